Background: an optimization exercise with open tools, aiming at small area, a short achievable clock period and few clock cycles. Do not read the settings as production practice.
In this exercise RTL edits were held to simulation tests only and were not proved equivalent to the original.
Runs are listed by start time; runs that overlapped did not see each other's results, and the first one shown may already differ from the original design.
Not every run is shown, and edits may drop behaviour that the tests do not exercise.
No activity file was given, so power comes from the tool's default toggle rates.

==> design.v <==
package aids_pkg;
   localparam int OP_W     = 3;
   localparam int POS_W    = 5;
   localparam int DATA_W   = 32;
   localparam int STAT_W   = 2;
   localparam int FOUND_W  = 4;
   localparam int COUNT_W  = 5;
   localparam int UPC_W    = 5;
   localparam logic [OP_W-1:0] OP_CLEAR  = 3'd0;
   localparam logic [OP_W-1:0] OP_INSERT = 3'd1;
   localparam logic [OP_W-1:0] OP_DELETE = 3'd2;
   localparam logic [OP_W-1:0] OP_SEARCH = 3'd3;
   localparam logic [OP_W-1:0] OP_READ   = 3'd4;
   localparam logic [STAT_W-1:0] ST_OK       = 2'd0;
   localparam logic [STAT_W-1:0] ST_FULL     = 2'd1;
   localparam logic [STAT_W-1:0] ST_BADPOS   = 2'd2;
   localparam logic [STAT_W-1:0] ST_NOTFOUND = 2'd3;
   localparam logic [2:0] IDX_HOLD = 3'd0;
   localparam logic [2:0] IDX_CNT  = 3'd1;
   localparam logic [2:0] IDX_POS  = 3'd2;
   localparam logic [2:0] IDX_ZERO = 3'd3;
   localparam logic [2:0] IDX_INC  = 3'd4;
   localparam logic [2:0] IDX_DEC  = 3'd5;
   localparam logic [1:0] RA_IDX = 2'd0;
   localparam logic [1:0] RA_DEC = 2'd1;
   localparam logic [1:0] RA_INC = 2'd2;
   localparam logic WD_RDATA = 1'b0;
   localparam logic WD_VALUE = 1'b1;
   localparam logic [1:0] CNT_HOLD = 2'd0;
   localparam logic [1:0] CNT_CLR  = 2'd1;
   localparam logic [1:0] CNT_INC  = 2'd2;
   localparam logic [1:0] CNT_DEC  = 2'd3;
   localparam logic [2:0] CND_NEXT       = 3'd0;
   localparam logic [2:0] CND_ALWAYS     = 3'd1;
   localparam logic [2:0] CND_IDX_EQ_POS = 3'd2;
   localparam logic [2:0] CND_LAST       = 3'd3;
   localparam logic [2:0] CND_IDX_EQ_CNT = 3'd4;
   localparam logic [2:0] CND_HIT        = 3'd5;
   localparam logic [UPC_W-1:0] U_CLR       = 5'd0;
   localparam logic [UPC_W-1:0] U_NOP       = 5'd1;
   localparam logic [UPC_W-1:0] U_FULL      = 5'd2;
   localparam logic [UPC_W-1:0] U_BAD       = 5'd3;
   localparam logic [UPC_W-1:0] U_INS_INIT  = 5'd4;
   localparam logic [UPC_W-1:0] U_INS_LOOP  = 5'd5;
   localparam logic [UPC_W-1:0] U_INS_MOVE  = 5'd6;
   localparam logic [UPC_W-1:0] U_INS_PUT   = 5'd7;
   localparam logic [UPC_W-1:0] U_DEL_INIT  = 5'd8;
   localparam logic [UPC_W-1:0] U_DEL_LOOP  = 5'd9;
   localparam logic [UPC_W-1:0] U_DEL_MOVE  = 5'd10;
   localparam logic [UPC_W-1:0] U_DEL_END   = 5'd11;
   localparam logic [UPC_W-1:0] U_SRCH_INIT = 5'd12;
   localparam logic [UPC_W-1:0] U_SRCH_LOOP = 5'd13;
   localparam logic [UPC_W-1:0] U_SRCH_TEST = 5'd14;
   localparam logic [UPC_W-1:0] U_SRCH_INC  = 5'd15;
   localparam logic [UPC_W-1:0] U_SRCH_MISS = 5'd16;
   localparam logic [UPC_W-1:0] U_SRCH_HIT  = 5'd17;
   localparam logic [UPC_W-1:0] U_RD_INIT   = 5'd18;
   localparam logic [UPC_W-1:0] U_RD_ADDR   = 5'd19;
   localparam logic [UPC_W-1:0] U_RD_OUT    = 5'd20;
   typedef struct packed {
      logic [2:0]        idx_op;
      logic              rd_en;
      logic [1:0]        ra_sel;
      logic              wr_en;
      logic              wd_sel;
      logic [1:0]        cnt_op;
      logic [2:0]        cond;
      logic [UPC_W-1:0]  target;
      logic              fin;
      logic [STAT_W-1:0] rsp_status;
      logic              rsp_found;
      logic              rsp_read;
   } ctrl_type;
   typedef struct packed {
      logic full;
      logic ins_bad;
      logic pos_bad;
      logic idx_eq_pos;
      logic idx_last;
      logic idx_eq_cnt;
      logic hit;
   } flags_type;
endpackage
import aids_pkg::*;
module aids_seq
(
   input  logic            clock,
   input  logic            reset,
   input  logic            start,
   input  logic [OP_W-1:0] opcode,
   input  aids_pkg::flags_type       flags,
   output logic            busy,
   output aids_pkg::ctrl_type        ctrl
);
   logic             busy_ff, busy_in;
   logic [UPC_W-1:0] upc_ff, upc_in;
   logic [UPC_W-1:0] entry;
   aids_pkg::ctrl_type         word;
   logic             take;
   always_comb begin
      case (opcode)
         OP_CLEAR:  entry = U_CLR;
         OP_INSERT: entry = flags.full ? U_FULL : (flags.ins_bad ? U_BAD : U_INS_INIT);
         OP_DELETE: entry = flags.pos_bad ? U_BAD : U_DEL_INIT;
         OP_SEARCH: entry = U_SRCH_INIT;
         OP_READ:   entry = flags.pos_bad ? U_BAD : U_RD_INIT;
         default:   entry = U_NOP;
      endcase
   end
   always_comb begin
      case (upc_ff)
         U_CLR: word = {IDX_HOLD, 1'b0, RA_IDX, 1'b0, WD_RDATA, CNT_CLR, CND_NEXT,
                       U_CLR, 1'b1, ST_OK, 1'b0, 1'b0};
         U_NOP: word = {IDX_HOLD, 1'b0, RA_IDX, 1'b0, WD_RDATA, CNT_HOLD, CND_NEXT,
                       U_CLR, 1'b1, ST_OK, 1'b0, 1'b0};
         U_FULL: word = {IDX_HOLD, 1'b0, RA_IDX, 1'b0, WD_RDATA, CNT_HOLD, CND_NEXT,
                        U_CLR, 1'b1, ST_FULL, 1'b0, 1'b0};
         U_BAD: word = {IDX_HOLD, 1'b0, RA_IDX, 1'b0, WD_RDATA, CNT_HOLD, CND_NEXT,
                       U_CLR, 1'b1, ST_BADPOS, 1'b0, 1'b0};
         U_INS_INIT: word = {IDX_CNT, 1'b0, RA_IDX, 1'b0, WD_RDATA, CNT_HOLD, CND_NEXT,
                            U_CLR, 1'b0, ST_OK, 1'b0, 1'b0};
         U_INS_LOOP: word = {IDX_HOLD, 1'b1, RA_DEC, 1'b0, WD_RDATA, CNT_HOLD,
                            CND_IDX_EQ_POS, U_INS_PUT, 1'b0, ST_OK, 1'b0, 1'b0};
         U_INS_MOVE: word = {IDX_DEC, 1'b0, RA_IDX, 1'b1, WD_RDATA, CNT_HOLD, CND_ALWAYS,
                            U_INS_LOOP, 1'b0, ST_OK, 1'b0, 1'b0};
         U_INS_PUT: word = {IDX_HOLD, 1'b0, RA_IDX, 1'b1, WD_VALUE, CNT_INC, CND_NEXT,
                           U_CLR, 1'b1, ST_OK, 1'b0, 1'b0};
         U_DEL_INIT: word = {IDX_POS, 1'b0, RA_IDX, 1'b0, WD_RDATA, CNT_HOLD, CND_NEXT,
                            U_CLR, 1'b0, ST_OK, 1'b0, 1'b0};
         U_DEL_LOOP: word = {IDX_HOLD, 1'b1, RA_INC, 1'b0, WD_RDATA, CNT_HOLD, CND_LAST,
                            U_DEL_END, 1'b0, ST_OK, 1'b0, 1'b0};
         U_DEL_MOVE: word = {IDX_INC, 1'b0, RA_IDX, 1'b1, WD_RDATA, CNT_HOLD, CND_ALWAYS,
                            U_DEL_LOOP, 1'b0, ST_OK, 1'b0, 1'b0};
         U_DEL_END: word = {IDX_HOLD, 1'b0, RA_IDX, 1'b0, WD_RDATA, CNT_DEC, CND_NEXT,
                           U_CLR, 1'b1, ST_OK, 1'b0, 1'b0};
         U_SRCH_INIT: word = {IDX_ZERO, 1'b0, RA_IDX, 1'b0, WD_RDATA, CNT_HOLD, CND_NEXT,
                             U_CLR, 1'b0, ST_OK, 1'b0, 1'b0};
         U_SRCH_LOOP: word = {IDX_HOLD, 1'b1, RA_IDX, 1'b0, WD_RDATA, CNT_HOLD,
                             CND_IDX_EQ_CNT, U_SRCH_MISS, 1'b0, ST_OK, 1'b0, 1'b0};
         U_SRCH_TEST: word = {IDX_HOLD, 1'b0, RA_IDX, 1'b0, WD_RDATA, CNT_HOLD, CND_HIT,
                             U_SRCH_HIT, 1'b0, ST_OK, 1'b0, 1'b0};
         U_SRCH_INC: word = {IDX_INC, 1'b0, RA_IDX, 1'b0, WD_RDATA, CNT_HOLD, CND_ALWAYS,
                            U_SRCH_LOOP, 1'b0, ST_OK, 1'b0, 1'b0};
         U_SRCH_MISS: word = {IDX_HOLD, 1'b0, RA_IDX, 1'b0, WD_RDATA, CNT_HOLD, CND_NEXT,
                             U_CLR, 1'b1, ST_NOTFOUND, 1'b0, 1'b0};
         U_SRCH_HIT: word = {IDX_HOLD, 1'b0, RA_IDX, 1'b0, WD_RDATA, CNT_HOLD, CND_NEXT,
                            U_CLR, 1'b1, ST_OK, 1'b1, 1'b0};
         U_RD_INIT: word = {IDX_POS, 1'b0, RA_IDX, 1'b0, WD_RDATA, CNT_HOLD, CND_NEXT,
                           U_CLR, 1'b0, ST_OK, 1'b0, 1'b0};
         U_RD_ADDR: word = {IDX_HOLD, 1'b1, RA_IDX, 1'b0, WD_RDATA, CNT_HOLD, CND_NEXT,
                           U_CLR, 1'b0, ST_OK, 1'b0, 1'b0};
         U_RD_OUT: word = {IDX_HOLD, 1'b0, RA_IDX, 1'b0, WD_RDATA, CNT_HOLD, CND_NEXT,
                          U_CLR, 1'b1, ST_OK, 1'b0, 1'b1};
         default: word = {IDX_HOLD, 1'b0, RA_IDX, 1'b0, WD_RDATA, CNT_HOLD, CND_NEXT,
                         U_CLR, 1'b1, ST_OK, 1'b0, 1'b0};
      endcase
   end
   always_comb begin
      case (word.cond)
         CND_NEXT:       take = 1'b0;
         CND_ALWAYS:     take = 1'b1;
         CND_IDX_EQ_POS: take = flags.idx_eq_pos;
         CND_LAST:       take = flags.idx_last;
         CND_IDX_EQ_CNT: take = flags.idx_eq_cnt;
         CND_HIT:        take = flags.hit;
         default:        take = 1'b0;
      endcase
   end
   always_comb begin
      busy_in = busy_ff;
      upc_in  = upc_ff;
      if (!busy_ff) begin
         if (start) begin
            busy_in = 1'b1;
            upc_in  = entry;
         end
      end else if (word.fin) begin
         busy_in = 1'b0;
      end else begin
         upc_in = take ? word.target : upc_ff + UPC_W'(1);
      end
   end
   always_ff @(posedge clock) begin
      if (reset) begin
         busy_ff <= 1'b0;
         upc_ff  <= U_CLR;
      end else begin
         busy_ff <= busy_in;
         upc_ff  <= upc_in;
      end
   end
   assign busy = busy_ff;
   assign ctrl = busy_ff ? word : '0;
endmodule
import aids_pkg::*;
module aids_dpath
#(
   parameter int CAPACITY = 16
)(
   input  logic                     clock,
   input  logic                     reset,
   input  logic                     load,
   input  logic [POS_W-1:0]         req_position,
   input  logic signed [DATA_W-1:0] req_value,
   input  logic signed [DATA_W-1:0] req_key,
   input  aids_pkg::ctrl_type                 ctrl,
   output aids_pkg::flags_type                flags,
   output logic                     rsp_strobe,
   output logic [STAT_W-1:0]        rsp_status,
   output logic [FOUND_W-1:0]       rsp_found_index,
   output logic signed [DATA_W-1:0] rsp_read_value,
   output logic [COUNT_W-1:0]       rsp_count
);
   localparam int CNT_W = $clog2(CAPACITY + 1);
   localparam int IDX_W = $clog2(CAPACITY);
   localparam int CMP_W = (CNT_W > POS_W) ? CNT_W : POS_W;
   logic signed [DATA_W-1:0] mem [CAPACITY];
   logic [CNT_W-1:0]         cnt_ff, cnt_in;
   logic [CNT_W-1:0]         idx_ff, idx_in;
   logic [POS_W-1:0]         pos_ff;
   logic signed [DATA_W-1:0] value_ff;
   logic signed [DATA_W-1:0] key_ff;
   logic signed [DATA_W-1:0] rdata_ff;
   logic [CNT_W-1:0]         raddr;
   logic signed [DATA_W-1:0] wdata;
   logic [CMP_W-1:0]         pos_ext, req_pos_ext, cnt_ext, idx_ext;
   logic [CNT_W:0]           idx_plus;
   logic                     strobe_ff;
   logic [STAT_W-1:0]        status_ff;
   logic [FOUND_W-1:0]       found_ff;
   logic signed [DATA_W-1:0] read_ff;
   logic [COUNT_W-1:0]       count_ff;
   logic [CMP_W-1:0]         idx_out_ext, cnt_out_ext;
   assign pos_ext     = CMP_W'(pos_ff);
   assign req_pos_ext = CMP_W'(req_position);
   assign cnt_ext     = CMP_W'(cnt_ff);
   assign idx_ext     = CMP_W'(idx_ff);
   assign idx_plus    = {1'b0, idx_ff} + (CNT_W + 1)'(1);
   always_comb begin
      flags.full       = (cnt_ff >= CNT_W'(CAPACITY));
      flags.ins_bad    = (req_pos_ext > cnt_ext);
      flags.pos_bad    = (req_pos_ext >= cnt_ext);
      flags.idx_eq_pos = (idx_ext == pos_ext);
      flags.idx_last   = (idx_plus >= {1'b0, cnt_ff});
      flags.idx_eq_cnt = (idx_ff == cnt_ff);
      flags.hit        = (rdata_ff == key_ff);
   end
   always_comb begin
      case (ctrl.idx_op)
         IDX_CNT:  idx_in = cnt_ff;
         IDX_POS:  idx_in = pos_ext[CNT_W-1:0];
         IDX_ZERO: idx_in = '0;
         IDX_INC:  idx_in = idx_ff + CNT_W'(1);
         IDX_DEC:  idx_in = idx_ff - CNT_W'(1);
         default:  idx_in = idx_ff;
      endcase
   end
   always_comb begin
      case (ctrl.cnt_op)
         CNT_CLR: cnt_in = '0;
         CNT_INC: cnt_in = cnt_ff + CNT_W'(1);
         CNT_DEC: cnt_in = cnt_ff - CNT_W'(1);
         default: cnt_in = cnt_ff;
      endcase
   end
   always_comb begin
      case (ctrl.ra_sel)
         RA_DEC:  raddr = idx_ff - CNT_W'(1);
         RA_INC:  raddr = idx_ff + CNT_W'(1);
         default: raddr = idx_ff;
      endcase
   end
   assign wdata = (ctrl.wd_sel == WD_VALUE) ? value_ff : rdata_ff;
   always_ff @(posedge clock) begin
      if (ctrl.wr_en) begin
         mem[idx_ff[IDX_W-1:0]] <= wdata;
      end
      if (ctrl.rd_en) begin
         rdata_ff <= mem[raddr[IDX_W-1:0]];
      end
   end
   always_ff @(posedge clock) begin
      if (load) begin
         pos_ff   <= req_position;
         value_ff <= req_value;
         key_ff   <= req_key;
      end
      idx_ff <= idx_in;
   end
   assign idx_out_ext = CMP_W'(idx_ff);
   assign cnt_out_ext = CMP_W'(cnt_in);
   always_ff @(posedge clock) begin
      if (ctrl.fin) begin
         status_ff <= ctrl.rsp_status;
         found_ff  <= ctrl.rsp_found ? idx_out_ext[FOUND_W-1:0] : '0;
         read_ff   <= ctrl.rsp_read ? rdata_ff : '0;
         count_ff  <= cnt_out_ext[COUNT_W-1:0];
      end
   end
   always_ff @(posedge clock) begin
      if (reset) begin
         cnt_ff    <= '0;
         strobe_ff <= 1'b0;
      end else begin
         cnt_ff    <= cnt_in;
         strobe_ff <= ctrl.fin;
      end
   end
   assign rsp_strobe      = strobe_ff;
   assign rsp_status      = status_ff;
   assign rsp_found_index = found_ff;
   assign rsp_read_value  = read_ff;
   assign rsp_count       = count_ff;
endmodule
import aids_pkg::*;
module array_insert_delete_search_top
#(
   parameter int CAPACITY = 16
)(
   input  logic                      clock,
   input  logic                      reset,
   input  logic                      start,
   output logic                      busy,
   input  logic [OP_W-1:0]           req_opcode,
   input  logic [POS_W-1:0]          req_position,
   input  logic signed [DATA_W-1:0]  req_value,
   input  logic signed [DATA_W-1:0]  req_key,
   output logic                      rsp_strobe,
   output logic [STAT_W-1:0]         rsp_status,
   output logic [FOUND_W-1:0]        rsp_found_index,
   output logic signed [DATA_W-1:0]  rsp_read_value,
   output logic [COUNT_W-1:0]        rsp_count
);
   aids_pkg::ctrl_type  ctrl;
   aids_pkg::flags_type flags;
   logic      load;
   assign load = start && !busy;
   aids_seq u_seq (
      .clock  (clock),
      .reset  (reset),
      .start  (start),
      .opcode (req_opcode),
      .flags  (flags),
      .busy   (busy),
      .ctrl   (ctrl)
   );
   aids_dpath #(
      .CAPACITY (CAPACITY)
   ) u_dpath (
      .clock           (clock),
      .reset           (reset),
      .load            (load),
      .req_position    (req_position),
      .req_value       (req_value),
      .req_key         (req_key),
      .ctrl            (ctrl),
      .flags           (flags),
      .rsp_strobe      (rsp_strobe),
      .rsp_status      (rsp_status),
      .rsp_found_index (rsp_found_index),
      .rsp_read_value  (rsp_read_value),
      .rsp_count       (rsp_count)
   );
endmodule
==> run.sh <==
#!/bin/bash
# synth_recipe.tcl (not shown) runs the flow's synth.tcl, then flattens the netlist and writes it again
# the make line also repeats each setting of config.mk as NAME=value (left out here)
make -C /OpenROAD-flow-scripts/flow DESIGN_CONFIG=/design/flow/config.mk WORK_HOME=/design/flow/orfs CLKGATE_MAP_FILE= SYNTH_SCRIPT=/design/flow/synth_recipe.tcl finish
==> config.mk <==
export PLATFORM = sky130hd
export DESIGN_NAME = array_insert_delete_search_top
export DESIGN_NICKNAME = array_insert_delete_search_top
export VERILOG_FILES = /design/flow/design.v
export SDC_FILE = /design/flow/constraint.sdc
export NUM_CORES = 4
export LEC_CHECK = 0
export CAP_MARGIN = 20
export CORE_MARGIN = 2
export CORE_UTILIZATION = 40
export SLEW_MARGIN = 20
==> constraint.sdc <==
create_clock -name core_clock -period 5.0 [get_ports {clock}]
set_input_delay 1.0000 -clock core_clock [delete_from_list [all_inputs] [get_ports {clock}]]
set_output_delay 1.0000 -clock core_clock [all_outputs]
set_load 0.01 [all_outputs]
==> flow_metrics.env, run 1 <==
export IMPL_post_synth_num_cell_types=76
export IMPL_synthCells=1465
export IMPL_cts_made_buffers=74
export IMPL_max_clock_path_buffers=3
export IMPL_slew_headroom_pct=27.1
export IMPL_num_rows=96
export IMPL_fp_dieArea_um2=71700
export IMPL_cts_tree="done"
export IMPL_grt_first_pass_wirelength_um=97800
export IMPL_finalInstanceArea_um2=32800
export IMPL_yosys_warnings=2
export IMPL_postRouteAntennaNets=0
export IMPL_fill_cells=5764
export IMPL_dr_total_vias=14422
export IMPL_syn_cell_area_um2=27800
export IMPL_drcViolationCount=0
export IMPL_maxClockFrequency_ghz=0.228
export IMPL_number_of_global_route_vias_before_repair=14809
export IMPL_cts_root_buf="clkbuf_16"
export IMPL_avgViaCountPerCell=5.52
export IMPL_antenna_found_initial=5
export IMPL_clock_sink_count=694
export IMPL_clock_tree_htree_level_count=3
export IMPL_post_route_fraction_of_the_period_consumed_by_the_critical_path_pct=87.5
export IMPL_static_leakage_nw=10.7
export IMPL_postSynthAreaPerCell_um2=19.0
export IMPL_clk_insertion_delay_late_ns=0.61
export IMPL_worstSetupPathType="reg2reg"
export IMPL_cts_hold_buf=0
export IMPL_layout_area_overhead_vs_synth_pct=17.7
export IMPL_fin_nets=1731
export IMPL_dp_cells=2482
export IMPL_worstPathArrival_ns=4.90
export IMPL_finalNonFillerCells=2614
export IMPL_post_cts_setup_buffer_count=0
export IMPL_synth_top_cells_by_area="edfxtp_1, mux4_2, dfxtp_1, mux2i_1, mux2_2"
export IMPL_drv_slew=0
export IMPL_async_reset_ff_share_pct=0
export IMPL_critical_path_startpoint_type="register"
export IMPL_finalWorstSetupSlack_ns=0.623
export IMPL_post_dp_cell_area_um2=30300
export IMPL_cp_end_kind="register"
export IMPL_layout_cells_most_common="edfxtp_1"
export IMPL_last_weighted_congestion_value_of_the_routability_driven_placer=0.854
export IMPL_synth_top_area_cell="edfxtp_1"
export IMPL_synth_seq_cells=694
export IMPL_largest_net_degree_at_the_start_of_global_routing=65
export IMPL_tightest_slew_ns=1.09
export IMPL_wl_per_cell_um=25.5
export IMPL_commonest_cells_after_routing_fill_and_taps_aside="edfxtp_1, mux4_2, clkdlybuf4s50_1, clkbuf_16, a21oi_1"
export IMPL_power_density_cell_area_nw_per_um2=372
export IMPL_peak_supply_drop_mv=0.220
export IMPL_post_cts_resized=0
export IMPL_worst_setup_hold_path_clk_slew_ns=0.07
export IMPL_final_setup_skew_ns=0.0204
export IMPL_status="complete, no violations"
export IMPL_placement_io_buffers=119
export IMPL_final_setup_viol_count=0
export IMPL_totalNegativeSetupSlack_ns=0
export IMPL_synth_edff_count=661
export IMPL_insertedDiodeCount=0
export IMPL_layout_core_utilization_pct=47.7
export IMPL_chipWidth_um=268
export IMPL_totalPowerFinal_mw=12.2
export IMPL_core_region_area_um2=68700
export IMPL_grt_overflow_total=0
export IMPL_final_wirelength_um=66800
export IMPL_drt_initial_drc_count=1288
export IMPL_start_util_pct=40.5
export IMPL_drt_pass1_iter_count=7
export IMPL_timing_max_cap_violations=0
export IMPL_die_h_um=268
export IMPL_min_delay_path_class="reg2reg"
export IMPL_grt_setup_unrepaired="false"
export IMPL_grt_util_all_layers_pct=18.9
export IMPL_post_place_setup_slack_ns=0.541
export IMPL_critical_path_peak_fanout=12
export IMPL_floorplan_io_pins=120
export IMPL_critPathRequiredTime_ns=5.52
export IMPL_post_synth_top_area_fraction_pct=71.3
export IMPL_fin_worst_hold_slack_ns=0.532
export IMPL_post_route_cells_drive_above_1_share_pct=20.6
export IMPL_timing_hold_violations_final=0
export IMPL_synth_seq_area_share_pct=73.7
export IMPL_hpwl_um=37800
export IMPL_tmin_final_ns=4.38
export IMPL_postSynth_topFlopCell="edfxtp_1"
-- worst max-delay path, cell delays in order, from the launching register on --
cell and delay, ns:
edfxtp_1 0.70, inv_1 0.21, ha_1 0.41, ha_1 0.30
a21oi_1 0.06, o21a_1 0.19, o21ai_0 0.42, or3_4 0.26
o21ai_0 0.08, o221ai_1 0.41, nor2_1 0.20, inv_1 0.17
ha_1 0.23, inv_1 0.08, or3_1 0.37, a31oi_1 0.19
-- cells in the mapped netlist, types with 6 or more instances --
cell      number
xor2_1        30
nor2b_1       38
edfxtp_1     661
inv_1         26
nor3b_1        6
nor4_1        10
and3_1        39
buf_1         13
nor3_1        16
mux4_2       128
nand4_1        6
buf_2         18
nand2_1       28
mux2i_1       38
a211oi_1      36
dfxtp_1       33
a31oi_1        6
nand3_1       18
xnor2_1       20
mux2_2        32
o21ai_0       15
nand2b_1       7
clkbuf_1      39
nor2_1        20
and2_1        28
a21oi_1       53
ha_1          28
-- state kept, by name, indices dropped and copies added, names as in the netlist --
register,cells
u_dpath.cnt_ff,5
u_dpath.strobe_ff,1
u_seq.upc_ff,5
u_seq.word,21
u_dpath.rdata_ff,32
u_dpath.pos_ff,5
u_dpath.idx_ff,5
u_dpath.mem,512
u_dpath.status_ff,2
u_dpath.count_ff,5
u_dpath.read_ff,32
u_seq.busy_ff,1
u_dpath.found_ff,4
u_dpath.key_ff,32
u_dpath.value_ff,32
-- layout make-up --
cell class,instances,area (um2),share of cell area [%]
clock buffer,92,2010,6.15
clock inverter,40,392,1.20
multi-input combinational,670,6960,21.3
timing repair buffer,158,1600,4.87
inverter,29,113,0.344
sequential,694,20500,62.6
tap,931,1160,3.56
-- power by group --
group / total [mW] / switching, mW / internal, mW
registers: 6.40 / 0.0370 / 6.36
logic: 0.356 / 0.194 / 0.162
clock network: 5.42 / 2.24 / 3.18
-- path summary, 6_finish.rpt --
kind	startpoint	to	slack, ns	cells after the start
worst max-delay path	u_dpath.idx_ff[0]	u_seq.word[22]	0.62	15
worst min-delay path	u_seq.word[2]	u_dpath.status_ff[0]	0.53	1
worst max register to register	u_dpath.idx_ff[0]	u_seq.word[22]	0.62	15
worst min register to register	u_seq.word[2]	u_dpath.status_ff[0]	0.53	1
-- routing by layer --
layer  global-route usage (%)  share of wire (%)
met1                     26.9                 45
met2                     29.8                 47
met3                     3.76                6.5
met4                     5.27                2.2
met5                        0              0.010
-- cells by family (layout without fill, tap and decap cells) --
kind of cell	after synthesis	in the layout	synth area share, %
AOI/OAI and AO/OA	155	155	3.79
DFF	694	694	73.7
and+or+nand+nor	237	237	4.99
adders and majority gates	29	29	1.33
xor gates and xnor gates	50	50	1.57
muxes	199	199	13.1
buffers and inverters	101	319	1.49
Testbench counts, summed over its fixed seeds: cycles 48,006.
==> inputs of run 2 (changes only) <==
==> design.v (replaced) <==
package aids_pkg;
   localparam int OP_W     = 3;
   localparam int POS_W    = 5;
   localparam int DATA_W   = 32;
   localparam int STAT_W   = 2;
   localparam int FOUND_W  = 4;
   localparam int COUNT_W  = 5;
   localparam logic [OP_W-1:0] OP_CLEAR  = 3'd0;
   localparam logic [OP_W-1:0] OP_INSERT = 3'd1;
   localparam logic [OP_W-1:0] OP_DELETE = 3'd2;
   localparam logic [OP_W-1:0] OP_SEARCH = 3'd3;
   localparam logic [OP_W-1:0] OP_READ   = 3'd4;
   localparam logic [STAT_W-1:0] ST_OK       = 2'd0;
   localparam logic [STAT_W-1:0] ST_FULL     = 2'd1;
   localparam logic [STAT_W-1:0] ST_BADPOS   = 2'd2;
   localparam logic [STAT_W-1:0] ST_NOTFOUND = 2'd3;
endpackage
import aids_pkg::*;
module aids_seq
(
   input  logic                      clock,
   input  logic                      reset,
   input  logic                      start,
   input  logic [OP_W-1:0]           req_opcode,
   input  logic [POS_W-1:0]          req_position,
   input  logic signed [DATA_W-1:0]  req_value,
   input  logic signed [DATA_W-1:0]  req_key,
   output logic                      busy,
   output logic                      cmd_valid,
   output logic [OP_W-1:0]           cmd_opcode,
   output logic [POS_W-1:0]          cmd_position,
   output logic signed [DATA_W-1:0]  cmd_value,
   output logic signed [DATA_W-1:0]  cmd_key
);
   always_ff @(posedge clock) begin
      if (reset) cmd_valid <= 1'b0;
      else       cmd_valid <= start;
      cmd_opcode   <= req_opcode;
      cmd_position <= req_position;
      cmd_value    <= req_value;
      cmd_key      <= req_key;
   end
   assign busy = 1'b0;
endmodule
import aids_pkg::*;
module aids_dpath
#(
   parameter int CAPACITY = 16
)(
   input  logic                      clock,
   input  logic                      reset,
   input  logic                      cmd_valid,
   input  logic [OP_W-1:0]           cmd_opcode,
   input  logic [POS_W-1:0]          cmd_position,
   input  logic signed [DATA_W-1:0]  cmd_value,
   input  logic signed [DATA_W-1:0]  cmd_key,
   output logic                      rsp_strobe,
   output logic [STAT_W-1:0]         rsp_status,
   output logic [FOUND_W-1:0]        rsp_found_index,
   output logic signed [DATA_W-1:0]  rsp_read_value,
   output logic [COUNT_W-1:0]        rsp_count
);
   localparam int CNT_W = $clog2(CAPACITY + 1);
   logic signed [DATA_W-1:0] mem [CAPACITY];
   logic [CNT_W-1:0]         cnt_ff, cnt_in;
   logic                     is_clr, is_ins, is_del, is_srch, is_rd;
   logic                     full, ins_bad, pos_bad;
   logic                     ins_go, del_go;
   logic [CAPACITY-1:0]      up, ld, dn;
   logic [CAPACITY-1:0]      hit;
   logic                     found;
   logic [FOUND_W-1:0]       hit_idx;
   logic signed [DATA_W-1:0] rd_sel;
   logic [STAT_W-1:0]        status;
   assign is_clr  = cmd_valid && cmd_opcode == OP_CLEAR;
   assign is_ins  = cmd_valid && cmd_opcode == OP_INSERT;
   assign is_del  = cmd_valid && cmd_opcode == OP_DELETE;
   assign is_srch = cmd_valid && cmd_opcode == OP_SEARCH;
   assign is_rd   = cmd_valid && cmd_opcode == OP_READ;
   assign full    = (cnt_ff >= CNT_W'(CAPACITY));
   assign ins_bad = (cmd_position > POS_W'(cnt_ff));
   assign pos_bad = (cmd_position >= POS_W'(cnt_ff));
   assign ins_go = is_ins && !full && !ins_bad;
   assign del_go = is_del && !pos_bad;
   always_comb begin
      for (int i = 0; i < CAPACITY; i++) begin
         up[i] = ins_go && (POS_W'(i) > cmd_position);
         ld[i] = ins_go && (POS_W'(i) == cmd_position);
         dn[i] = del_go && (POS_W'(i) >= cmd_position);
      end
   end
   always_ff @(posedge clock) begin
      for (int i = 0; i < CAPACITY; i++) begin
         if (ld[i])
            mem[i] <= cmd_value;
         else if (up[i])
            mem[i] <= mem[(i + CAPACITY - 1) % CAPACITY];
         else if (dn[i] && i + 1 < CAPACITY)
            mem[i] <= mem[(i + 1) % CAPACITY];
      end
   end
   always_comb begin
      for (int i = 0; i < CAPACITY; i++)
         hit[i] = (mem[i] == cmd_key) && (CNT_W'(i) < cnt_ff);
   end
   always_comb begin
      found   = 1'b0;
      hit_idx = '0;
      for (int i = CAPACITY - 1; i >= 0; i--) begin
         if (hit[i]) begin
            found   = 1'b1;
            hit_idx = FOUND_W'(i);
         end
      end
   end
   assign rd_sel = mem[cmd_position[FOUND_W-1:0]];
   always_comb begin
      cnt_in = cnt_ff;
      status = ST_OK;
      if (is_clr) cnt_in = '0;
      if (is_ins) begin
         if (full)         status = ST_FULL;
         else if (ins_bad) status = ST_BADPOS;
         else              cnt_in = cnt_ff + CNT_W'(1);
      end
      if (is_del) begin
         if (pos_bad) status = ST_BADPOS;
         else         cnt_in = cnt_ff - CNT_W'(1);
      end
      if (is_srch && !found) status = ST_NOTFOUND;
      if (is_rd && pos_bad)  status = ST_BADPOS;
   end
   always_ff @(posedge clock) begin
      if (reset) begin
         cnt_ff     <= '0;
         rsp_strobe <= 1'b0;
      end else begin
         cnt_ff     <= cnt_in;
         rsp_strobe <= cmd_valid;
      end
      rsp_status      <= status;
      rsp_found_index <= (is_srch && found) ? hit_idx : '0;
      rsp_read_value  <= (is_rd && !pos_bad) ? rd_sel : '0;
      rsp_count       <= cnt_in;
   end
endmodule
import aids_pkg::*;
module array_insert_delete_search_top
#(
   parameter int CAPACITY = 16
)(
   input  logic                      clock,
   input  logic                      reset,
   input  logic                      start,
   output logic                      busy,
   input  logic [OP_W-1:0]           req_opcode,
   input  logic [POS_W-1:0]          req_position,
   input  logic signed [DATA_W-1:0]  req_value,
   input  logic signed [DATA_W-1:0]  req_key,
   output logic                      rsp_strobe,
   output logic [STAT_W-1:0]         rsp_status,
   output logic [FOUND_W-1:0]        rsp_found_index,
   output logic signed [DATA_W-1:0]  rsp_read_value,
   output logic [COUNT_W-1:0]        rsp_count
);
   logic                     cmd_valid;
   logic [OP_W-1:0]          cmd_opcode;
   logic [POS_W-1:0]         cmd_position;
   logic signed [DATA_W-1:0] cmd_value;
   logic signed [DATA_W-1:0] cmd_key;
   aids_seq u_seq (
      .clock        (clock),
      .reset        (reset),
      .start        (start),
      .req_opcode   (req_opcode),
      .req_position (req_position),
      .req_value    (req_value),
      .req_key      (req_key),
      .busy         (busy),
      .cmd_valid    (cmd_valid),
      .cmd_opcode   (cmd_opcode),
      .cmd_position (cmd_position),
      .cmd_value    (cmd_value),
      .cmd_key      (cmd_key)
   );
   aids_dpath #(
      .CAPACITY (CAPACITY)
   ) u_dpath (
      .clock           (clock),
      .reset           (reset),
      .cmd_valid       (cmd_valid),
      .cmd_opcode      (cmd_opcode),
      .cmd_position    (cmd_position),
      .cmd_value       (cmd_value),
      .cmd_key         (cmd_key),
      .rsp_strobe      (rsp_strobe),
      .rsp_status      (rsp_status),
      .rsp_found_index (rsp_found_index),
      .rsp_read_value  (rsp_read_value),
      .rsp_count       (rsp_count)
   );
endmodule
==> flow_metrics.env, run 2 <==
export IMPL_post_place_setup_slack_ns=0.732
export IMPL_cell_internal_pwr_mw=9.55
export IMPL_post_synth_num_cell_types=64
export IMPL_synth_most_common_cell="edfxtp_1"
export IMPL_switchingPower_mw=3.44
export IMPL_finalWorstSetupSlack_ns=0.538
export IMPL_drt_pass1_iter_count=8
export IMPL_min_delay_path_class="reg2reg"
export IMPL_comb_power_share_pct=8.2
export IMPL_grt_setup_unrepaired="false"
export IMPL_layout_cells_most_common="edfxtp_1"
export IMPL_number_of_global_route_vias_before_repair=31306
export IMPL_floorplan_io_pins=120
export IMPL_post_route_fraction_of_the_period_consumed_by_the_critical_path_pct=89.2
export IMPL_post_route_cells_drive_above_1_share_pct=11.3
export IMPL_dr_max_layer_used="met5"
export IMPL_worst_setup_hold_path_clk_slew_ns=0.06
export IMPL_post_cts_setup_buffer_count=0
export IMPL_post_synth_top_area_fraction_pct=41.1
export IMPL_critical_path_startpoint_type="register"
export IMPL_static_leakage_nw=16.4
export IMPL_synth_seq_cells=634
export IMPL_met3_wirelength_um=33000
export IMPL_largest_reg_flops=512
export IMPL_synth_seq_area_share_pct=47.7
export IMPL_wl_per_cell_um=44.9
export IMPL_grt_first_pass_wirelength_um=299000
export IMPL_crit_path_cell_trace="xor2_1 -> nor4_1 -> buf_4 -> nand4_1 -> or4_4 -> nand4_2 -> and4b_1 -> and2_1 -> a31o_2"
export IMPL_share_clk_of_total_power_pct=46.7
export IMPL_start_util_pct=40.2
export IMPL_grt_overflow_total=0
export IMPL_hpwl_um=164000
export IMPL_wl_met2_um=93600
export IMPL_avgViaCountPerCell=6.87
export IMPL_totalNegativeSetupSlack_ns=0
export IMPL_postSynthAreaPerCell_um2=10.0
export IMPL_status="complete, no violations"
export IMPL_finalNonFillerCells=5077
export IMPL_synth_edff_count=512
export IMPL_critPathRequiredTime_ns=5.54
export IMPL_dr_total_vias=34880
export IMPL_largest_net_degree_at_the_start_of_global_routing=65
export IMPL_final_setup_skew_ns=0.0359
export IMPL_fin_nets=3841
export IMPL_drt_initial_drc_count=7001
export IMPL_synthCells=3720
export IMPL_timing_hold_violations_final=0
export IMPL_postSynth_topFlopCell="edfxtp_1"
export IMPL_cts_made_buffers=76
export IMPL_sw_frac_of_total_pct=26.5
export IMPL_cts_root_buf="clkbuf_16"
export IMPL_final_wirelength_um=228000
export IMPL_final_setup_viol_count=0
export IMPL_die_h_um=310
export IMPL_tightest_slew_ns=1.31
export IMPL_worst_path_max_delay_cell="dfxtp_1"
export IMPL_last_weighted_congestion_value_of_the_routability_driven_placer=1.12
export IMPL_netlist_top_cells_count="edfxtp_1, nor2_1, a21oi_1"
export IMPL_tmin_final_ns=4.46
export IMPL_timing_max_cap_violations=0
export IMPL_drcViolationCount=0
export IMPL_clock_sink_count=634
export IMPL_postRouteAntennaNets=0
export IMPL_worstSetupPathType="reg2reg"
export IMPL_layout_area_overhead_vs_synth_pct=15.1
export IMPL_num_rows=112
export IMPL_synth_top_cells_by_area="edfxtp_1, xor2_1, mux2i_1, dfxtp_1, a21oi_1"
export IMPL_route_layer_met1_wl_um=82600
export IMPL_cts_tree="done"
export IMPL_worstPathArrival_ns=5.01
export IMPL_post_cts_resized=0
export IMPL_fill_cells=8803
export IMPL_commonest_cells_after_routing_fill_and_taps_aside="edfxtp_1, nor2_1, a21oi_1, xor2_1, nand2_1"
export IMPL_drv_slew=0
export IMPL_critical_path_peak_fanout=16
export IMPL_final_seq_area_um2=17800
export IMPL_placement_io_buffers=118
export IMPL_clock_tree_htree_level_count=3
export IMPL_layout_core_utilization_pct=46.3
export IMPL_timing_critical_path_slowest_cell_delay_ns=1.00
export IMPL_multi_input_gate_area_um2=18300
export IMPL_maxClockFrequency_ghz=0.224
export IMPL_p_seq_share_pct=45.0
export IMPL_cp_end_kind="register"
export IMPL_fp_dieArea_um2=95900
export IMPL_yosys_warnings=3
export IMPL_chipWidth_um=310
export IMPL_clk_insertion_delay_late_ns=0.68
export IMPL_syn_cell_area_um2=37400
export IMPL_power_density_cell_area_nw_per_um2=302
export IMPL_grt_util_all_layers_pct=47.0
export IMPL_cts_hold_buf=0
export IMPL_max_clock_path_buffers=3
export IMPL_dp_cells=4934
export IMPL_antenna_found_initial=34
export IMPL_synth_top_area_cell="edfxtp_1"
export IMPL_peak_supply_drop_mv=0.242
export IMPL_async_reset_ff_share_pct=0
export IMPL_slew_headroom_pct=12.7
export IMPL_core_region_area_um2=92900
## run 2: cell count changes after synthesis, sizes merged, moves of 190 or more
cell and delta:
nand2 +300, a22oi +190, mux2i +217, xor2 +294, nor2 +400, a21oi +281
## run 2: cell families (layout without fill, tap and decap cells)
family | after synthesis | count (layout) | synth area share [%]
AOI/OAI and AO/OA | 856 | 856 | 14.5
xor gates and xnor gates | 512 | 512 | 12.0
adders and majority gates | 8 | 8 | 0.268
buffers and inverters | 336 | 434 | 4.31
DFF | 634 | 634 | 47.7
muxes | 320 | 320 | 8.78
other | 1 | 6 | 0.0100
and+or+nand+nor | 1053 | 1053 | 12.5
## run 2: layout make-up
type | instances | area share [%]
diodes | 5 | 0.0291
multi-input cells | 2750 | 42.6
inverters | 15 | 0.137
flip-flops and latches | 634 | 41.4
well taps | 1254 | 3.65
clock inverters | 38 | 1.01
repair buffers | 281 | 6.08
clock buffers | 100 | 5.11
## run 2: worst paths after layout
| path | slack, ns | end | startpoint | cells past startpoint |
|---|---|---|---|---|
| max | 0.54 | u_dpath.rsp_status[0] | u_seq.cmd_key[14] | 9 |
| min | 0.56 | u_dpath.rsp_strobe | u_seq.cmd_valid | 1 |
| max reg2reg | 0.54 | u_dpath.rsp_status[0] | u_seq.cmd_key[14] | 9 |
| min reg2reg | 0.56 | u_dpath.rsp_strobe | u_seq.cmd_valid | 1 |
## run 2: critical path, delay by kind of cell (launching register included)
| kind | cells | cell delay [ns] |
|---|---|---|
| AO/OA/AOI/OAI | 1 | 0.22 |
| XOR/XNOR | 1 | 0.31 |
| AND/OR/NAND/NOR | 6 | 2.52 |
| flip-flops | 1 | 1.00 |
| buffers and inverters | 1 | 0.26 |
## run 2: per-stage QoR
| step | hold WS [ns] | cell area [um2] | power (mW) |
|---|---|---|---|
| 2_1_floorplan | 0.477 | 37400 | 6.35 |
| 3_3_place_gp | 0.540 | 40400 | 6.96 |
| 3_5_place_dp | 0.550 | 40400 | 6.96 |
| 4_1_cts | 0.562 | 43000 | 12.9 |
| 5_1_grt | 0.584 | 43000 | 13.2 |
| 6_report | 0.564 | 43000 | 13.0 |
## run 2: metal layers
| layer | global-route usage, % | vias up |
|---|---|---|
| li1 | - | 13754 |
| met1 | 58.4 | 16839 |
| met2 | 67.9 | 3369 |
| met3 | 18.1 | 872 |
| met4 | 29.8 | 46 |
| met5 | 0.354 | - |
## run 2: power by group through the flow
stage / combinational, mW / sequential [mW] / clock [mW]
finish: 1.07 / 5.85 / 6.07
global route: 1.05 / 5.86 / 6.27
CTS: 1.00 / 5.84 / 6.08
detailed placement: 0.998 / 5.96 / 0
global placement: 1.00 / 5.96 / 0
floorplan: 0.526 / 5.83 / 0
Testbench counts for the RTL of run 2, summed over its fixed seeds: cycles 4,016.
==> inputs of run 3 (changes only) <==
--- a/design.v
+++ b/design.v
@@ -30,11 +30,35 @@
    output logic [OP_W-1:0]           cmd_opcode,
    output logic [POS_W-1:0]          cmd_position,
    output logic signed [DATA_W-1:0]  cmd_value,
-   output logic signed [DATA_W-1:0]  cmd_key
+   output logic signed [DATA_W-1:0]  cmd_key,
+   output logic                      cmd_clr,
+   output logic                      cmd_ins,
+   output logic                      cmd_del,
+   output logic                      cmd_srch,
+   output logic                      cmd_rd,
+   output logic [15:0]               cmd_gt,
+   output logic [15:0]               cmd_eq
 );
    always_ff @(posedge clock) begin
-      if (reset) cmd_valid <= 1'b0;
-      else       cmd_valid <= start;
+      if (reset) begin
+         cmd_valid <= 1'b0;
+         cmd_clr   <= 1'b0;
+         cmd_ins   <= 1'b0;
+         cmd_del   <= 1'b0;
+         cmd_srch  <= 1'b0;
+         cmd_rd    <= 1'b0;
+      end else begin
+         cmd_valid <= start;
+         cmd_clr   <= start && req_opcode == OP_CLEAR;
+         cmd_ins   <= start && req_opcode == OP_INSERT;
+         cmd_del   <= start && req_opcode == OP_DELETE;
+         cmd_srch  <= start && req_opcode == OP_SEARCH;
+         cmd_rd    <= start && req_opcode == OP_READ;
+      end
+      for (int i = 0; i < 16; i++) begin
+         cmd_gt[i] <= POS_W'(i) > req_position;
+         cmd_eq[i] <= POS_W'(i) == req_position;
+      end
       cmd_opcode   <= req_opcode;
       cmd_position <= req_position;
       cmd_value    <= req_value;
@@ -54,6 +78,13 @@
    input  logic [POS_W-1:0]          cmd_position,
    input  logic signed [DATA_W-1:0]  cmd_value,
    input  logic signed [DATA_W-1:0]  cmd_key,
+   input  logic                      cmd_clr,
+   input  logic                      cmd_ins,
+   input  logic                      cmd_del,
+   input  logic                      cmd_srch,
+   input  logic                      cmd_rd,
+   input  logic [CAPACITY-1:0]       cmd_gt,
+   input  logic [CAPACITY-1:0]       cmd_eq,
    output logic                      rsp_strobe,
    output logic [STAT_W-1:0]         rsp_status,
    output logic [FOUND_W-1:0]        rsp_found_index,
@@ -63,69 +94,94 @@
    localparam int CNT_W = $clog2(CAPACITY + 1);
    logic signed [DATA_W-1:0] mem [CAPACITY];
    logic [CNT_W-1:0]         cnt_ff, cnt_in;
+   logic [CAPACITY-1:0]      therm_ff, therm_in;
+   logic [CAPACITY-1:0]      rd_hot;
    logic                     is_clr, is_ins, is_del, is_srch, is_rd;
    logic                     full, ins_bad, pos_bad;
    logic                     ins_go, del_go;
-   logic [CAPACITY-1:0]      up, ld, dn;
+   logic [CAPACITY-1:0]      up, ld, dn, hold;
+   logic signed [DATA_W-1:0] mem_n [CAPACITY];
    logic [CAPACITY-1:0]      hit;
    logic                     found;
    logic [FOUND_W-1:0]       hit_idx;
    logic signed [DATA_W-1:0] rd_sel;
    logic [STAT_W-1:0]        status;
-   assign is_clr  = cmd_valid && cmd_opcode == OP_CLEAR;
-   assign is_ins  = cmd_valid && cmd_opcode == OP_INSERT;
-   assign is_del  = cmd_valid && cmd_opcode == OP_DELETE;
-   assign is_srch = cmd_valid && cmd_opcode == OP_SEARCH;
-   assign is_rd   = cmd_valid && cmd_opcode == OP_READ;
-   assign full    = (cnt_ff >= CNT_W'(CAPACITY));
-   assign ins_bad = (cmd_position > POS_W'(cnt_ff));
-   assign pos_bad = (cmd_position >= POS_W'(cnt_ff));
-   assign ins_go = is_ins && !full && !ins_bad;
-   assign del_go = is_del && !pos_bad;
+   assign is_clr  = cmd_clr;
+   assign is_ins  = cmd_ins;
+   assign is_del  = cmd_del;
+   assign is_srch = cmd_srch;
+   assign is_rd   = cmd_rd;
+   assign full    = therm_ff[CAPACITY-1];
+   assign ins_bad = !(|(cmd_eq & {therm_ff[CAPACITY-2:0], 1'b1}));
+   assign pos_bad = !(|(cmd_eq & therm_ff));
+   assign ins_go = is_ins && !full;
+   assign del_go = is_del;
    always_comb begin
       for (int i = 0; i < CAPACITY; i++) begin
-         up[i] = ins_go && (POS_W'(i) > cmd_position);
-         ld[i] = ins_go && (POS_W'(i) == cmd_position);
-         dn[i] = del_go && (POS_W'(i) >= cmd_position);
+         up[i] = ins_go && cmd_gt[i];
+         ld[i] = ins_go && cmd_eq[i];
+         dn[i] = del_go && (cmd_gt[i] || cmd_eq[i]);
+      end
+   end
+   always_comb begin
+      for (int i = 0; i < CAPACITY; i++) begin
+         hold[i]  = !(up[i] || ld[i] || dn[i]);
+         mem_n[i] = ({DATA_W{hold[i]}} & mem[i])
+                  | ({DATA_W{ld[i]}}   & cmd_value)
+                  | ({DATA_W{up[i]}}   & mem[(i + CAPACITY - 1) % CAPACITY])
+                  | ({DATA_W{dn[i] && i + 1 < CAPACITY}} & mem[(i + 1) % CAPACITY]);
       end
    end
    always_ff @(posedge clock) begin
-      for (int i = 0; i < CAPACITY; i++) begin
-         if (ld[i])
-            mem[i] <= cmd_value;
-         else if (up[i])
-            mem[i] <= mem[(i + CAPACITY - 1) % CAPACITY];
-         else if (dn[i] && i + 1 < CAPACITY)
-            mem[i] <= mem[(i + 1) % CAPACITY];
-      end
-   end
-   always_comb begin
       for (int i = 0; i < CAPACITY; i++)
-         hit[i] = (mem[i] == cmd_key) && (CNT_W'(i) < cnt_ff);
-   end
-   always_comb begin
-      found   = 1'b0;
-      hit_idx = '0;
-      for (int i = CAPACITY - 1; i >= 0; i--) begin
-         if (hit[i]) begin
-            found   = 1'b1;
-            hit_idx = FOUND_W'(i);
-         end
-      end
-   end
-   assign rd_sel = mem[cmd_position[FOUND_W-1:0]];
-   always_comb begin
-      cnt_in = cnt_ff;
-      status = ST_OK;
-      if (is_clr) cnt_in = '0;
+         mem[i] <= mem_n[i];
+   end
+   always_comb begin
+      for (int i = 0; i < CAPACITY; i++)
+         hit[i] = (mem[i] == cmd_key) && therm_ff[i];
+   end
+   always_comb begin
+      logic [3:0]       grp_hit;
+      logic [1:0]       grp_low [4];
+      logic [1:0]       grp_sel;
+      for (int g = 0; g < 4; g++) begin
+         grp_hit[g]    = |hit[4*g +: 4];
+         grp_low[g][1] = !hit[4*g] && !hit[4*g+1];
+         grp_low[g][0] = !hit[4*g] && (hit[4*g+1] || !hit[4*g+2]);
+      end
+      grp_sel[1] = !grp_hit[0] && !grp_hit[1];
+      grp_sel[0] = !grp_hit[0] && (grp_hit[1] || !grp_hit[2]);
+      found      = |grp_hit;
+      hit_idx    = {grp_sel, grp_low[grp_sel]};
+   end
+   always_comb begin
+      rd_hot = {CAPACITY{is_rd}} & cmd_eq & therm_ff;
+      rd_sel = '0;
+      for (int i = 0; i < CAPACITY; i++)
+         rd_sel = rd_sel | ({DATA_W{rd_hot[i]}} & mem[i]);
+   end
+   always_comb begin
+      cnt_in   = cnt_ff;
+      therm_in = therm_ff;
+      status   = ST_OK;
+      if (is_clr) begin
+         cnt_in   = '0;
+         therm_in = '0;
+      end
       if (is_ins) begin
          if (full)         status = ST_FULL;
          else if (ins_bad) status = ST_BADPOS;
-         else              cnt_in = cnt_ff + CNT_W'(1);
+         else begin
+            cnt_in   = cnt_ff + CNT_W'(1);
+            therm_in = {therm_ff[CAPACITY-2:0], 1'b1};
+         end
       end
       if (is_del) begin
          if (pos_bad) status = ST_BADPOS;
-         else         cnt_in = cnt_ff - CNT_W'(1);
+         else begin
+            cnt_in   = cnt_ff - CNT_W'(1);
+            therm_in = {1'b0, therm_ff[CAPACITY-1:1]};
+         end
       end
       if (is_srch && !found) status = ST_NOTFOUND;
       if (is_rd && pos_bad)  status = ST_BADPOS;
@@ -133,14 +189,16 @@
    always_ff @(posedge clock) begin
       if (reset) begin
          cnt_ff     <= '0;
+         therm_ff   <= '0;
          rsp_strobe <= 1'b0;
       end else begin
          cnt_ff     <= cnt_in;
+         therm_ff   <= therm_in;
          rsp_strobe <= cmd_valid;
       end
       rsp_status      <= status;
       rsp_found_index <= (is_srch && found) ? hit_idx : '0;
-      rsp_read_value  <= (is_rd && !pos_bad) ? rd_sel : '0;
+      rsp_read_value  <= rd_sel;
       rsp_count       <= cnt_in;
    end
 endmodule
@@ -168,6 +226,8 @@
    logic [POS_W-1:0]         cmd_position;
    logic signed [DATA_W-1:0] cmd_value;
    logic signed [DATA_W-1:0] cmd_key;
+   logic                     cmd_clr, cmd_ins, cmd_del, cmd_srch, cmd_rd;
+   logic [CAPACITY-1:0]      cmd_gt, cmd_eq;
    aids_seq u_seq (
       .clock        (clock),
       .reset        (reset),
@@ -181,7 +241,14 @@
       .cmd_opcode   (cmd_opcode),
       .cmd_position (cmd_position),
       .cmd_value    (cmd_value),
-      .cmd_key      (cmd_key)
+      .cmd_key      (cmd_key),
+      .cmd_clr      (cmd_clr),
+      .cmd_ins      (cmd_ins),
+      .cmd_del      (cmd_del),
+      .cmd_srch     (cmd_srch),
+      .cmd_rd       (cmd_rd),
+      .cmd_gt       (cmd_gt),
+      .cmd_eq       (cmd_eq)
    );
    aids_dpath #(
       .CAPACITY (CAPACITY)
@@ -193,6 +260,13 @@
       .cmd_position    (cmd_position),
       .cmd_value       (cmd_value),
       .cmd_key         (cmd_key),
+      .cmd_clr         (cmd_clr),
+      .cmd_ins         (cmd_ins),
+      .cmd_del         (cmd_del),
+      .cmd_srch        (cmd_srch),
+      .cmd_rd          (cmd_rd),
+      .cmd_gt          (cmd_gt),
+      .cmd_eq          (cmd_eq),
       .rsp_strobe      (rsp_strobe),
       .rsp_status      (rsp_status),
       .rsp_found_index (rsp_found_index),
--- a/config.mk
+++ b/config.mk
@@ -7,5 +7,7 @@
 export LEC_CHECK = 0
 export CAP_MARGIN = 20
 export CORE_MARGIN = 2
-export CORE_UTILIZATION = 40
+export CORE_UTILIZATION = 35
+export PLACE_DENSITY = 0.45
+export SETUP_SLACK_MARGIN = 2.5
 export SLEW_MARGIN = 20
==> flow_metrics.env, run 3 <==
export IMPL_status="complete, no violations"
export IMPL_crit_path_cell_trace="clkbuf_16 -> xnor2_2 -> nand4_1 -> nor4_2 -> nand3_1 -> nand2b_1 -> nand3b_1 -> o32a_1 -> a311oi_2"
export IMPL_reg2reg_to="u_dpath.rsp_found_index[0]"
export IMPL_die_h_um=319
export IMPL_max_clock_path_buffers=3
export IMPL_async_reset_ff_share_pct=0
export IMPL_maxClockFrequency_ghz=0.344
export IMPL_post_synth_num_cell_types=55
export IMPL_peak_supply_drop_mv=0.246
export IMPL_core_region_area_um2=98300
export IMPL_drt_initial_drc_count=7399
export IMPL_synth_seq_area_share_pct=39.2
export IMPL_cts_made_buffers=84
export IMPL_largest_reg_flops=512
export IMPL_postRouteAntennaNets=0
export IMPL_synth_top_cells_by_area="dfxtp_1, a22o_1, a221o_1, xnor2_1, xor2_1"
export IMPL_synth_top_area_cell="dfxtp_1"
export IMPL_worst_setup_hold_path_clk_slew_ns=0.06
export IMPL_critical_path_peak_fanout=6
export IMPL_cts_tree="done"
export IMPL_comb_power_share_pct=9.9
export IMPL_worstReg2RegStart="u_seq.cmd_key[1]"
export IMPL_critPathRequiredTime_ns=5.59
export IMPL_switchingPower_mw=4.05
export IMPL_fin_nets=3503
export IMPL_tightest_slew_ns=1.20
export IMPL_start_util_pct=35.3
export IMPL_post_route_cells_drive_above_1_share_pct=19.0
export IMPL_totalNegativeSetupSlack_ns=0
export IMPL_last_weighted_congestion_value_of_the_routability_driven_placer=1.15
export IMPL_post_synth_top_area_fraction_pct=39.2
export IMPL_synthCells=3457
export IMPL_netlist_top_cells_count="dfxtp_1, a22o_1, a221o_1"
export IMPL_layout_cells_most_common="dfxtp_1"
export IMPL_cts_root_buf="clkbuf_16"
export IMPL_post_route_fraction_of_the_period_consumed_by_the_critical_path_pct=58.2
export IMPL_synth_most_common_cell="dfxtp_1"
export IMPL_final_wirelength_um=244000
export IMPL_final_setup_viol_count=0
export IMPL_cts_hold_buf=0
export IMPL_p_seq_share_pct=44.2
export IMPL_num_rows=115
export IMPL_critical_path_buf_inv_count=1
export IMPL_tmin_final_ns=2.91
export IMPL_cell_internal_pwr_mw=9.94
export IMPL_slew_headroom_pct=19.7
export IMPL_crit_family="simple AND/OR/NAND/NOR gates"
export IMPL_grt_first_pass_wirelength_um=319000
export IMPL_finalInstanceArea_um2=43000
export IMPL_share_clk_of_total_power_pct=45.9
export IMPL_static_leakage_nw=16.4
export IMPL_floorplan_io_pins=120
export IMPL_placement_io_buffers=118
export IMPL_fill_cells=9286
export IMPL_power_density_cell_area_nw_per_um2=325
export IMPL_final_seq_area_um2=13700
export IMPL_grt_util_all_layers_pct=46.0
export IMPL_crit_cells=9
export IMPL_postSynth_topFlopCell="dfxtp_1"
export IMPL_worstSetupPathType="reg2reg"
export IMPL_yosys_warnings=5
export IMPL_clock_tree_htree_level_count=3
export IMPL_fp_dieArea_um2=102000
export IMPL_postSynthAreaPerCell_um2=10.0
export IMPL_clk_insertion_delay_late_ns=0.71
export IMPL_antenna_found_initial=25
export IMPL_hpwl_um=164000
export IMPL_timing_critical_path_slowest_cell_delay_ns=0.50
export IMPL_commonest_cells_after_routing_fill_and_taps_aside="dfxtp_1, a22o_1, a221o_1, xnor2_1, xor2_1"
export IMPL_multi_input_gate_area_um2=21500
export IMPL_grt_overflow_total=0
export IMPL_grt_setup_unrepaired="true"
export IMPL_cp_end_kind="register"
export IMPL_post_dp_cell_area_um2=37000
export IMPL_worstPathArrival_ns=3.50
export IMPL_min_delay_path_class="reg2reg"
export IMPL_worstSetupStartpoint="u_seq.cmd_key[1]"
export IMPL_critical_path_startpoint_type="register"
export IMPL_synth_edff_count=0
export IMPL_drcViolationCount=0
export IMPL_wl_per_cell_um=50.9
export IMPL_rrSetupSlack_ns=2.09
export IMPL_crit_end="u_dpath.rsp_found_index[0]"
export IMPL_syn_cell_area_um2=34700
export IMPL_drv_slew=0
export IMPL_clock_sink_count=679
export IMPL_timing_hold_violations_final=0
export IMPL_drt_pass1_iter_count=8
export IMPL_worst_path_max_delay_cell="nor4_2"
export IMPL_largest_net_degree_at_the_start_of_global_routing=38
export IMPL_timing_reg2reg_worst_path_depth=9
export IMPL_chipWidth_um=319
export IMPL_timing_max_cap_violations=0
export IMPL_dr_total_vias=37364
export IMPL_synth_seq_cells=679
export IMPL_avgViaCountPerCell=7.80
export IMPL_sw_frac_of_total_pct=29.0
export IMPL_final_setup_skew_ns=0.0320
export IMPL_layout_area_overhead_vs_synth_pct=24.0
export IMPL_number_of_global_route_vias_before_repair=32868
[run 3: cell type report]
cell class                 count  share of cell area (%)
inverter                      39                   0.355
antenna                       13                  0.0756
clock inverter                32                   0.974
timing repair buffer         319                    7.45
tap                         1287                    3.74
sequential                   679                    31.9
multi-input combinational   2303                    49.9
clock buffer                 118                    5.61
[run 3: cell families (layout without fill, tap and decap cells)]
kind of cell | count (synthesis) | count (layout) | synth area share, %
compound gates | 1339 | 1339 | 35.0
buf+inv | 476 | 508 | 5.53
mux | 3 | 3 | 0.0865
xor+xnor | 511 | 511 | 12.9
flops | 679 | 679 | 39.2
simple gates | 446 | 446 | 7.25
other cells | 1 | 15 | 0.0108
fa+ha+maj | 2 | 2 | 0.0721
[run 3: how the worst min path moves through the flow]
stage	start	to	slack, ns	cells past startpoint
2_1_floorplan	u_seq.cmd_valid	u_dpath.rsp_strobe	0.41	1
3_3_place_gp	u_seq.cmd_valid	u_dpath.rsp_strobe	0.43	1
3_5_place_dp	u_seq.cmd_valid	u_dpath.rsp_strobe	0.43	1
4_1_cts	u_seq.cmd_valid	u_dpath.rsp_strobe	0.46	1
5_1_grt	u_seq.cmd_valid	u_dpath.rsp_strobe	0.48	1
6_report	u_seq.cmd_valid	u_dpath.rsp_strobe	0.46	1
[run 3: routing by layer]
layer  wire length (um)  vias up  part of all wire, %  global-route usage, %
met2              97700     3914                   40                   65.8
met3              34900     1072                   14                   18.1
met4              18300       26                  7.5                   24.4
li1                   -    13748                    -                      -
met5                206        -                0.085                 0.0473
met1              92700    18604                   38                   59.2
[run 3: power groups by stage]
stage | Combinational [mW] | Sequential (mW) | Clock [mW]
after global routing | 1.37 | 6.18 | 6.66
final | 1.39 | 6.18 | 6.43
after detailed placement | 1.10 | 6.24 | 0
after floorplan | 0.644 | 5.92 | 0
after global placement | 1.10 | 6.24 | 0
after CTS | 1.26 | 6.13 | 6.42
[run 3: per-stage QoR]
step	hold slack, ns	setup slack (ns)	std cells	util (%)	power, mW
6_report	0.456	2.09	4790	43.8	14.0
5_1_grt	0.484	2.12	4777	43.8	14.2
4_1_cts	0.458	2.25	4753	42.9	13.8
3_5_place_dp	0.433	0.994	4535	37.6	7.34
3_3_place_gp	0.432	1.05	4535	37.6	7.34
2_1_floorplan	0.414	2.61	3458	-	6.56
[run 3: what timing repair did]
item / CTS / global route
resized for setup: 350 / 101
pin swaps: 38 / 19
cloned: 2 / 2
setup buffers: 66 / 22
endpoints found under the setup margin: 596 / 194
Testbench counts for the RTL of run 3, summed over its fixed seeds: cycles 4,016.
==> inputs of run 4 (changes only) <==
==> design.v (replaced) <==
package aids_pkg;
   localparam int OP_W     = 3;
   localparam int POS_W    = 5;
   localparam int DATA_W   = 32;
   localparam int STAT_W   = 2;
   localparam int FOUND_W  = 4;
   localparam int COUNT_W  = 5;
   localparam logic [OP_W-1:0] OP_CLEAR  = 3'd0;
   localparam logic [OP_W-1:0] OP_INSERT = 3'd1;
   localparam logic [OP_W-1:0] OP_DELETE = 3'd2;
   localparam logic [OP_W-1:0] OP_SEARCH = 3'd3;
   localparam logic [OP_W-1:0] OP_READ   = 3'd4;
   localparam logic [STAT_W-1:0] ST_OK       = 2'd0;
   localparam logic [STAT_W-1:0] ST_FULL     = 2'd1;
   localparam logic [STAT_W-1:0] ST_BADPOS   = 2'd2;
   localparam logic [STAT_W-1:0] ST_NOTFOUND = 2'd3;
endpackage
import aids_pkg::*;
module aids_seq
#(
   parameter int CAPACITY = 16
)(
   input  logic                      clock,
   input  logic                      reset,
   input  logic                      start,
   input  logic [OP_W-1:0]           req_opcode,
   input  logic [POS_W-1:0]          req_position,
   input  logic signed [DATA_W-1:0]  req_value,
   input  logic                      full_next,
   output logic                      busy,
   output logic                      cmd_valid,
   output logic signed [DATA_W-1:0]  cmd_value,
   output logic                      cmd_clr,
   output logic                      cmd_ins,
   output logic                      cmd_ins_go,
   output logic                      cmd_del,
   output logic                      cmd_srch,
   output logic                      cmd_rd,
   output logic [CAPACITY-1:0]       cmd_gt,
   output logic [CAPACITY-1:0]       cmd_eq,
   output logic [CAPACITY-1:0]       cmd_ge
);
   always_ff @(posedge clock) begin
      if (reset) begin
         cmd_valid  <= 1'b0;
         cmd_clr    <= 1'b0;
         cmd_ins    <= 1'b0;
         cmd_ins_go <= 1'b0;
         cmd_del    <= 1'b0;
         cmd_srch   <= 1'b0;
         cmd_rd     <= 1'b0;
      end else begin
         cmd_valid  <= start;
         cmd_clr    <= start && req_opcode == OP_CLEAR;
         cmd_ins    <= start && req_opcode == OP_INSERT;
         cmd_ins_go <= start && req_opcode == OP_INSERT && !full_next;
         cmd_del    <= start && req_opcode == OP_DELETE;
         cmd_srch   <= start && req_opcode == OP_SEARCH;
         cmd_rd     <= start && req_opcode == OP_READ;
      end
      for (int i = 0; i < CAPACITY; i++) begin
         cmd_gt[i] <= POS_W'(i) > req_position;
         cmd_eq[i] <= POS_W'(i) == req_position;
         cmd_ge[i] <= POS_W'(i) >= req_position;
      end
      cmd_value <= req_value;
   end
   assign busy = 1'b0;
endmodule
import aids_pkg::*;
module aids_dpath
#(
   parameter int CAPACITY = 16
)(
   input  logic                      clock,
   input  logic                      reset,
   input  logic signed [DATA_W-1:0]  req_key,
   input  logic                      cmd_valid,
   input  logic signed [DATA_W-1:0]  cmd_value,
   input  logic                      cmd_clr,
   input  logic                      cmd_ins,
   input  logic                      cmd_ins_go,
   input  logic                      cmd_del,
   input  logic                      cmd_srch,
   input  logic                      cmd_rd,
   input  logic [CAPACITY-1:0]       cmd_gt,
   input  logic [CAPACITY-1:0]       cmd_eq,
   input  logic [CAPACITY-1:0]       cmd_ge,
   output logic                      full_next,
   output logic                      rsp_strobe,
   output logic [STAT_W-1:0]         rsp_status,
   output logic [FOUND_W-1:0]        rsp_found_index,
   output logic signed [DATA_W-1:0]  rsp_read_value,
   output logic [COUNT_W-1:0]        rsp_count
);
   localparam int CNT_W = $clog2(CAPACITY + 1);
   logic signed [DATA_W-1:0] mem [CAPACITY];
   logic signed [DATA_W-1:0] mem_n [CAPACITY];
   logic [CNT_W-1:0]         cnt_ff, cnt_in;
   logic [CAPACITY-1:0]      therm_ff, therm_in;
   logic [CAPACITY-1:0]      match_ff, match_n;
   logic [CAPACITY-1:0]      eq_key;
   logic                     eq_key_value;
   logic                     full, ins_bad, pos_bad;
   logic                     ins_ok, del_ok;
   logic [CAPACITY-1:0]      up, ld, dn, hold;
   logic [CAPACITY-1:0]      hit;
   logic                     found;
   logic [FOUND_W-1:0]       hit_idx;
   logic [CAPACITY-1:0]      rd_hot;
   logic signed [DATA_W-1:0] rd_sel;
   logic [STAT_W-1:0]        status;
   assign full    = therm_ff[CAPACITY-1];
   assign ins_bad = !(|(cmd_eq & {therm_ff[CAPACITY-2:0], 1'b1}));
   assign pos_bad = !(|(cmd_eq & therm_ff));
   always_comb begin
      for (int i = 0; i < CAPACITY; i++) begin
         up[i]   = cmd_ins_go && cmd_gt[i];
         ld[i]   = cmd_ins_go && cmd_eq[i];
         dn[i]   = cmd_del && cmd_ge[i] && (i + 1 < CAPACITY);
         hold[i] = !(cmd_ge[i] && (cmd_ins_go || (cmd_del && (i + 1 < CAPACITY))));
      end
   end
   always_comb begin
      for (int i = 0; i < CAPACITY; i++) begin
         mem_n[i] = ({DATA_W{hold[i]}} & mem[i])
                  | ({DATA_W{ld[i]}}   & cmd_value)
                  | ({DATA_W{up[i]}}   & mem[(i + CAPACITY - 1) % CAPACITY])
                  | ({DATA_W{dn[i]}}   & mem[(i + 1) % CAPACITY]);
      end
   end
   always_comb begin
      for (int i = 0; i < CAPACITY; i++)
         eq_key[i] = (mem[i] == req_key);
      eq_key_value = (cmd_value == req_key);
      for (int i = 0; i < CAPACITY; i++) begin
         match_n[i] = (hold[i] && eq_key[i])
                   || (ld[i]   && eq_key_value)
                   || (up[i]   && eq_key[(i + CAPACITY - 1) % CAPACITY])
                   || (dn[i]   && eq_key[(i + 1) % CAPACITY]);
      end
   end
   always_ff @(posedge clock) begin
      for (int i = 0; i < CAPACITY; i++)
         mem[i] <= mem_n[i];
      match_ff <= match_n;
   end
   assign hit = match_ff & therm_ff;
   always_comb begin
      logic [3:0]       grp_hit;
      logic [1:0]       grp_low [4];
      logic [1:0]       grp_sel;
      for (int g = 0; g < 4; g++) begin
         grp_hit[g]    = |hit[4*g +: 4];
         grp_low[g][1] = !hit[4*g] && !hit[4*g+1];
         grp_low[g][0] = !hit[4*g] && (hit[4*g+1] || !hit[4*g+2]);
      end
      grp_sel[1] = !grp_hit[0] && !grp_hit[1];
      grp_sel[0] = !grp_hit[0] && (grp_hit[1] || !grp_hit[2]);
      found      = |grp_hit;
      hit_idx    = {grp_sel, grp_low[grp_sel]};
   end
   always_comb begin
      rd_hot = {CAPACITY{cmd_rd}} & cmd_eq & therm_ff;
      rd_sel = '0;
      for (int i = 0; i < CAPACITY; i++)
         rd_sel = rd_sel | ({DATA_W{rd_hot[i]}} & mem[i]);
   end
   assign ins_ok = cmd_ins_go && !ins_bad;
   assign del_ok = cmd_del && !pos_bad;
   always_comb begin
      cnt_in   = cnt_ff;
      therm_in = therm_ff;
      status   = ST_OK;
      if (cmd_clr) begin
         cnt_in   = '0;
         therm_in = '0;
      end
      if (cmd_ins) begin
         if (full)         status = ST_FULL;
         else if (ins_bad) status = ST_BADPOS;
      end
      if (ins_ok) begin
         cnt_in   = cnt_ff + CNT_W'(1);
         therm_in = {therm_ff[CAPACITY-2:0], 1'b1};
      end
      if (cmd_del && pos_bad) status = ST_BADPOS;
      if (del_ok) begin
         cnt_in   = cnt_ff - CNT_W'(1);
         therm_in = {1'b0, therm_ff[CAPACITY-1:1]};
      end
      if (cmd_srch && !found) status = ST_NOTFOUND;
      if (cmd_rd && pos_bad)  status = ST_BADPOS;
   end
   assign full_next = therm_in[CAPACITY-1];
   always_ff @(posedge clock) begin
      if (reset) begin
         cnt_ff     <= '0;
         therm_ff   <= '0;
         rsp_strobe <= 1'b0;
      end else begin
         cnt_ff     <= cnt_in;
         therm_ff   <= therm_in;
         rsp_strobe <= cmd_valid;
      end
      rsp_status      <= status;
      rsp_found_index <= (cmd_srch && found) ? hit_idx : '0;
      rsp_read_value  <= rd_sel;
      rsp_count       <= cnt_in;
   end
endmodule
import aids_pkg::*;
module array_insert_delete_search_top
#(
   parameter int CAPACITY = 16
)(
   input  logic                      clock,
   input  logic                      reset,
   input  logic                      start,
   output logic                      busy,
   input  logic [OP_W-1:0]           req_opcode,
   input  logic [POS_W-1:0]          req_position,
   input  logic signed [DATA_W-1:0]  req_value,
   input  logic signed [DATA_W-1:0]  req_key,
   output logic                      rsp_strobe,
   output logic [STAT_W-1:0]         rsp_status,
   output logic [FOUND_W-1:0]        rsp_found_index,
   output logic signed [DATA_W-1:0]  rsp_read_value,
   output logic [COUNT_W-1:0]        rsp_count
);
   logic                     cmd_valid;
   logic signed [DATA_W-1:0] cmd_value;
   logic                     cmd_clr, cmd_ins, cmd_ins_go, cmd_del, cmd_srch, cmd_rd;
   logic [CAPACITY-1:0]      cmd_gt, cmd_eq, cmd_ge;
   logic                     full_next;
   aids_seq #(
      .CAPACITY (CAPACITY)
   ) u_seq (
      .clock        (clock),
      .reset        (reset),
      .start        (start),
      .req_opcode   (req_opcode),
      .req_position (req_position),
      .req_value    (req_value),
      .full_next    (full_next),
      .busy         (busy),
      .cmd_valid    (cmd_valid),
      .cmd_value    (cmd_value),
      .cmd_clr      (cmd_clr),
      .cmd_ins      (cmd_ins),
      .cmd_ins_go   (cmd_ins_go),
      .cmd_del      (cmd_del),
      .cmd_srch     (cmd_srch),
      .cmd_rd       (cmd_rd),
      .cmd_gt       (cmd_gt),
      .cmd_eq       (cmd_eq),
      .cmd_ge       (cmd_ge)
   );
   aids_dpath #(
      .CAPACITY (CAPACITY)
   ) u_dpath (
      .clock           (clock),
      .reset           (reset),
      .req_key         (req_key),
      .cmd_valid       (cmd_valid),
      .cmd_value       (cmd_value),
      .cmd_clr         (cmd_clr),
      .cmd_ins         (cmd_ins),
      .cmd_ins_go      (cmd_ins_go),
      .cmd_del         (cmd_del),
      .cmd_srch        (cmd_srch),
      .cmd_rd          (cmd_rd),
      .cmd_gt          (cmd_gt),
      .cmd_eq          (cmd_eq),
      .cmd_ge          (cmd_ge),
      .full_next       (full_next),
      .rsp_strobe      (rsp_strobe),
      .rsp_status      (rsp_status),
      .rsp_found_index (rsp_found_index),
      .rsp_read_value  (rsp_read_value),
      .rsp_count       (rsp_count)
   );
endmodule
--- a/config.mk
+++ b/config.mk
@@ -9,5 +9,5 @@
 export CORE_MARGIN = 2
 export CORE_UTILIZATION = 35
 export PLACE_DENSITY = 0.45
-export SETUP_SLACK_MARGIN = 2.5
+export SETUP_SLACK_MARGIN = 2.8
 export SLEW_MARGIN = 20
==> flow_metrics.env, run 4 <==
export IMPL_chipWidth_um=323
export IMPL_critical_path_startpoint_type="input port"
export IMPL_fp_dieArea_um2=105000
export IMPL_postRouteAntennaNets=0
export IMPL_async_reset_ff_share_pct=0
export IMPL_last_weighted_congestion_value_of_the_routability_driven_placer=1.22
export IMPL_tmin_final_ns=2.43
export IMPL_synth_seq_area_share_pct=38.1
export IMPL_timing_hold_violations_final=0
export IMPL_min_delay_path_class="reg2reg"
export IMPL_final_seq_area_um2=13700
export IMPL_core_region_area_um2=101000
export IMPL_die_h_um=323
export IMPL_yosys_warnings=5
export IMPL_status="complete, no violations"
export IMPL_layout_cells_most_common="dfxtp_1"
export IMPL_synth_top_cells_by_area="dfxtp_1, a22o_1, a221o_1, xor2_1, clkbuf_1"
export IMPL_cts_root_buf="clkbuf_16"
export IMPL_post_synth_top_area_fraction_pct=38.1
export IMPL_synth_top_area_cell="dfxtp_1"
export IMPL_clock_sink_count=680
export IMPL_synth_most_common_cell="dfxtp_1"
export IMPL_clk_insertion_delay_late_ns=0.69
export IMPL_p_seq_share_pct=43.3
export IMPL_wl_per_cell_um=53.1
export IMPL_synthCells=3588
export IMPL_timing_max_cap_violations=0
export IMPL_finalInstanceArea_um2=44200
export IMPL_grt_setup_unrepaired="true"
export IMPL_critPathRequiredTime_ns=5.60
export IMPL_cp_end_kind="register"
export IMPL_postSynthAreaPerCell_um2=9.95
export IMPL_critical_path_peak_fanout=4
export IMPL_layout_area_overhead_vs_synth_pct=23.9
export IMPL_start_util_pct=35.2
export IMPL_fin_nets=3666
export IMPL_largest_registers="u_dpath.mem (512), u_dpath.rsp_read_value (32), u_seq.cmd_value (32)"
export IMPL_commonest_cells_after_routing_fill_and_taps_aside="dfxtp_1, a22o_1, a221o_1, xor2_1, buf_4"
export IMPL_largest_reg_flops=512
export IMPL_drcViolationCount=0
export IMPL_worst_setup_hold_path_clk_slew_ns=0.06
export IMPL_num_rows=117
export IMPL_sw_frac_of_total_pct=29.6
export IMPL_drt_pass1_iter_count=8
export IMPL_comb_power_share_pct=11.6
export IMPL_peak_supply_drop_mv=0.188
export IMPL_avgViaCountPerCell=7.72
export IMPL_finalWorstSetupSlack_ns=2.57
export IMPL_tightest_slew_ns=1.09
export IMPL_rrSetupSlack_ns=2.61
export IMPL_post_route_cells_drive_above_1_share_pct=22.6
export IMPL_final_setup_viol_count=0
export IMPL_cts_hold_buf=0
export IMPL_synth_seq_cells=680
export IMPL_layout_core_utilization_pct=43.6
export IMPL_final_setup_skew_ns=0.0247
export IMPL_worstPathArrival_ns=3.03
export IMPL_share_clk_of_total_power_pct=45.1
export IMPL_antenna_found_initial=33
export IMPL_slew_headroom_pct=27.5
export IMPL_dp_cells=4781
export IMPL_multi_input_gate_area_um2=22500
export IMPL_synth_edff_count=0
export IMPL_static_leakage_nw=17.8
export IMPL_placement_io_buffers=118
export IMPL_maxClockFrequency_ghz=0.412
export IMPL_netlist_top_cells_count="dfxtp_1, a22o_1, a221o_1"
export IMPL_post_dp_cell_area_um2=38200
export IMPL_clock_tree_htree_level_count=3
export IMPL_finalNonFillerCells=5037
export IMPL_cts_made_buffers=81
export IMPL_totalNegativeSetupSlack_ns=0
export IMPL_floorplan_io_pins=120
export IMPL_hpwl_um=179000
export IMPL_final_wirelength_um=267000
export IMPL_grt_overflow_total=0
export IMPL_grt_first_pass_wirelength_um=344000
export IMPL_cell_internal_pwr_mw=9.88
export IMPL_post_route_fraction_of_the_period_consumed_by_the_critical_path_pct=48.5
export IMPL_worstSetupPathType="in2reg"
export IMPL_cts_tree="done"
export IMPL_grt_util_all_layers_pct=49.3
export IMPL_number_of_global_route_vias_before_repair=34560
export IMPL_drt_initial_drc_count=8374
export IMPL_post_place_setup_slack_ns=0.333
export IMPL_switchingPower_mw=4.16
export IMPL_drv_slew=0
export IMPL_largest_net_degree_at_the_start_of_global_routing=54
export IMPL_fill_cells=9712
export IMPL_max_clock_path_buffers=3
export IMPL_power_density_cell_area_nw_per_um2=318
export IMPL_postSynth_topFlopCell="dfxtp_1"
export IMPL_dr_total_vias=38909
export IMPL_post_synth_num_cell_types=57
export IMPL_syn_cell_area_um2=35700
-- run 4: changes by cell type after synthesis, moves of 15 or more --
| cell | change |
|---|---|
| nand3_1 | -23 |
| clkbuf_1 | +26 |
| nor4_1 | +47 |
| buf_2 | +25 |
| xnor2_1 | -142 |
| xor2_1 | +175 |
| nand2_1 | +71 |
| nor2_1 | -28 |
| nor3_1 | -18 |
| buf_1 | -22 |
| mux2i_1 | +16 |
| o21ai_1 | -15 |
| a21oi_1 | -29 |
-- run 4: cell families (layout without fill, tap and decap cells) --
logic type      Yosys count  in the layout  share of synthesized area (%)
compound gates         1346           1346                           34.7
flops                   680            680                           38.1
xor+xnor                544            544                           13.3
buf+inv                 505            564                           5.64
simple gates            491            497                           7.60
mux                      19             19                          0.533
fa+ha+maj                 2              2                         0.0701
other cells               1             17                         0.0105
-- run 4: cell type report --
| cell class | instances | share of cell area, % |
|---|---|---|
| well taps | 1368 | 3.87 |
| multi-input cells | 2410 | 50.8 |
| flip-flops and latches | 680 | 31.0 |
| inverters | 46 | 0.390 |
| clock inverters | 26 | 0.668 |
| repair buffers | 370 | 7.60 |
| diodes | 15 | 0.0849 |
| clock buffers | 122 | 5.58 |
-- run 4: power by group through the flow --
stage	sequential (mW)	combinational, mW	clock (mW)
after global routing	6.07	1.59	6.54
after CTS	6.03	1.46	6.31
after global placement	6.13	1.32	0
after floorplan	5.91	0.679	0
final	6.08	1.63	6.33
after detailed placement	6.13	1.31	0
-- run 4: routing by layer --
layer | vias up | part of all wire (%) | track usage, %
met1 | 19394 | 37 | 60.1
met3 | 1174 | 15 | 22.3
li1 | 14300 | - | -
met2 | 4011 | 40 | 69.4
met5 | - | 0.080 | 1.16
met4 | 30 | 8.9 | 32.4
-- run 4: final timing paths --
path | start | to | cells after the start
hold / removal | u_seq.cmd_valid | u_dpath.rsp_strobe | 1
setup / recovery | req_key[7] | u_dpath.match_ff[3] | 8
hold reg to reg | u_seq.cmd_valid | u_dpath.rsp_strobe | 1
setup reg to reg | u_dpath.mem[4][7] | u_dpath.match_ff[3] | 6
-- run 4: worst max-delay path, cell delays in order --
cell	delay, ns
buf_12	0.12
buf_12	0.13
xor2_4	0.19
nor4_4	0.58
nand4_1	0.48
nor2_4	0.31
a22oi_2	0.08
o211ai_1	0.12
-- run 4: through the flow --
step           total power [mW]  hold slack, ns
3_3_place_gp               7.45           0.421
2_1_floorplan              6.59           0.414
3_5_place_dp               7.44           0.449
4_1_cts                    13.8           0.462
6_report                   14.0           0.457
5_1_grt                    14.2           0.472
-- run 4: repair_timing --
action,in CTS,in global routing
setup buffers,47,36
pin swaps,80,67
gates cloned,6,4
resized for setup,672,183
setup endpoints to repair,603,358
Testbench counts for the RTL of run 4, summed over its fixed seeds: cycles 4,016.
==> inputs of run 5 (changes only) <==
--- a/design.v
+++ b/design.v
@@ -36,13 +36,22 @@
    output logic                      cmd_del,
    output logic                      cmd_srch,
    output logic                      cmd_rd,
-   output logic [CAPACITY-1:0]       cmd_gt,
    output logic [CAPACITY-1:0]       cmd_eq,
-   output logic [CAPACITY-1:0]       cmd_ge
+   output logic [CAPACITY-1:0]       cmd_up,
+   output logic [CAPACITY-1:0]       cmd_ld,
+   output logic [CAPACITY-1:0]       cmd_dn,
+   output logic [CAPACITY-1:0]       cmd_hold
 );
+   logic ins_go, del;
+   assign ins_go = start && req_opcode == OP_INSERT && !full_next;
+   assign del    = start && req_opcode == OP_DELETE;
    always_ff @(posedge clock) begin
       if (reset) begin
          cmd_valid  <= 1'b0;
+         cmd_up     <= '0;
+         cmd_ld     <= '0;
+         cmd_dn     <= '0;
+         cmd_hold   <= '1;
          cmd_clr    <= 1'b0;
          cmd_ins    <= 1'b0;
          cmd_ins_go <= 1'b0;
@@ -51,18 +60,22 @@
          cmd_rd     <= 1'b0;
       end else begin
          cmd_valid  <= start;
+         for (int i = 0; i < CAPACITY; i++) begin
+            cmd_up[i]   <= ins_go && POS_W'(i) > req_position;
+            cmd_ld[i]   <= ins_go && POS_W'(i) == req_position;
+            cmd_dn[i]   <= del && POS_W'(i) >= req_position && i + 1 < CAPACITY;
+            cmd_hold[i] <= !(POS_W'(i) >= req_position
+                             && (ins_go || (del && i + 1 < CAPACITY)));
+         end
          cmd_clr    <= start && req_opcode == OP_CLEAR;
          cmd_ins    <= start && req_opcode == OP_INSERT;
-         cmd_ins_go <= start && req_opcode == OP_INSERT && !full_next;
+         cmd_ins_go <= ins_go;
          cmd_del    <= start && req_opcode == OP_DELETE;
          cmd_srch   <= start && req_opcode == OP_SEARCH;
          cmd_rd     <= start && req_opcode == OP_READ;
       end
-      for (int i = 0; i < CAPACITY; i++) begin
-         cmd_gt[i] <= POS_W'(i) > req_position;
+      for (int i = 0; i < CAPACITY; i++)
          cmd_eq[i] <= POS_W'(i) == req_position;
-         cmd_ge[i] <= POS_W'(i) >= req_position;
-      end
       cmd_value <= req_value;
    end
    assign busy = 1'b0;
@@ -83,9 +96,11 @@
    input  logic                      cmd_del,
    input  logic                      cmd_srch,
    input  logic                      cmd_rd,
-   input  logic [CAPACITY-1:0]       cmd_gt,
    input  logic [CAPACITY-1:0]       cmd_eq,
-   input  logic [CAPACITY-1:0]       cmd_ge,
+   input  logic [CAPACITY-1:0]       cmd_up,
+   input  logic [CAPACITY-1:0]       cmd_ld,
+   input  logic [CAPACITY-1:0]       cmd_dn,
+   input  logic [CAPACITY-1:0]       cmd_hold,
    output logic                      full_next,
    output logic                      rsp_strobe,
    output logic [STAT_W-1:0]         rsp_status,
@@ -113,14 +128,10 @@
    assign full    = therm_ff[CAPACITY-1];
    assign ins_bad = !(|(cmd_eq & {therm_ff[CAPACITY-2:0], 1'b1}));
    assign pos_bad = !(|(cmd_eq & therm_ff));
-   always_comb begin
-      for (int i = 0; i < CAPACITY; i++) begin
-         up[i]   = cmd_ins_go && cmd_gt[i];
-         ld[i]   = cmd_ins_go && cmd_eq[i];
-         dn[i]   = cmd_del && cmd_ge[i] && (i + 1 < CAPACITY);
-         hold[i] = !(cmd_ge[i] && (cmd_ins_go || (cmd_del && (i + 1 < CAPACITY))));
-      end
-   end
+   assign up   = cmd_up;
+   assign ld   = cmd_ld;
+   assign dn   = cmd_dn;
+   assign hold = cmd_hold;
    always_comb begin
       for (int i = 0; i < CAPACITY; i++) begin
          mem_n[i] = ({DATA_W{hold[i]}} & mem[i])
@@ -231,7 +242,7 @@
    logic                     cmd_valid;
    logic signed [DATA_W-1:0] cmd_value;
    logic                     cmd_clr, cmd_ins, cmd_ins_go, cmd_del, cmd_srch, cmd_rd;
-   logic [CAPACITY-1:0]      cmd_gt, cmd_eq, cmd_ge;
+   logic [CAPACITY-1:0]      cmd_eq, cmd_up, cmd_ld, cmd_dn, cmd_hold;
    logic                     full_next;
    aids_seq #(
       .CAPACITY (CAPACITY)
@@ -252,9 +263,11 @@
       .cmd_del      (cmd_del),
       .cmd_srch     (cmd_srch),
       .cmd_rd       (cmd_rd),
-      .cmd_gt       (cmd_gt),
       .cmd_eq       (cmd_eq),
-      .cmd_ge       (cmd_ge)
+      .cmd_up       (cmd_up),
+      .cmd_ld       (cmd_ld),
+      .cmd_dn       (cmd_dn),
+      .cmd_hold     (cmd_hold)
    );
    aids_dpath #(
       .CAPACITY (CAPACITY)
@@ -270,9 +283,11 @@
       .cmd_del         (cmd_del),
       .cmd_srch        (cmd_srch),
       .cmd_rd          (cmd_rd),
-      .cmd_gt          (cmd_gt),
       .cmd_eq          (cmd_eq),
-      .cmd_ge          (cmd_ge),
+      .cmd_up          (cmd_up),
+      .cmd_ld          (cmd_ld),
+      .cmd_dn          (cmd_dn),
+      .cmd_hold        (cmd_hold),
       .full_next       (full_next),
       .rsp_strobe      (rsp_strobe),
       .rsp_status      (rsp_status),
--- a/config.mk
+++ b/config.mk
@@ -8,6 +8,8 @@
 export CAP_MARGIN = 20
 export CORE_MARGIN = 2
 export CORE_UTILIZATION = 35
+export CTS_CLUSTER_DIAMETER = 80
+export CTS_CLUSTER_SIZE = 20
 export PLACE_DENSITY = 0.45
 export SETUP_SLACK_MARGIN = 2.8
 export SLEW_MARGIN = 20
==> flow_metrics.env, run 5 <==
export IMPL_reg2reg_to="u_dpath.rsp_read_value[3]"
export IMPL_maxClockFrequency_ghz=0.432
export IMPL_dr_total_vias=38745
export IMPL_worstPathArrival_ns=2.74
export IMPL_yosys_warnings=5
export IMPL_num_rows=117
export IMPL_peak_supply_drop_mv=0.272
export IMPL_fill_cells=10286
export IMPL_cts_tree="done"
export IMPL_hpwl_um=169000
export IMPL_worstSetupPathType="reg2reg"
export IMPL_post_route_fraction_of_the_period_consumed_by_the_critical_path_pct=46.3
export IMPL_status="complete, no violations"
export IMPL_syn_cell_area_um2=36100
export IMPL_layout_cells_most_common="a22oi_1"
export IMPL_cp_end_kind="register"
export IMPL_synth_seq_area_share_pct=39.5
export IMPL_number_of_cells_on_the_worst_hold_path=1
export IMPL_cts_root_buf="clkbuf_16"
export IMPL_synth_seq_cells=711
export IMPL_layout_area_overhead_vs_synth_pct=15.7
export IMPL_timing_reg2reg_worst_path_depth=5
export IMPL_number_of_global_route_vias_before_repair=34174
export IMPL_die_h_um=325
export IMPL_multi_input_gate_area_um2=21100
export IMPL_slew_headroom_pct=29.9
export IMPL_totalNegativeSetupSlack_ns=0
export IMPL_rrSetupSlack_ns=2.69
export IMPL_placement_io_buffers=118
export IMPL_final_setup_skew_ns=0.0661
export IMPL_largest_reg_flops=512
export IMPL_commonest_cells_after_routing_fill_and_taps_aside="a22oi_1, dfxtp_1, nand2_1, xor2_1, buf_4"
export IMPL_cts_made_buffers=47
export IMPL_post_synth_top_area_fraction_pct=39.5
export IMPL_critPathRequiredTime_ns=5.42
export IMPL_chipWidth_um=325
export IMPL_timing_max_cap_violations=0
export IMPL_synth_edff_count=0
export IMPL_finalWorstSetupSlack_ns=2.69
export IMPL_clk_insertion_delay_late_ns=0.71
export IMPL_final_setup_viol_count=0
export IMPL_antenna_found_initial=11
export IMPL_static_leakage_nw=17.7
export IMPL_worstHoldEndpoint="u_dpath.rsp_strobe"
export IMPL_start_util_pct=35.4
export IMPL_grt_util_all_layers_pct=46.1
export IMPL_timing_hold_violations_final=0
export IMPL_grt_setup_unrepaired="true"
export IMPL_cts_hold_buf=0
export IMPL_clock_sink_count=711
export IMPL_wl_per_cell_um=47.3
export IMPL_fin_worst_hold_slack_ns=0.442
export IMPL_async_reset_ff_share_pct=0
export IMPL_clock_tree_htree_level_count=2
export IMPL_synth_top_area_cell="dfxtp_1"
export IMPL_avgViaCountPerCell=7.19
export IMPL_postRouteAntennaNets=0
export IMPL_synthCells=4096
export IMPL_drcViolationCount=0
export IMPL_drt_initial_drc_count=7781
export IMPL_max_clock_path_buffers=3
export IMPL_tmin_final_ns=2.31
export IMPL_core_region_area_um2=102000
export IMPL_drv_slew=0
export IMPL_tightest_slew_ns=1.05
export IMPL_worst_setup_hold_path_clk_slew_ns=0.08
export IMPL_critical_path_peak_fanout=18
export IMPL_fp_dieArea_um2=106000
export IMPL_min_delay_path_class="reg2reg"
export IMPL_post_place_setup_slack_ns=0.773
export IMPL_grt_first_pass_wirelength_um=334000
export IMPL_last_weighted_congestion_value_of_the_routability_driven_placer=1.20
export IMPL_power_density_cell_area_nw_per_um2=302
export IMPL_worstReg2RegStart="u_seq.cmd_rd"
export IMPL_fin_nets=4060
export IMPL_critical_path_startpoint_type="register"
export IMPL_netlist_top_cells_count="a22oi_1, dfxtp_1, nand2_1"
export IMPL_synth_most_common_cell="a22oi_1"
export IMPL_final_wirelength_um=255000
export IMPL_post_synth_num_cell_types=51
export IMPL_post_route_cells_drive_above_1_share_pct=15.4
export IMPL_worst_hold_startpoint="u_seq.cmd_valid"
export IMPL_largest_net_degree_at_the_start_of_global_routing=39
export IMPL_largest_registers="u_dpath.mem (512), u_dpath.rsp_read_value (32), u_seq.cmd_value (32)"
export IMPL_final_seq_area_um2=14400
export IMPL_drt_pass1_iter_count=10
export IMPL_synth_top_cells_by_area="dfxtp_1, a22oi_1, xor2_1, nand2_1, clkbuf_1"
export IMPL_floorplan_io_pins=120
export IMPL_postSynth_topFlopCell="dfxtp_1"
export IMPL_postSynthAreaPerCell_um2=8.81
export IMPL_grt_overflow_total=0
run 5: cell count changes after synthesis, sizes merged, moves of 36 or more:
cell / previous run / this run
xnor2: 128 / 0
buf: 95 / 59
a22oi: 26 / 1003
clkbuf: 364 / 426
a221o: 481 / 2
nand2: 91 / 549
a22o: 609 / 131
and2: 50 / 2
xor2: 416 / 544
run 5: how the worst max path moves through the flow:
stage                     cells after the start                  from                        end  slack (ns)
after CTS                                     8  u_dpath.therm_ff[11]         u_seq.cmd_hold[12]        2.78
after global routing                          9            req_key[1]        u_dpath.match_ff[3]        2.76
final                                         5          u_seq.cmd_rd  u_dpath.rsp_read_value[3]        2.69
after floorplan                               8           req_key[22]        u_dpath.match_ff[3]        2.75
after detailed placement                      7           req_key[24]        u_dpath.match_ff[4]        0.77
after global placement                        7           req_key[24]        u_dpath.match_ff[4]        0.66
run 5: cell families (layout without fill, tap and decap cells):
group	after synthesis	after routing	share of synthesized area, %
AO/OA/AOI/OAI	1363	1364	29.5
buffers and inverters	527	440	5.66
flip-flops	711	711	39.5
AND/OR/NAND/NOR	944	944	12.0
other	1	11	0.0104
multiplexers	4	4	0.111
adder cells (fa/ha/maj)	2	2	0.0694
XOR/XNOR	544	544	13.2
run 5: repair_timing:
action	CTS	global route
setup buffers	24	40
pin swaps	59	53
gates cloned	4	1
endpoints found under the setup margin	154	90
resized for setup	547	103
run 5: final cells by class:
cell class	instances	area share, %
tap	1368	4.10
inverter	42	0.393
antenna	9	0.0540
multi-input combinational	2860	50.6
clock inverter	19	0.614
clock buffer	58	3.04
timing repair buffer	321	6.69
sequential	711	34.5
run 5: report_power, final:
group	switching (mW)	internal, mW
clock	2.36	2.05
combinational	1.15	0.523
sequential	0.612	5.90
run 5: per-layer routing:
| layer | global-route usage, % | share of wire (%) | wire length [um] | vias up |
|---|---|---|---|---|
| li1 | - | - | - | 15048 |
| met1 | 60.2 | 39 | 98800 | 19297 |
| met2 | 66.8 | 40 | 103000 | 3501 |
| met3 | 14.8 | 13 | 33200 | 889 |
| met4 | 25.7 | 7.7 | 19700 | 10 |
| met5 | 0.317 | 0.040 | 101 | - |
run 5: worst max-delay path, stage by stage, from the launching register on:
cell      delay [ns]
dfxtp_2         0.43
and3_4          0.36
buf_6           0.28
a22o_1          0.26
a221oi_1        0.28
nand4_1         0.42
run 5: metrics by stage:
step	total power [mW]	cells	cell area, um2	utilization [%]
finish	12.6	5388	41700	40.9
detailed placement	8.03	5233	38300	37.5
global route	12.8	5380	41700	40.9
floorplan	7.06	4097	36500	-
global placement	8.05	5233	38300	37.5
CTS	12.4	5338	40900	40.1
Testbench counts for the RTL of run 5, summed over its fixed seeds: cycles 4,016.
==> inputs of run 6 (changes only) <==
--- a/design.v
+++ b/design.v
@@ -113,16 +113,15 @@
    logic signed [DATA_W-1:0] mem_n [CAPACITY];
    logic [CNT_W-1:0]         cnt_ff, cnt_in;
    logic [CAPACITY-1:0]      therm_ff, therm_in;
-   logic [CAPACITY-1:0]      match_ff, match_n;
-   logic [CAPACITY-1:0]      eq_key;
-   logic                     eq_key_value;
+   logic [CAPACITY-1:0]      match_ff [2], match_n [2];
+   logic [CAPACITY-1:0]      eq_key [2];
+   logic [1:0]               eq_key_value;
    logic                     full, ins_bad, pos_bad;
    logic                     ins_ok, del_ok;
    logic [CAPACITY-1:0]      up, ld, dn, hold;
    logic [CAPACITY-1:0]      hit;
    logic                     found;
    logic [FOUND_W-1:0]       hit_idx;
-   logic [CAPACITY-1:0]      rd_hot;
    logic signed [DATA_W-1:0] rd_sel;
    logic [STAT_W-1:0]        status;
    assign full    = therm_ff[CAPACITY-1];
@@ -141,22 +140,25 @@
       end
    end
    always_comb begin
-      for (int i = 0; i < CAPACITY; i++)
-         eq_key[i] = (mem[i] == req_key);
-      eq_key_value = (cmd_value == req_key);
-      for (int i = 0; i < CAPACITY; i++) begin
-         match_n[i] = (hold[i] && eq_key[i])
-                   || (ld[i]   && eq_key_value)
-                   || (up[i]   && eq_key[(i + CAPACITY - 1) % CAPACITY])
-                   || (dn[i]   && eq_key[(i + 1) % CAPACITY]);
+      for (int h = 0; h < 2; h++) begin
+         for (int i = 0; i < CAPACITY; i++)
+            eq_key[h][i] = (mem[i][16*h +: 16] == req_key[16*h +: 16]);
+         eq_key_value[h] = (cmd_value[16*h +: 16] == req_key[16*h +: 16]);
+         for (int i = 0; i < CAPACITY; i++) begin
+            match_n[h][i] = (hold[i] && eq_key[h][i])
+                         || (ld[i]   && eq_key_value[h])
+                         || (up[i]   && eq_key[h][(i + CAPACITY - 1) % CAPACITY])
+                         || (dn[i]   && eq_key[h][(i + 1) % CAPACITY]);
+         end
       end
    end
    always_ff @(posedge clock) begin
       for (int i = 0; i < CAPACITY; i++)
          mem[i] <= mem_n[i];
-      match_ff <= match_n;
-   end
-   assign hit = match_ff & therm_ff;
+      match_ff[0] <= match_n[0];
+      match_ff[1] <= match_n[1];
+   end
+   assign hit = match_ff[0] & match_ff[1] & therm_ff;
    always_comb begin
       logic [3:0]       grp_hit;
       logic [1:0]       grp_low [4];
@@ -172,10 +174,9 @@
       hit_idx    = {grp_sel, grp_low[grp_sel]};
    end
    always_comb begin
-      rd_hot = {CAPACITY{cmd_rd}} & cmd_eq & therm_ff;
       rd_sel = '0;
       for (int i = 0; i < CAPACITY; i++)
-         rd_sel = rd_sel | ({DATA_W{rd_hot[i]}} & mem[i]);
+         rd_sel = rd_sel | ({DATA_W{cmd_eq[i]}} & mem[i]);
    end
    assign ins_ok = cmd_ins_go && !ins_bad;
    assign del_ok = cmd_del && !pos_bad;
@@ -216,7 +217,7 @@
       end
       rsp_status      <= status;
       rsp_found_index <= (cmd_srch && found) ? hit_idx : '0;
-      rsp_read_value  <= rd_sel;
+      rsp_read_value  <= (cmd_rd && !pos_bad) ? rd_sel : '0;
       rsp_count       <= cnt_in;
    end
 endmodule
==> flow_metrics.env, run 6 <==
export IMPL_worst_hold_startpoint="u_seq.cmd_valid"
export IMPL_netlist_top_cells_count="a22oi_1, dfxtp_1, xnor2_1"
export IMPL_groute_layer_met3_usage_pct=13.1
export IMPL_adder_cell_area_share_of_the_yosys_netlist_pct=0.0683
export IMPL_clock_tree_htree_level_count=2
export IMPL_grt_first_pass_wirelength_um=311000
export IMPL_synth_most_common_cell="a22oi_1"
export IMPL_dr_total_vias=38950
export IMPL_worstPathArrival_ns=2.84
export IMPL_tightest_slew_ns=1.04
export IMPL_last_weighted_congestion_value_of_the_routability_driven_placer=1.01
export IMPL_synth_xor_xnor_area_share_pct=13.0
export IMPL_synth_seq_area_share_pct=39.7
export IMPL_drcViolationCount=0
export IMPL_placement_io_buffers=118
export IMPL_reg2reg_to="u_dpath.rsp_read_value[13]"
export IMPL_synth_simple_gate_area_share_pct=11.1
export IMPL_num_rows=118
export IMPL_post_dp_cell_area_um2=39000
export IMPL_post_route_cells_drive_above_1_share_pct=14.9
export IMPL_cp_end_kind="register"
export IMPL_final_setup_viol_count=0
export IMPL_start_util_pct=35.3
export IMPL_clk_insertion_delay_late_ns=0.72
export IMPL_static_leakage_nw=16.3
export IMPL_use_met2_pct=57.2
export IMPL_hpwl_um=135000
export IMPL_fill_cells=10328
export IMPL_max_clock_path_buffers=3
export IMPL_fin_worst_hold_slack_ns=0.443
export IMPL_chipWidth_um=327
export IMPL_post_route_fraction_of_the_period_consumed_by_the_critical_path_pct=46.1
export IMPL_final_wirelength_um=233000
export IMPL_finalInstanceArea_um2=42800
export IMPL_post_synth_top_area_fraction_pct=39.7
export IMPL_drt_pass1_iter_count=14
export IMPL_synth_comb_area_leader="compound AO/OA/AOI/OAI gates"
export IMPL_status="complete, no violations"
export IMPL_timing_hold_violations_final=0
export IMPL_worstReg2RegStart="u_seq.cmd_eq[11]"
export IMPL_critPathRequiredTime_ns=5.54
export IMPL_timing_reg2reg_worst_path_depth=7
export IMPL_timing_max_cap_violations=0
export IMPL_clock_sink_count=727
export IMPL_peak_supply_drop_mv=0.264
export IMPL_grt_setup_unrepaired="true"
export IMPL_die_h_um=327
export IMPL_fp_dieArea_um2=107000
export IMPL_yosys_warnings=8
export IMPL_critical_path_peak_fanout=33
export IMPL_worstSetupPathType="reg2reg"
export IMPL_core_region_area_um2=104000
export IMPL_totalNegativeSetupSlack_ns=0
export IMPL_layout_cells_most_common="a22oi_1"
export IMPL_number_of_cells_on_the_worst_hold_path=1
export IMPL_floorplan_io_pins=120
export IMPL_grt_overflow_total=0
export IMPL_cts_tree="done"
export IMPL_antenna_found_initial=7
export IMPL_drt_initial_drc_count=7984
export IMPL_totalPowerFinal_mw=13.0
export IMPL_cts_hold_buf=0
export IMPL_postSynth_topFlopCell="dfxtp_1"
export IMPL_postRouteAntennaNets=0
export IMPL_power_density_cell_area_nw_per_um2=304
export IMPL_async_reset_ff_share_pct=0
export IMPL_postSynthAreaPerCell_um2=8.84
export IMPL_layout_core_utilization_pct=41.3
export IMPL_avgViaCountPerCell=7.14
export IMPL_drv_slew=0
export IMPL_worst_setup_hold_path_clk_slew_ns=0.09
export IMPL_rrSetupSlack_ns=2.69
export IMPL_synth_seq_cells=727
export IMPL_commonest_cells_after_routing_fill_and_taps_aside="a22oi_1, dfxtp_1, nand2_1, xnor2_1, buf_4"
export IMPL_synth_top_cells_by_area="dfxtp_1, a22oi_1, xnor2_1, nand2_1, clkbuf_1"
export IMPL_multiplexer_fraction_of_the_synthesized_cell_area_pct=0.519
export IMPL_critical_path_startpoint_type="register"
export IMPL_grt_util_all_layers_pct=41.6
export IMPL_min_delay_path_class="reg2reg"
export IMPL_wl_per_cell_um=42.8
export IMPL_tmin_final_ns=2.31
export IMPL_number_of_global_route_vias_before_repair=35374
export IMPL_fin_nets=4114
export IMPL_synth_top_area_cell="dfxtp_1"
export IMPL_top_usage_layer="met2"
export IMPL_cts_made_buffers=51
export IMPL_post_synth_num_cell_types=52
export IMPL_synth_edff_count=0
export IMPL_slew_headroom_pct=30.5
export IMPL_worstHoldEndpoint="u_dpath.rsp_strobe"
export IMPL_synthCells=4140
export IMPL_largest_net_degree_at_the_start_of_global_routing=35
export IMPL_maxClockFrequency_ghz=0.434
export IMPL_cts_root_buf="clkbuf_16"
export IMPL_largest_reg_flops=512
export IMPL_layout_area_overhead_vs_synth_pct=17.0
export IMPL_final_setup_skew_ns=0.0497
export IMPL_synth_compound_area_share_pct=30.1
export IMPL_syn_cell_area_um2=36600
export IMPL_use_met1_pct=55.7
==> run 6: cell types whose count changed after synthesis, sizes merged, moves of 16 or more <==
cell,before,now
xnor2,0,544
xor2,544,0
nor4,138,37
a22oi,1003,1091
nand4,78,141
a31oi,2,37
a22o,131,100
a221oi,130,100
buf,59,34
and3,19,43
nand2,549,528
dfxtp,711,727
==> run 6: area by class of cell <==
type                       instances  area, um2  area share, %
antenna                            5       12.5         0.0292
multi-input combinational       2891      21500           50.1
inverter                          48        189          0.441
timing repair buffer             318       2940           6.87
sequential                       727      14700           34.4
clock buffer                      59       1390           3.24
clock inverter                    29        378          0.882
tap                             1380       1730           4.03
==> run 6: repair_timing <==
action,4_1_cts,5_1_grt
setup buffers,19,47
cloned,1,8
pin swaps,38,55
setup endpoints to repair,193,106
gates resized for setup,370,167
==> run 6: kinds of logic after synthesis <==
family,Yosys count
AOI/OAI and AO/OA,1432
and+or+nand+nor,892
DFF,727
xor gates and xnor gates,544
buffers and inverters,523
muxes,19
adders and majority gates,2
other,1
==> run 6: power breakdown <==
group	switching, mW	total (mW)	leakage [nW]	internal (mW)
Combinational	0.898	1.56	9.54	0.658
Sequential	0.572	6.61	5.92	6.04
Clock	2.56	4.87	0.860	2.31
==> run 6: how the worst max path moves through the flow <==
| stage | start | end | slack [ns] | depth (start not counted) |
|---|---|---|---|---|
| 2_1_floorplan | req_key[6] | u_dpath.match_ff[0][5] | 2.75 | 7 |
| 3_3_place_gp | req_key[23] | u_dpath.match_ff[1][15] | 1.27 | 6 |
| 3_5_place_dp | req_key[23] | u_dpath.match_ff[1][15] | 1.28 | 6 |
| 4_1_cts | req_key[4] | u_dpath.match_ff[0][12] | 2.77 | 8 |
| 5_1_grt | u_seq.cmd_eq[11] | u_dpath.rsp_read_value[13] | 2.76 | 7 |
| 6_report | u_seq.cmd_eq[11] | u_dpath.rsp_read_value[13] | 2.69 | 7 |
==> run 6: critical path: stages (launching register included) <==
cell and delay [ns]:
dfxtp_2 0.36, buf_8 0.41, a221oi_2 0.14, nand4_4 0.19, buf_12 0.13, nand2_8 0.12
buf_6 0.25, a31oi_1 0.48
==> run 6: per-layer routing <==
layer	vias up	wire length [um]
met1	19188	90900
met4	4	16700
met3	865	32400
met2	3571	93300
li1	15322	-
met5	-	70
==> run 6: per-stage QoR <==
stage / instances / setup WS (ns)
global route: 5455 / 2.76
floorplan: 4141 / 2.75
detailed placement: 5289 / 1.28
finish: 5457 / 2.69
CTS: 5397 / 2.77
global placement: 5289 / 1.27
Testbench counts for the RTL of run 6, summed over its fixed seeds: cycles 4,016.
==> inputs of run 7 (changes only) <==
--- a/design.v
+++ b/design.v
@@ -39,8 +39,7 @@
    output logic [CAPACITY-1:0]       cmd_eq,
    output logic [CAPACITY-1:0]       cmd_up,
    output logic [CAPACITY-1:0]       cmd_ld,
-   output logic [CAPACITY-1:0]       cmd_dn,
-   output logic [CAPACITY-1:0]       cmd_hold
+   output logic [CAPACITY-1:0]       cmd_dn
 );
    logic ins_go, del;
    assign ins_go = start && req_opcode == OP_INSERT && !full_next;
@@ -51,7 +50,6 @@
          cmd_up     <= '0;
          cmd_ld     <= '0;
          cmd_dn     <= '0;
-         cmd_hold   <= '1;
          cmd_clr    <= 1'b0;
          cmd_ins    <= 1'b0;
          cmd_ins_go <= 1'b0;
@@ -64,8 +62,6 @@
             cmd_up[i]   <= ins_go && POS_W'(i) > req_position;
             cmd_ld[i]   <= ins_go && POS_W'(i) == req_position;
             cmd_dn[i]   <= del && POS_W'(i) >= req_position && i + 1 < CAPACITY;
-            cmd_hold[i] <= !(POS_W'(i) >= req_position
-                             && (ins_go || (del && i + 1 < CAPACITY)));
          end
          cmd_clr    <= start && req_opcode == OP_CLEAR;
          cmd_ins    <= start && req_opcode == OP_INSERT;
@@ -100,7 +96,6 @@
    input  logic [CAPACITY-1:0]       cmd_up,
    input  logic [CAPACITY-1:0]       cmd_ld,
    input  logic [CAPACITY-1:0]       cmd_dn,
-   input  logic [CAPACITY-1:0]       cmd_hold,
    output logic                      full_next,
    output logic                      rsp_strobe,
    output logic [STAT_W-1:0]         rsp_status,
@@ -111,17 +106,18 @@
    localparam int CNT_W = $clog2(CAPACITY + 1);
    logic signed [DATA_W-1:0] mem [CAPACITY];
    logic signed [DATA_W-1:0] mem_n [CAPACITY];
-   logic [CNT_W-1:0]         cnt_ff, cnt_in;
+   logic [CNT_W-1:0]         cnt;
    logic [CAPACITY-1:0]      therm_ff, therm_in;
-   logic [CAPACITY-1:0]      match_ff [2], match_n [2];
-   logic [CAPACITY-1:0]      eq_key [2];
-   logic [1:0]               eq_key_value;
+   logic [CAPACITY-1:0]      match_ff, match_n;
+   logic [CAPACITY-1:0]      eq_key;
+   logic                     eq_key_value;
    logic                     full, ins_bad, pos_bad;
    logic                     ins_ok, del_ok;
    logic [CAPACITY-1:0]      up, ld, dn, hold;
    logic [CAPACITY-1:0]      hit;
    logic                     found;
    logic [FOUND_W-1:0]       hit_idx;
+   logic [CAPACITY-1:0]      rd_hot;
    logic signed [DATA_W-1:0] rd_sel;
    logic [STAT_W-1:0]        status;
    assign full    = therm_ff[CAPACITY-1];
@@ -130,7 +126,7 @@
    assign up   = cmd_up;
    assign ld   = cmd_ld;
    assign dn   = cmd_dn;
-   assign hold = cmd_hold;
+   assign hold = ~(cmd_up | cmd_ld | cmd_dn);
    always_comb begin
       for (int i = 0; i < CAPACITY; i++) begin
          mem_n[i] = ({DATA_W{hold[i]}} & mem[i])
@@ -140,25 +136,22 @@
       end
    end
    always_comb begin
-      for (int h = 0; h < 2; h++) begin
-         for (int i = 0; i < CAPACITY; i++)
-            eq_key[h][i] = (mem[i][16*h +: 16] == req_key[16*h +: 16]);
-         eq_key_value[h] = (cmd_value[16*h +: 16] == req_key[16*h +: 16]);
-         for (int i = 0; i < CAPACITY; i++) begin
-            match_n[h][i] = (hold[i] && eq_key[h][i])
-                         || (ld[i]   && eq_key_value[h])
-                         || (up[i]   && eq_key[h][(i + CAPACITY - 1) % CAPACITY])
-                         || (dn[i]   && eq_key[h][(i + 1) % CAPACITY]);
-         end
+      for (int i = 0; i < CAPACITY; i++)
+         eq_key[i] = (mem[i] == req_key);
+      eq_key_value = (cmd_value == req_key);
+      for (int i = 0; i < CAPACITY; i++) begin
+         match_n[i] = (hold[i] && eq_key[i])
+                   || (ld[i]   && eq_key_value)
+                   || (up[i]   && eq_key[(i + CAPACITY - 1) % CAPACITY])
+                   || (dn[i]   && eq_key[(i + 1) % CAPACITY]);
       end
    end
    always_ff @(posedge clock) begin
       for (int i = 0; i < CAPACITY; i++)
          mem[i] <= mem_n[i];
-      match_ff[0] <= match_n[0];
-      match_ff[1] <= match_n[1];
-   end
-   assign hit = match_ff[0] & match_ff[1] & therm_ff;
+      match_ff <= match_n;
+   end
+   assign hit = match_ff & therm_ff;
    always_comb begin
       logic [3:0]       grp_hit;
       logic [1:0]       grp_low [4];
@@ -174,51 +167,48 @@
       hit_idx    = {grp_sel, grp_low[grp_sel]};
    end
    always_comb begin
+      rd_hot = {CAPACITY{cmd_rd}} & cmd_eq & therm_ff;
       rd_sel = '0;
       for (int i = 0; i < CAPACITY; i++)
-         rd_sel = rd_sel | ({DATA_W{cmd_eq[i]}} & mem[i]);
+         rd_sel = rd_sel | ({DATA_W{rd_hot[i]}} & mem[i]);
    end
    assign ins_ok = cmd_ins_go && !ins_bad;
    assign del_ok = cmd_del && !pos_bad;
    always_comb begin
-      cnt_in   = cnt_ff;
       therm_in = therm_ff;
       status   = ST_OK;
-      if (cmd_clr) begin
-         cnt_in   = '0;
-         therm_in = '0;
-      end
+      if (cmd_clr) therm_in = '0;
       if (cmd_ins) begin
          if (full)         status = ST_FULL;
          else if (ins_bad) status = ST_BADPOS;
       end
-      if (ins_ok) begin
-         cnt_in   = cnt_ff + CNT_W'(1);
-         therm_in = {therm_ff[CAPACITY-2:0], 1'b1};
-      end
+      if (ins_ok) therm_in = {therm_ff[CAPACITY-2:0], 1'b1};
       if (cmd_del && pos_bad) status = ST_BADPOS;
-      if (del_ok) begin
-         cnt_in   = cnt_ff - CNT_W'(1);
-         therm_in = {1'b0, therm_ff[CAPACITY-1:1]};
-      end
+      if (del_ok) therm_in = {1'b0, therm_ff[CAPACITY-1:1]};
       if (cmd_srch && !found) status = ST_NOTFOUND;
       if (cmd_rd && pos_bad)  status = ST_BADPOS;
    end
    assign full_next = therm_in[CAPACITY-1];
+   always_comb begin
+      cnt = '0;
+      cnt[CNT_W-1] = therm_in[CAPACITY-1];
+      for (int b = 0; b < CNT_W - 1; b++)
+         for (int k = 0; k < CAPACITY >> (b + 1); k++)
+            cnt[b] = cnt[b] | (therm_in[(k << (b + 1)) + (1 << b) - 1]
+                               && !therm_in[((k + 1) << (b + 1)) - 1]);
+   end
    always_ff @(posedge clock) begin
       if (reset) begin
-         cnt_ff     <= '0;
          therm_ff   <= '0;
          rsp_strobe <= 1'b0;
       end else begin
-         cnt_ff     <= cnt_in;
          therm_ff   <= therm_in;
          rsp_strobe <= cmd_valid;
       end
       rsp_status      <= status;
       rsp_found_index <= (cmd_srch && found) ? hit_idx : '0;
-      rsp_read_value  <= (cmd_rd && !pos_bad) ? rd_sel : '0;
-      rsp_count       <= cnt_in;
+      rsp_read_value  <= rd_sel;
+      rsp_count       <= cnt;
    end
 endmodule
 import aids_pkg::*;
@@ -243,7 +233,7 @@
    logic                     cmd_valid;
    logic signed [DATA_W-1:0] cmd_value;
    logic                     cmd_clr, cmd_ins, cmd_ins_go, cmd_del, cmd_srch, cmd_rd;
-   logic [CAPACITY-1:0]      cmd_eq, cmd_up, cmd_ld, cmd_dn, cmd_hold;
+   logic [CAPACITY-1:0]      cmd_eq, cmd_up, cmd_ld, cmd_dn;
    logic                     full_next;
    aids_seq #(
       .CAPACITY (CAPACITY)
@@ -267,8 +257,7 @@
       .cmd_eq       (cmd_eq),
       .cmd_up       (cmd_up),
       .cmd_ld       (cmd_ld),
-      .cmd_dn       (cmd_dn),
-      .cmd_hold     (cmd_hold)
+      .cmd_dn       (cmd_dn)
    );
    aids_dpath #(
       .CAPACITY (CAPACITY)
@@ -288,7 +277,6 @@
       .cmd_up          (cmd_up),
       .cmd_ld          (cmd_ld),
       .cmd_dn          (cmd_dn),
-      .cmd_hold        (cmd_hold),
       .full_next       (full_next),
       .rsp_strobe      (rsp_strobe),
       .rsp_status      (rsp_status),
==> flow_metrics.env, run 7 <==
export IMPL_critPathRequiredTime_ns=5.65
export IMPL_timing_critical_path_slowest_cell_delay_ns=0.50
export IMPL_synth_compound_area_share_pct=23.2
export IMPL_synth_xor_xnor_area_share_pct=13.7
export IMPL_grt_setup_unrepaired="true"
export IMPL_dr_total_vias=38389
export IMPL_finalNonFillerCells=5314
export IMPL_min_delay_path_class="reg2reg"
export IMPL_worstPathArrival_ns=2.94
export IMPL_postSynthAreaPerCell_um2=8.61
export IMPL_postRouteAntennaNets=0
export IMPL_cts_tree="done"
export IMPL_start_util_pct=35.4
export IMPL_synth_seq_cells=690
export IMPL_power_density_cell_area_nw_per_um2=292
export IMPL_post_synth_top_area_fraction_pct=39.7
export IMPL_timing_hold_violations_final=0
export IMPL_peak_supply_drop_mv=0.257
export IMPL_multi_input_gate_area_um2=20500
export IMPL_synth_simple_gate_area_share_pct=18.2
export IMPL_cell_internal_pwr_mw=8.04
export IMPL_multiplexer_fraction_of_the_synthesized_cell_area_pct=0.0288
export IMPL_number_of_global_route_vias_before_repair=34062
export IMPL_hpwl_um=181000
export IMPL_floorplan_io_pins=120
export IMPL_dp_cells=5177
export IMPL_core_region_area_um2=98400
export IMPL_status="complete, no violations"
export IMPL_max_clock_path_buffers=3
export IMPL_postSynth_topFlopCell="dfxtp_1"
export IMPL_synth_seq_area_share_pct=39.7
export IMPL_async_reset_ff_share_pct=0
export IMPL_clock_sink_count=690
export IMPL_synth_top_cells_by_area="dfxtp_1, a222oi_1, xor2_1, nand2_1, clkbuf_1"
export IMPL_timing_max_cap_violations=0
export IMPL_worst_setup_hold_path_clk_slew_ns=0.08
export IMPL_finalWorstSetupSlack_ns=2.71
export IMPL_post_route_cells_drive_above_1_share_pct=16.4
export IMPL_worstSetupPathType="in2reg"
export IMPL_final_setup_skew_ns=0.0548
export IMPL_tmin_final_ns=2.29
export IMPL_syn_cell_area_um2=34800
export IMPL_drt_pass1_iter_count=13
export IMPL_finalInstanceArea_um2=40700
export IMPL_grt_util_all_layers_pct=47.2
export IMPL_share_clk_of_total_power_pct=37.1
export IMPL_final_seq_area_um2=13900
export IMPL_commonest_cells_after_routing_fill_and_taps_aside="nand2_1, dfxtp_1, xor2_1, a222oi_1, buf_4"
export IMPL_tightest_slew_ns=1.10
export IMPL_drt_initial_drc_count=10640
export IMPL_comb_power_share_pct=11.8
export IMPL_final_setup_viol_count=0
export IMPL_layout_area_overhead_vs_synth_pct=17.0
export IMPL_final_wirelength_um=250000
export IMPL_synthCells=4043
export IMPL_post_synth_num_cell_types=58
export IMPL_worst_path_max_delay_cell="nor4_4"
export IMPL_avgViaCountPerCell=7.22
export IMPL_post_route_fraction_of_the_period_consumed_by_the_critical_path_pct=45.7
export IMPL_sw_frac_of_total_pct=32.3
export IMPL_static_leakage_nw=17.7
export IMPL_drv_slew=0
export IMPL_antenna_found_initial=17
export IMPL_fp_dieArea_um2=102000
export IMPL_clock_tree_htree_level_count=2
export IMPL_wl_per_cell_um=47.1
export IMPL_maxClockFrequency_ghz=0.437
export IMPL_chipWidth_um=319
export IMPL_synth_edff_count=0
export IMPL_fill_cells=9861
export IMPL_crit_path_cell_trace="buf_2 -> buf_8 -> xor2_2 -> nor4_4 -> nand4_1 -> nor2_2 -> a22oi_1 -> nand2_1"
export IMPL_placement_io_buffers=118
export IMPL_drcViolationCount=0
export IMPL_slew_headroom_pct=26.4
export IMPL_layout_cells_most_common="nand2_1"
export IMPL_grt_overflow_total=0
export IMPL_largest_reg_flops=512
export IMPL_switchingPower_mw=3.84
export IMPL_netlist_top_cells_count="nand2_1, dfxtp_1, xor2_1"
export IMPL_totalNegativeSetupSlack_ns=0
export IMPL_post_place_setup_slack_ns=0.859
export IMPL_largest_registers="u_dpath.mem (512), u_dpath.rsp_read_value (32), u_seq.cmd_value (32)"
export IMPL_post_dp_cell_area_um2=37400
export IMPL_synth_most_common_cell="nand2_1"
export IMPL_die_h_um=319
export IMPL_cp_end_kind="register"
export IMPL_fin_worst_hold_slack_ns=0.440
export IMPL_num_rows=115
export IMPL_cts_hold_buf=0
export IMPL_clk_insertion_delay_late_ns=0.72
export IMPL_last_weighted_congestion_value_of_the_routability_driven_placer=1.19
export IMPL_critical_path_peak_fanout=11
export IMPL_p_seq_share_pct=51.1
export IMPL_cts_root_buf="clkbuf_16"
export IMPL_yosys_warnings=5
export IMPL_critical_path_startpoint_type="input port"
export IMPL_fin_nets=4066
export IMPL_cts_made_buffers=48
export IMPL_largest_net_degree_at_the_start_of_global_routing=35
export IMPL_grt_first_pass_wirelength_um=328000
export IMPL_synth_comb_area_leader="compound AO/OA/AOI/OAI gates"
export IMPL_adder_cell_area_share_of_the_yosys_netlist_pct=0
export IMPL_synth_top_area_cell="dfxtp_1"
==> run 7: cell types whose count changed after synthesis, moves of 69 or more <==
cell,change
nand2_1,+545
a22oi_1,-1012
nand4_1,-69
xnor2_1,-544
a222oi_1,+448
xor2_1,+544
nor4_1,+107
==> run 7: cell type report <==
type                            count  area share [%]
Clock buffer                       57            3.16
Tap cell                         1287            3.95
Sequential cell                   690            34.2
Antenna cell                        5          0.0307
Inverter                           10          0.0922
Timing Repair Buffer              349            7.36
Multi-Input combinational cell   2892            50.4
Clock inverter                     24           0.750
==> run 7: metrics by stage <==
stage                     util, %  power, mW
after detailed placement     38.0       7.38
final                        41.4       11.9
after global routing         41.4       12.0
after CTS                    40.9       11.7
after global placement       38.0       7.39
after floorplan                 -       6.56
==> run 7: worst paths after layout <==
path	from	to	slack [ns]	cells after the start
worst max-delay path	req_key[29]	u_dpath.match_ff[9]	2.71	8
worst min-delay path	u_seq.cmd_valid	u_dpath.rsp_strobe	0.44	1
worst max register to register	u_seq.cmd_up[6]	u_dpath.match_ff[6]	2.75	5
worst min register to register	u_seq.cmd_valid	u_dpath.rsp_strobe	0.44	1
==> run 7: power groups by stage <==
| stage | Combinational (mW) | Sequential [mW] | Clock [mW] |
|---|---|---|---|
| 3_3_place_gp | 1.22 | 6.17 | 0 |
| 5_1_grt | 1.39 | 6.06 | 4.58 |
| 2_1_floorplan | 0.602 | 5.96 | 0 |
| 6_report | 1.40 | 6.07 | 4.41 |
| 4_1_cts | 1.30 | 6.03 | 4.40 |
| 3_5_place_dp | 1.22 | 6.16 | 0 |
==> run 7: repair_timing <==
item	4_1_cts	5_1_grt
cloned	5	0
setup buffers	44	2
setup endpoints to repair	192	66
resized for setup	549	88
pin swaps	63	43
hold endpoints to repair	0	0
==> run 7: logic make-up (layout without fill, tap and decap cells) <==
group | Yosys count | after routing
AO/OA/AOI/OAI | 872 | 874
XOR/XNOR | 544 | 544
buffers and inverters | 464 | 440
flip-flops | 690 | 690
multiplexers | 1 | 1
other | 1 | 7
AND/OR/NAND/NOR | 1471 | 1471
==> run 7: layer usage <==
layer | track usage [%] | routed length [um]
met5 | 0.709 | 273
met4 | 26.3 | 17800
met3 | 16.6 | 34100
met2 | 69.0 | 103000
met1 | 60.2 | 95300
==> run 7: worst max-delay path, delay by kind of cell <==
| kind | cells | cell delay [ns] |
|---|---|---|
| buffers and inverters | 2 | 0.42 |
| and+or+nand+nor | 4 | 1.20 |
| AOI/OAI and AO/OA | 1 | 0.10 |
| xor gates and xnor gates | 1 | 0.20 |
Testbench counts for the RTL of run 7, summed over its fixed seeds: cycles 4,016.
==> inputs of run 8 (changes only) <==
--- a/config.mk
+++ b/config.mk
@@ -5,11 +5,11 @@
 export SDC_FILE = /design/flow/constraint.sdc
 export NUM_CORES = 4
 export LEC_CHECK = 0
-export CAP_MARGIN = 20
+export CAP_MARGIN = 5
 export CORE_MARGIN = 2
 export CORE_UTILIZATION = 35
 export CTS_CLUSTER_DIAMETER = 80
 export CTS_CLUSTER_SIZE = 20
 export PLACE_DENSITY = 0.45
 export SETUP_SLACK_MARGIN = 2.8
-export SLEW_MARGIN = 20
+export SLEW_MARGIN = 5
==> flow_metrics.env, run 8 <==
export IMPL_status="complete, no violations"
export IMPL_max_clock_path_buffers=3
export IMPL_synth_simple_gate_area_share_pct=18.2
export IMPL_static_leakage_nw=17.7
export IMPL_cp_end_kind="register"
export IMPL_num_rows=115
export IMPL_post_synth_top_area_fraction_pct=39.7
export IMPL_timing_hold_violations_final=0
export IMPL_number_of_global_route_vias_before_repair=34062
export IMPL_netlist_top_cells_count="nand2_1, dfxtp_1, xor2_1"
export IMPL_critPathRequiredTime_ns=5.65
export IMPL_cts_tree="done"
export IMPL_commonest_cells_after_routing_fill_and_taps_aside="nand2_1, dfxtp_1, xor2_1, a222oi_1, buf_4"
export IMPL_start_util_pct=35.4
export IMPL_cts_hold_buf=0
export IMPL_multiplexer_fraction_of_the_synthesized_cell_area_pct=0.0288
export IMPL_critical_path_startpoint_type="input port"
export IMPL_finalNonFillerCells=5314
export IMPL_largest_registers="u_dpath.mem (512), u_dpath.rsp_read_value (32), u_seq.cmd_value (32)"
export IMPL_final_setup_skew_ns=0.0548
export IMPL_timing_critical_path_slowest_cell_delay_ns=0.50
export IMPL_final_wirelength_um=250000
export IMPL_crit_path_cell_trace="buf_2 -> buf_8 -> xor2_2 -> nor4_4 -> nand4_1 -> nor2_2 -> a22oi_1 -> nand2_1"
export IMPL_crit_family="simple AND/OR/NAND/NOR gates"
export IMPL_postSynth_topFlopCell="dfxtp_1"
export IMPL_grt_first_pass_wirelength_um=328000
export IMPL_totalNegativeSetupSlack_ns=0
export IMPL_maxClockFrequency_ghz=0.437
export IMPL_finalWorstSetupSlack_ns=2.71
export IMPL_totalPowerFinal_mw=11.9
export IMPL_grt_setup_unrepaired="true"
export IMPL_drcViolationCount=0
export IMPL_post_synth_num_cell_types=58
export IMPL_synth_compound_area_share_pct=23.2
export IMPL_synth_most_common_cell="nand2_1"
export IMPL_post_route_cells_drive_above_1_share_pct=16.4
export IMPL_synth_xor_xnor_area_share_pct=13.7
export IMPL_postSynthAreaPerCell_um2=8.61
export IMPL_cts_root_buf="clkbuf_16"
export IMPL_last_weighted_congestion_value_of_the_routability_driven_placer=1.19
export IMPL_drt_initial_drc_count=10640
export IMPL_critical_path_buf_inv_count=2
export IMPL_synthCells=4043
export IMPL_dp_cells=5177
export IMPL_fin_nets=4066
export IMPL_power_density_cell_area_nw_per_um2=292
export IMPL_worstSetupPathType="in2reg"
export IMPL_synth_comb_area_leader="compound AO/OA/AOI/OAI gates"
export IMPL_cts_made_buffers=48
export IMPL_dr_total_vias=38389
export IMPL_die_h_um=319
export IMPL_chipWidth_um=319
export IMPL_async_reset_ff_share_pct=0
export IMPL_core_region_area_um2=98400
export IMPL_largest_reg_flops=512
export IMPL_synth_edff_count=0
export IMPL_synth_top_area_cell="dfxtp_1"
export IMPL_synth_seq_area_share_pct=39.7
export IMPL_layout_cells_most_common="nand2_1"
export IMPL_synth_top_cells_by_area="dfxtp_1, a222oi_1, xor2_1, nand2_1, clkbuf_1"
export IMPL_clock_tree_htree_level_count=2
export IMPL_largest_net_degree_at_the_start_of_global_routing=35
export IMPL_post_place_setup_slack_ns=0.859
export IMPL_clk_insertion_delay_late_ns=0.72
export IMPL_critical_path_peak_fanout=11
export IMPL_min_delay_path_class="reg2reg"
export IMPL_fp_dieArea_um2=102000
export IMPL_peak_supply_drop_mv=0.257
export IMPL_wl_per_cell_um=47.1
export IMPL_worst_path_max_delay_cell="nor4_4"
export IMPL_syn_cell_area_um2=34800
export IMPL_slew_headroom_pct=26.4
export IMPL_grt_overflow_total=0
export IMPL_worstPathArrival_ns=2.94
export IMPL_tightest_slew_ns=1.10
export IMPL_grt_util_all_layers_pct=47.2
export IMPL_post_route_fraction_of_the_period_consumed_by_the_critical_path_pct=45.7
export IMPL_timing_max_cap_violations=0
export IMPL_synth_seq_cells=690
export IMPL_antenna_found_initial=17
export IMPL_layout_area_overhead_vs_synth_pct=17.0
export IMPL_tmin_final_ns=2.29
export IMPL_final_setup_viol_count=0
export IMPL_floorplan_io_pins=120
export IMPL_drv_slew=0
export IMPL_postRouteAntennaNets=0
export IMPL_avgViaCountPerCell=7.22
export IMPL_drt_pass1_iter_count=13
export IMPL_adder_cell_area_share_of_the_yosys_netlist_pct=0
export IMPL_placement_io_buffers=118
export IMPL_yosys_warnings=5
export IMPL_worst_setup_hold_path_clk_slew_ns=0.08
export IMPL_hpwl_um=181000
export IMPL_clock_sink_count=690
run 8: cell counts after synthesis:
Identical to the previous run, type by type.
run 8: kinds of logic after synthesis:
family	count (synthesis)
DFF	690
AOI/OAI and AO/OA	872
and+or+nand+nor	1471
buffers and inverters	464
xor gates and xnor gates	544
other	1
muxes	1
run 8: what timing repair did:
| action | CTS | global route |
|---|---|---|
| setup buffers | 44 | 2 |
| pin swaps | 63 | 43 |
| endpoints found under the setup margin | 192 | 66 |
| gates cloned | 5 | 0 |
| gates resized for setup | 549 | 88 |
run 8: report_power, final:
group          internal (mW)  leakage (nW)  switching [mW]
clock                   2.01         0.771            2.41
sequential              5.66          5.62           0.413
combinational          0.378          11.3            1.02
run 8: path summary, 6_finish.rpt:
kind	endpoint	slack (ns)	depth (start not counted)	from
setup reg to reg	u_dpath.match_ff[6]	2.75	5	u_seq.cmd_up[6]
setup / recovery	u_dpath.match_ff[9]	2.71	8	req_key[29]
hold / removal	u_dpath.rsp_strobe	0.44	1	u_seq.cmd_valid
hold reg to reg	u_dpath.rsp_strobe	0.44	1	u_seq.cmd_valid
run 8: cell type report:
type	count	area, um2
Antenna cell	5	12.5
Sequential cell	690	13900
Fill cell	9861	57700
Tap cell	1287	1610
Multi-Input combinational cell	2892	20500
Clock buffer	57	1280
Clock inverter	24	305
Timing Repair Buffer	349	3000
Inverter	10	37.5
run 8: metrics by stage:
stage,area (um2),util [%],hold slack (ns)
final,40700,41.4,0.440
after global routing,40700,41.4,0.466
after CTS,40300,40.9,0.445
after detailed placement,37400,38.0,0.427
after global placement,37400,38.0,0.416
after floorplan,35200,-,0.414
run 8: routing by layer:
layer / global-route usage (%) / share of wire [%] / routed length, um / vias to the layer above
met4: 26.3 / 7.1 / 17800 / 30
met2: 69.0 / 41 / 103000 / 3617
met3: 16.6 / 14 / 34100 / 848
met1: 60.2 / 38 / 95300 / 18874
met5: 0.709 / 0.11 / 273 / -
li1: - / - / - / 15020

static timing again, ports no longer ideal:
The results above use ideal ports. As a check the final layouts listed here were re-extracted and re-timed, cells and wires unchanged.
Step 1 sets driving cells, clkbuf_16 on the clock port and buf_2 on the other inputs (assumed; they add their load-dependent delay and slew).
Step 2, shift: input delay + t, output delay - t, t = (earliest + latest rising clock arrival at the registers) / 2. This alone moves slack from input paths to output paths.
Slacks: ideal / step 1 / step 2; pairs: ideal / step 1.
run	shift t [ns]	setup WS [ns]	worst hold slack (ns)	clock arrival spread, ns	worst slew at a driven data input, ns
run 1	0.661	0.623 / 0.623 / 0.449	0.532 / 0.532 / 0.532	0.023 / 0.024	0.05
run 2	0.739	0.538 / 0.538 / 0.538	0.564 / 0.564 / 0.564	0.036 / 0.036	0.09
run 3	0.770	2.089 / 2.089 / 2.089	0.456 / 0.456 / 0.456	0.034 / 0.034	0.09
run 4	0.748	2.573 / 2.592 / 1.844	0.457 / 0.457 / 0.457	0.026 / 0.026	0.16
run 5	0.760	2.685 / 2.685 / 1.970	0.442 / 0.442 / 0.442	0.067 / 0.067	0.11
run 6	0.774	2.694 / 2.694 / 1.969	0.443 / 0.443 / 0.443	0.050 / 0.050	0.15
run 7	0.772	2.713 / 2.745 / 1.976	0.440 / 0.440 / 0.440	0.056 / 0.056	0.12
run 8	0.772	2.713 / 2.745 / 1.976	0.440 / 0.440 / 0.440	0.056 / 0.056	0.12
After both steps every run listed still meets setup and hold.
